From an optimization exercise on the open Yosys and OpenROAD flow, aimed at small area and a short achievable clock period; shortcuts taken in it are not production practice.
At most, simulation tests tie the RTL to the original design; equivalence was not proved.
Runs are listed by start time; runs that overlapped did not see each other's results, and the first one shown may already differ from the original design.
The series may have gaps, and a smaller design here may also do less where the tests do not look.
Only the layout flow was run in runs 4 to 7 and 11 to 13; the RTL was not checked for function there.
Power figures rest on the tool's default switching activity, not on a simulated workload.

`design/flow/design.v`:
```
module awb_gain_est #(
    parameter int ACC_W = 24,
    parameter int CNT_W = 16
) (
    input  logic            clk,
    input  logic            rst,
    input  logic            pix_valid_i,
    input  logic [1:0]      pix_color_i,
    input  logic [7:0]      pix_value_i,
    input  logic            pix_last_i,
    output logic [15:0]     K_R,
    output logic [15:0]     K_G,
    output logic [15:0]     K_B,
    output logic            valid_gain_o,
    output logic            busy_o,
    output logic            overrun_o
);
    localparam int SW = 13;    
    localparam int NW = 6;     
    assign K_G = 16'h0100;
    logic close_w;
    assign close_w = pix_valid_i & pix_last_i;
    logic [2:0] p_hit;      
    logic [7:0] p_val;
    logic       p_ovr;      
    always_ff @(posedge clk) begin
        p_hit[0] <= pix_valid_i & (pix_color_i == 2'd0);
        p_hit[1] <= pix_valid_i & (pix_color_i == 2'd1);
        p_hit[2] <= pix_valid_i & (pix_color_i == 2'd2);
        p_ovr    <= close_w & busy_o;
        p_val    <= pix_value_i;
    end
    logic [5:0] ctr, ctr_nx;
    logic       a_main;     
    logic       a_side;     
    logic [2:0] m_hit;      
    logic       last_c;     
    logic       first_c;    
    logic       mul_r, mul_b, div_r, div_b, div_p, cmp_r, cmp_b;
    logic       mulb_r, mulb_b;
    logic       div_r_d, div_b_d, div_p_d;
    assign div_r_d = busy_o & (ctr >= 6'd18) & (ctr <= 6'd31);
    assign div_b_d = busy_o & ~ctr[5] & ctr[4] & (ctr[3] | ctr[2] | ctr[1]);
    assign div_p_d = busy_o & ((ctr == 6'd18) | (div_p & ~last_c));
    assign ctr_nx = busy_o ? ctr + 6'd1 : 6'd0;
    always_ff @(posedge clk or posedge rst) begin
        if (rst) begin
            busy_o       <= 1'b0;
            a_main       <= 1'b0;
            a_side       <= 1'b0;
            m_hit        <= 3'b000;
            overrun_o    <= 1'b0;
            valid_gain_o <= 1'b0;
            last_c       <= 1'b0;
            first_c      <= 1'b0;
            mul_r        <= 1'b0;
            mul_b        <= 1'b0;
            div_r        <= 1'b0;
            div_b        <= 1'b0;
            div_p        <= 1'b0;
            cmp_r        <= 1'b0;
            cmp_b        <= 1'b0;
            mulb_r       <= 1'b0;
            mulb_b       <= 1'b0;
        end else begin
            a_main  <= ~last_c;
            a_side  <= last_c & ~(close_w & busy_o);
            for (int c = 0; c < 3; c++)
                m_hit[c] <= (~busy_o | (last_c & ~close_w)) & pix_valid_i &
                            (pix_color_i == 2'(c));
            first_c <= ~busy_o & close_w;
            last_c  <= busy_o & (ctr == 6'd31);
            mul_r   <= busy_o & (ctr >= 6'd2) & (ctr <= 6'd17);
            mul_b   <= busy_o & ((~ctr[5] & ~ctr[4] & (ctr[3] | ctr[2] | ctr[1])) |
                                 (ctr[5:1] == 5'b01000));
            div_r   <= div_r_d;
            div_b   <= div_b_d;
            div_p   <= div_p_d;
            cmp_r   <= busy_o & (ctr >= 6'd2) & (ctr <= 6'd31);
            cmp_b   <= busy_o & ~ctr[5] & (ctr[4:1] != 4'd0);
            mulb_r  <= busy_o & (ctr >= 6'd6) & (ctr <= 6'd17);
            mulb_b  <= busy_o & ((~ctr[5] & ~ctr[4] & (ctr[3] | (ctr[2] & ctr[1]))) |
                                 (ctr[5:1] == 5'b01000));
            if (close_w & busy_o)
                overrun_o <= 1'b1;
            if (busy_o) begin
                if (last_c) begin
                    busy_o       <= 1'b0;
                    valid_gain_o <= 1'b1;
                end
            end else if (close_w) begin
                busy_o <= 1'b1;
            end
        end
    end
    always_ff @(posedge clk)
        ctr <= ctr_nx;
    logic [SW-1:0] side_s [3];
    logic [NW-1:0] side_n [3];
    for (genvar c = 0; c < 3; c++) begin : g_side
        logic [SW-1:0] ss;
        logic [NW-1:0] sn;
        logic          co_s, co_n;
        awb_bk_add #(SW) u_s (.a(side_s[c]), .b(p_hit[c] ? SW'(p_val) : '0),
                              .ci(1'b0), .s(ss), .co(co_s));
        awb_bk_add #(NW) u_n (.a(side_n[c]), .b('0), .ci(p_hit[c]),
                              .s(sn), .co(co_n));
        always_ff @(posedge clk) begin
            if (first_c | p_ovr) begin
                side_s[c] <= '0;
                side_n[c] <= '0;
            end else begin
                side_s[c] <= ss;
                side_n[c] <= sn;
            end
        end
    end
    logic [23:0] S_R, S_G, S_B;
    logic [15:0] N_R, N_G, N_B;
    logic [23:0] s_nx [3];
    logic [15:0] n_nx [3];
    logic [23:0] s_cur [3];
    logic [15:0] n_cur [3];
    assign s_cur[0] = S_R; assign s_cur[1] = S_G; assign s_cur[2] = S_B;
    assign n_cur[0] = N_R; assign n_cur[1] = N_G; assign n_cur[2] = N_B;
    for (genvar c = 0; c < 3; c++) begin : g_main
        logic [23:0] sb;
        logic [15:0] nb;
        logic        hit, co_s, co_n;
        assign hit = m_hit[c];
        assign sb  = (a_side ? 24'(side_s[c]) : 24'd0) | (a_main ? s_cur[c] : 24'd0);
        assign nb  = (a_side ? 16'(side_n[c]) : 16'd0) | (a_main ? n_cur[c] : 16'd0);
        awb_bk_add #(24) u_s (.a(sb), .b(hit ? 24'(p_val) : 24'd0), .ci(1'b0),
                              .s(s_nx[c]), .co(co_s));
        awb_bk_add #(16) u_n (.a(nb), .b(16'd0), .ci(hit), .s(n_nx[c]), .co(co_n));
    end
    logic [23:0] P_AR, P_AB;
    logic [15:0] P_BR, P_BB;
    logic [17:0] t_br, t_bb;
    logic [16:0] x0_r, x1_r, x2_r, cs_s_r, cs_c_r;
    logic [16:0] x0_b, x1_b, x2_b, cs_s_b, cs_c_b;
    assign x0_r = {1'b0, P_BR};
    assign x1_r = {1'b0, S_R[0] ? N_G : 16'd0};
    assign x2_r = {S_R[1] ? N_G : 16'd0, 1'b0};
    assign x0_b = {1'b0, P_BB};
    assign x1_b = {1'b0, S_B[0] ? N_G : 16'd0};
    assign x2_b = {S_B[1] ? N_G : 16'd0, 1'b0};
    assign cs_s_r = x0_r ^ x1_r ^ x2_r;
    assign cs_c_r = (x0_r & x1_r) | (x0_r & x2_r) | (x1_r & x2_r);
    assign cs_s_b = x0_b ^ x1_b ^ x2_b;
    assign cs_c_b = (x0_b & x1_b) | (x0_b & x2_b) | (x1_b & x2_b);
    logic co_br, co_bb;
    awb_bk_add #(17) u_mbr (.a({1'b0, cs_s_r[16:1]}), .b(cs_c_r), .ci(1'b0),
                            .s(t_br[17:1]), .co(co_br));
    awb_bk_add #(17) u_mbb (.a({1'b0, cs_s_b[16:1]}), .b(cs_c_b), .ci(1'b0),
                            .s(t_bb[17:1]), .co(co_bb));
    assign t_br[0] = cs_s_r[0];
    assign t_bb[0] = cs_s_b[0];
    logic [4:0]  E_R, E_B;
    logic [44:0] rem_r, rem_b;
    logic [45:0] op_r, op_b, pre_r, pre_b, sm_r, sm_b;
    logic [39:0] d_r, d_b;
    logic        co_r, co_b;
    logic        iv_r0, iv_r1, iv_b0, iv_b1;
    assign rem_r = {E_R, N_R, P_AR};
    assign rem_b = {E_B, N_B, P_AB};
    assign d_r   = {P_BR, S_R};
    assign d_b   = {P_BB, S_B};
    always_comb begin
        pre_r = '0;
        pre_b = '0;
        if (div_r)
            pre_r = {1'b0, d_r, 5'd0};
        else if (mul_r)
            pre_r[23:0] = N_R[15] ? S_G : 24'd0;
        if (div_b)
            pre_b = {1'b0, d_b, 5'd0};
        else if (mul_b)
            pre_b[23:0] = N_B[15] ? S_G : 24'd0;
    end
    assign op_r = pre_r ^ {{23{iv_r0}}, {23{iv_r1}}};
    assign op_b = pre_b ^ {{23{iv_b0}}, {23{iv_b1}}};
    awb_hc_add #(46) u_ar (.a({rem_r, 1'b0}), .b(op_r), .ci(iv_r1),
                           .s(sm_r), .co(co_r));
    awb_hc_add #(46) u_ab (.a({rem_b, 1'b0}), .b(op_b), .ci(iv_b1),
                           .s(sm_b), .co(co_b));
    always_ff @(posedge clk) begin
        S_R <= mulb_r ? {t_br[1:0], S_R[23:2]} : s_nx[0];
        S_B <= mulb_b ? {t_bb[1:0], S_B[23:2]} : s_nx[2];
        S_G <= div_b ? {s_nx[1][23:13], S_G[11:0], ~sm_b[45]} : s_nx[1];
        N_G <= div_r ? {n_nx[1][15:13], N_G[11:0], ~sm_r[45]} : n_nx[1];
        N_R <= cmp_r ? sm_r[39:24] : n_nx[0];
        N_B <= cmp_b ? sm_b[39:24] : n_nx[2];
    end
    always_ff @(posedge clk) begin
        P_AR <= cmp_r ? sm_r[23:0] : 24'd0;
        P_AB <= cmp_b ? sm_b[23:0] : 24'd0;
        E_R  <= div_p ? sm_r[44:40] : 5'd0;
        E_B  <= div_p ? sm_b[44:40] : 5'd0;
        iv_r0 <= div_r_d & ~sm_r[45];
        iv_r1 <= div_p_d & ~sm_r[45];
        iv_b0 <= div_b_d & ~sm_b[45];
        iv_b1 <= div_p_d & ~sm_b[45];
        if (mulb_r)
            P_BR <= t_br[17:2];
        else if (~div_p)
            P_BR <= '0;
        if (mulb_b)
            P_BB <= t_bb[17:2];
        else if (~div_p)
            P_BB <= '0;
    end
    logic dz_r, dz_b;
    assign dz_r = (d_r == '0);
    assign dz_b = (d_b == '0);
    function automatic logic [11:0] fin(input logic [12:0] q, input logic dz);
        if (dz)
            fin = 12'h100;
        else if (q[12])
            fin = 12'hFFF;
        else
            fin = q[11:0];
    endfunction
    logic [11:0] kr, kb, kr_nx, kb_nx;
    assign kr_nx = fin(N_G[12:0], dz_r) ^ 12'h100;
    assign kb_nx = fin(S_G[12:0], dz_b) ^ 12'h100;
    always_ff @(posedge clk or posedge rst) begin
        if (rst) begin
            kr <= 12'h000;
            kb <= 12'h000;
        end else if (last_c) begin
            kr <= kr_nx;
            kb <= kb_nx;
        end
    end
    assign K_R = {4'h0, kr ^ 12'h100};
    assign K_B = {4'h0, kb ^ 12'h100};
endmodule
module awb_bk_add #(
    parameter int W = 8
) (
    input  logic [W-1:0] a,
    input  logic [W-1:0] b,
    input  logic         ci,
    output logic [W-1:0] s,
    output logic         co
);
    localparam int N = W + 1;           
    localparam int L = (N <= 2) ? 1 : (N <= 4) ? 2 : (N <= 8) ? 3 :
                       (N <= 16) ? 4 : (N <= 32) ? 5 : (N <= 64) ? 6 : 7;
    logic [W:0] g, p, x;
    always_comb begin
        g[0] = ci;
        p[0] = 1'b0;
        x[0] = 1'b0;
        for (int i = 0; i < W; i++) begin
            g[i+1] = a[i] & b[i];
            p[i+1] = a[i] ^ b[i];
            x[i+1] = a[i] ^ b[i];
        end
        for (int l = 0; l < L; l++)
            for (int i = (2 << l) - 1; i < N; i += (2 << l)) begin
                g[i] = g[i] | (p[i] & g[i - (1 << l)]);
                p[i] = p[i] & p[i - (1 << l)];
            end
        for (int l = L - 2; l >= 0; l--)
            for (int i = (3 << l) - 1; i < N; i += (2 << l)) begin
                g[i] = g[i] | (p[i] & g[i - (1 << l)]);
                p[i] = p[i] & p[i - (1 << l)];
            end
    end
    for (genvar i = 0; i < W; i++) begin : g_s
        assign s[i] = x[i+1] ^ g[i];
    end
    assign co = g[W];
endmodule
module awb_hc_add #(
    parameter int W = 8
) (
    input  logic [W-1:0] a,
    input  logic [W-1:0] b,
    input  logic         ci,
    output logic [W-1:0] s,
    output logic         co
);
    localparam int N = W + 1;
    localparam int L = (N <= 2) ? 1 : (N <= 4) ? 2 : (N <= 8) ? 3 :
                       (N <= 16) ? 4 : (N <= 32) ? 5 : (N <= 64) ? 6 : 7;
    logic [W:0] g, p, x, gn, pn;
    always_comb begin
        g[0] = ci;
        p[0] = 1'b0;
        x[0] = 1'b0;
        for (int i = 0; i < W; i++) begin
            g[i+1] = a[i] & b[i];
            p[i+1] = a[i] ^ b[i];
            x[i+1] = a[i] ^ b[i];
        end
        for (int i = 1; i < N; i += 2) begin
            g[i] = g[i] | (p[i] & g[i-1]);
            p[i] = p[i] & p[i-1];
        end
        for (int l = 1; l < L; l++) begin
            gn = g;
            pn = p;
            for (int i = 1; i < N; i += 2)
                if (i - (1 << l) >= 0) begin
                    gn[i] = g[i] | (p[i] & g[i - (1 << l)]);
                    pn[i] = p[i] & p[i - (1 << l)];
                end
            g = gn;
            p = pn;
        end
        for (int i = 2; i < N; i += 2) begin
            g[i] = g[i] | (p[i] & g[i-1]);
            p[i] = p[i] & p[i-1];
        end
    end
    for (genvar i = 0; i < W; i++) begin : g_s
        assign s[i] = x[i+1] ^ g[i];
    end
    assign co = g[W];
endmodule
```
`design/flow/flow/run.sh`:
```
#!/bin/bash
# Standard layout, with fast port buffers and repair_timing asked for extra
# setup slack so the achieved period shrinks. Each make step's log lands in
# orfs/logs; make's own output goes to make_finish.log.
set -euo pipefail
bash standard.sh SETUP_SLACK_MARGIN=9 \
  "BUFFER_PORTS_ARGS=-buffer_cell sky130_fd_sc_hd__buf_4" \
  finish > make_finish.log 2>&1
```
`design/flow/standard.sh`:
```
#!/bin/bash
# synth_recipe.tcl (not shown) runs the flow's synth.tcl, then flattens the netlist and writes it again
# the make line also repeats each setting of config.mk as NAME=value (left out here)
make -C /OpenROAD-flow-scripts/flow DESIGN_CONFIG=/design/flow/config.mk WORK_HOME=/design/flow/orfs CLKGATE_MAP_FILE= SYNTH_SCRIPT=/design/flow/synth_recipe.tcl "${@:-finish}"
```
`design/flow/config.mk`:
```
export PLATFORM = sky130hd
export DESIGN_NAME = awb_gain_est
export DESIGN_NICKNAME = awb_gain_est
export VERILOG_FILES = /design/flow/design.v
export SDC_FILE = /design/flow/constraint.sdc
export NUM_CORES = 4
export LEC_CHECK = 0
export CAP_MARGIN = 20
export CELL_PAD_IN_SITES_DETAIL_PLACEMENT = 0
export CELL_PAD_IN_SITES_GLOBAL_PLACEMENT = 0
export CORE_MARGIN = 2
export CORE_UTILIZATION = 40
export CTS_BUF_LIST = sky130_fd_sc_hd__clkbuf_8
export CTS_CLUSTER_DIAMETER = 55
export CTS_CLUSTER_SIZE = 16
export PLACE_DENSITY = 0.75
export SLEW_MARGIN = 20
```
`design/flow/constraint.sdc`:
```
create_clock -name core_clock -period 13.0 [get_ports {clk}]
set_input_delay 2.6000 -clock core_clock [delete_from_list [all_inputs] [get_ports {clk}]]
set_output_delay 2.6000 -clock core_clock [all_outputs]
set_load 0.01 [all_outputs]
```
==> results by group, run 1 <==
Run status
  – Outcome: complete, no violations

Detailed routing
  – Iteration-0 DRC Markers: 1,035
  – M1 WL: 24.1 mm
  – Final wirelength: 52.8 mm
  – Met2 Routed Length: 23.6 mm
  – DR DRC count: 0
  – Detailed-router iteration count before antenna repair: 5
  – Via count: 16,700
  – Vias per cell: 5.18
  – Antenna viol nets, final: 0
  – Top sig layer: met5
  – Met3 wire len: 3.19 mm
  – Avg WL per Cell: 16.4 um

Global route
  – Largest net degree at the start of global routing: 59
  – Vias in the first global route: 16,500
  – Total track usage: 0.179
  – Initial antenna violation count: 2
  – First-pass GRT wire length: 86.1 mm
  – Global route overflow: 0

Worst setup path
  – R2r endpoint: P_BB[13]
  – Setup slack, reg-to-reg: 9.10 ns
  – CP max stage delay: 0.50 ns
  – Crit end category: primary output
  – Slowest CP cell: dfrtp_2
  – Crit path buf inv count: 1
  – CP Class: flip-flop to primary output
  – Cell family with most CP delay: flip-flops
  – R2R cell count: 16
  – Worst EP required: 10.40 ns
  – Reg-to-Reg Start: S_B[0]
  – CP cell instances: buf_4
  – Worst path arrival time: 1.31 ns
  – CP Max Fanout: 14
  – Startpoint types: flip-flop

Finish
  – Footprint of the multi-input gates: 15,000 um2
  – Area grow syn2layout: 10.1%
  – Post-Layout Inst Area: 25,300 um2
  – Fin util: 0.447
  – Seq. cell area: 7220 um2
  – Share of layout cells above drive strength 1: 0.117
  – Max FFs per register: 39
  – Fillers: 5,352
  – Nets@finish: 2,792

Synth
  – Avg Inst Size Synth: 9.50 um2
  – Synth top cells by count: dfxtp_1, nand2_1, ha_1, and2_1, inv_1
  – Post-synthesis mux area share: 0.0229
  – Most common cell in the netlist: dfxtp_1
  – Share of the synthesized area in the top cell type: 0.224
  – Area share of fa/ha/maj cells after synthesis: 0.226
  – Sequential-to-total area share from yosys stat: 0.312
  – #FFs+latches synth: 332
  – Cells after Synth: 2,423
  – Compound-Gate Fraction of Synth Area: 0.127
  – Post-synthesis cell area: 23,000 um2
  – Distinct cells, synth: 71
  – Fraction of registers with async set/reset: 0.130
  – Post-synthesis xor/xnor area fraction: 0.0921
  – Synth top area cells: dfxtp_1, ha_1, fa_1
  – Post-synthesis simple-gate area fraction: 0.163
  – Post-synth top area cell: dfxtp_1
  – Yosys warns: 17
  – Number of synthesized flops with an enable pin: 32
  – Synth Flop Type: dfxtp_1
  – Largest family of logic cells by synthesized area: adder cells

Clock tree
  – Clock buffer depth: 3
  – Sink Count: 332
  – CTS tree: done
  – CTS H-tree lvls: 2
  – Worst-Skew Late Latency: 0.63 ns
  – CTS buffer count: 38
  – Root buffer cell: clkbuf_8
  – Clock slew at reported path FFs: 0.10 ns

STA
  – Final setup margin: 9.09 ns
  – Fin crit share: 0.301
  – Setup TNS Final: 0 ns
  – Final Hold Vio Count: 0
  – Final Max Tran Viols: 0
  – Slew headroom: 0.298
  – Max Clock Skew: 0.0205 ns
  – Unrepaired setup endpoints after global routing: true
  – Minimum clock period: 3.91 ns
  – Slew @ Worst Pin: 1.05 ns
  – Achievable frequency: 256 MHz
  – Final setup viols: 0

Min path
  – Hold Crit Start: valid_gain_o
  – Hold Path Class: flip-flop to flip-flop
  – Hold endpoint: valid_gain_o
  – Hold path depth: 1

Die
  – Placeable Area: 56,600 um2
  – Std cell rows: 87
  – Die X: 244 um
  – Die area: 59,500 um2
  – I/O pin cnt: 65
  – Vert. Die Dim: 244 um
  – Initial Util: 0.407

Place
  – Port Buffers: 40
  – Placed Instance Area: 23,800 um2
  – Gp weighted congestion: 0.900
  – Place WS: 7.94 ns
  – HPWL after DPL: 38.0 mm

Pwr
  – Total Power: 4.87 mW
  – Maximum vdd drop: 0.000168 V
  – Pwr per Cell Area: 192 nW/um2
  – P_leak: 12.2 nW

Flow run
  – Max-Cap Viols: 0
[cell type report]
cell class / instances / share of cell area
diodes: 1 / 0.0000988
flip-flops and latches: 332 / 0.285
multi-input cells: 1820 / 0.591
clock buffers: 41 / 0.0223
inverters: 152 / 0.0229
repair buffers: 86 / 0.0281
well taps: 756 / 0.0373
clock inverters: 29 / 0.0130
[stage by stage]
stage,hold WS [ns],std cells
4_1_cts,0.470,3197
3_3_place_gp,0.445,3113
2_1_floorplan,0.452,2445
3_5_place_dp,0.448,3113
5_1_grt,0.482,3217
6_report,0.470,3217
[report_power, final]
group / switching [mW] / internal, mW / total (mW)
Clock: 0.468 / 0.384 / 0.853
Combinational: 1.25 / 1.04 / 2.29
Sequential: 0.368 / 1.36 / 1.73
[placed cells by master, fill, tap and decap left out, types with 41 or more instances in the layout]
cell type    n
xnor2_1    141
buf_4       81
a22o_1      53
a21oi_1     62
o21ai_0     73
a22oi_1     44
clkbuf_8    41
nand2_1    237
ha_1       233
xor2_1      93
dfxtp_1    247
fa_1       112
and2_1     226
inv_1      149
nor2_1     107
a21o_1      75
[worst max-delay path by stage]
| stage | from | to | slack (ns) | depth (start not counted) |
|---|---|---|---|---|
| final | busy_o | busy_o | 9.09 | 1 |
| after global routing | div_r | N_R[15] | 8.96 | 15 |
| after CTS | N_R[15] | N_R[15] | 9.00 | 14 |
| after detailed placement | div_r | E_R[0] | 7.94 | 16 |
| after global placement | div_r | E_R[0] | 8.01 | 16 |
| after floorplan | S_R[1] | P_BR[13] | 9.00 | 17 |
[cells by family (layout without fill, tap and decap cells)]
| kind of cell | after synthesis | count (layout) |
|---|---|---|
| adder cells (fa/ha/maj) | 348 | 348 |
| flip-flops | 332 | 332 |
| buffers and inverters | 297 | 308 |
| AND/OR/NAND/NOR | 739 | 743 |
| other | 2 | 25 |
| AO/OA/AOI/OAI | 415 | 415 |
| XOR/XNOR | 242 | 242 |
| multiplexers | 48 | 48 |
[what timing repair did]
item | 4_1_cts | 5_1_grt
hold buffers | 0 | 0
cloned | 4 | 1
gates resized for setup | 32 | 64
endpoints found under the setup margin | 95 | 48
pin swaps | 3 | 23
setup buffers | 10 | 18
[routing by layer]
layer | global-route usage | vias to the layer above
met5 | 0 | -
met4 | 0.0692 | 2
met3 | 0.0258 | 90
met2 | 0.286 | 435
met1 | 0.244 | 7975
li1 | - | 8164
==> run 2: changes to the inputs <==
--- a/design/flow/config.mk
+++ b/design/flow/config.mk
@@ -12,5 +12,5 @@
 export CORE_UTILIZATION = 40
-export CTS_BUF_LIST = sky130_fd_sc_hd__clkbuf_8
-export CTS_CLUSTER_DIAMETER = 55
-export CTS_CLUSTER_SIZE = 16
+export CTS_BUF_LIST = sky130_fd_sc_hd__clkbuf_8 sky130_fd_sc_hd__clkbuf_16
+export CTS_CLUSTER_DIAMETER = 70
+export CTS_CLUSTER_SIZE = 24
 export PLACE_DENSITY = 0.75
==> results by group, run 2 <==
Run status
  – Outcome: complete, no violations

STA
  – Final Max Tran Viols: 0 (unchanged)
  – Final setup viols: 0 (unchanged)
  – Setup TNS Final: 0 ns (unchanged)
  – Final hold slack: 0.469 ns (-0.00112 ns)
  – Final Hold Vio Count: 0 (unchanged)
  – Slew @ Worst Pin: 1.03 ns (-0.0122 ns)
  – Max Clock Skew: 0.0333 ns (+0.0127 ns)
  – Fin crit share: 0.301 (about the same)
  – Final setup margin: 9.09 ns (-0.00387 ns)
  – Slew headroom: 0.306 (+0.00820)
  – Minimum clock period: 3.91 ns (+0.00387 ns)
  – Unrepaired setup endpoints after global routing: true
  – Achievable frequency: 256 MHz (about the same)

Die
  – Die area: 59,500 um2 (unchanged)
  – Vert. Die Dim: 244 um (unchanged)
  – Die X: 244 um (unchanged)
  – Initial Util: 0.407 (unchanged)
  – I/O pin cnt: 65 (unchanged)
  – Placeable Area: 56,600 um2 (unchanged)
  – Std cell rows: 87 (unchanged)

Worst setup path
  – CP Class: flip-flop to flip-flop
  – Worst EP required: 13.36 ns (+2.96 ns)
  – Startpoint types: flip-flop
  – Slowest CP cell: or4b_4
  – Cell family with most CP delay: adder cells
  – Crit path buf inv count: 2 (+1)
  – CP most frequent cell: a21o_1
  – Crit end category: flip-flop
  – CP cell instances: buf_8, nand2_1, fa_1, inv_2, ha_1, a21o_1, a21o_1, a21o_1, a21oi_2, nor2b_1, or4b_4, a21oi_4, nor2_2, fa_2, xor2_1, and2_1
  – CP Max Fanout: 4 (-10)
  – CP max stage delay: 0.57 ns (+0.07 ns)
  – Worst path arrival time: 4.28 ns (+2.97 ns)

Detailed routing
  – Vias per cell: 5.22 (+0.76%)
  – DR DRC count: 0 (unchanged)
  – Final wirelength: 53.1 mm (+0.55%)
  – Via count: 16,700 (+0.072%)
  – Iteration-0 DRC Markers: 1,027 (-0.77%)
  – Antenna viol nets, final: 0 (unchanged)
  – Detailed-router iteration count before antenna repair: 5 (unchanged)
  – Avg WL per Cell: 16.6 um (+1.2%)

Synth
  – Number of synthesized flops with an enable pin: 32 (unchanged)
  – Share of the synthesized area in the top cell type: 0.224 (unchanged)
  – Post-synthesis cell area: 23,000 um2 (unchanged)
  – Distinct cells, synth: 71 (unchanged)
  – Post-synth top area cell: dfxtp_1
  – Synth top area cells: dfxtp_1, ha_1, fa_1
  – Sequential-to-total area share from yosys stat: 0.312 (unchanged)
  – Avg Inst Size Synth: 9.50 um2 (unchanged)
  – Cells after Synth: 2,423 (unchanged)
  – Fraction of registers with async set/reset: 0.130 (unchanged)
  – Synth top cells by count: dfxtp_1, nand2_1, ha_1, and2_1, inv_1
  – #FFs+latches synth: 332 (unchanged)
  – Most common cell in the netlist: dfxtp_1
  – Synth Flop Type: dfxtp_1
  – Yosys warns: 17 (unchanged)

Clock tree
  – Hold_buf cts: 0 (unchanged)
  – Worst-Skew Late Latency: 0.60 ns (-0.03 ns)
  – Clock buffer depth: 3 (unchanged)
  – Root buffer cell: clkbuf_16
  – CTS H-tree lvls: 1 (-1)
  – Clock slew at reported path FFs: 0.09 ns (about the same)
  – CTS buffer count: 27 (-29%)
  – CTS tree: done
  – Sink Count: 332 (unchanged)

Finish
  – Commonest non-fill, non-tap cell in the layout: dfxtp_1
  – Nets@finish: 2,779 (-0.47%)
  – Max FFs per register: 39 (unchanged)
  – Area grow syn2layout: 10.0% (about the same)
  – Post-Layout Inst Area: 25,300 um2 (about the same)
  – Fin util: 0.447 (about the same)
  – Commonest non-fill, non-tap cells in the layout: dfxtp_1, nand2_1, ha_1, and2_1, inv_1
  – Layout Cells excl Fill: 3,195 (-0.68%)
  – Share of layout cells above drive strength 1: 0.109 (-0.00838)

Pwr
  – P_leak: 12.2 nW (-0.20%)
  – Pwr per Cell Area: 194 nW/um2 (+1.1%)
  – Maximum vdd drop: 0.000148 V (-12%)
  – Total Power: 4.92 mW (+1.0%)

Global route
  – Largest net degree at the start of global routing: 59 (unchanged)
  – Vias in the first global route: 16,500 (-0.030%)
  – Total track usage: 0.178 (-0.00116)
  – First-pass GRT wire length: 86.0 mm (about the same)
  – Initial antenna violation count: 0 (-2)
  – Global route overflow: 0 (unchanged)

Place
  – Place WS: 7.94 ns (unchanged)
  – Inst Count DP: 3,113 (unchanged)
  – Gp weighted congestion: 0.900 (unchanged)
  – HPWL after DPL: 38.0 mm (unchanged)
  – Port Buffers: 40 (unchanged)
  – Placed Instance Area: 23,800 um2 (unchanged)

Flow run
  – Max-Cap Viols: 0 (unchanged)

Min path
  – Hold Path Class: flip-flop to flip-flop
run 2: cells by family after synthesis:
group                      count (synthesis)  synth area share
other                                      2          0.000326
AOI/OAI and AO/OA                        415             0.127
DFF                                      332             0.312
muxes                                     48            0.0229
adders and majority gates                348             0.226
buffers and inverters                    297            0.0564
xor gates and xnor gates                 242            0.0921
and+or+nand+nor                          739             0.163
run 2: routing by layer:
| metal | global-route usage | routed length (um) | up-vias |
|---|---|---|---|
| met1 | 0.243 | 24400 | 8055 |
| li1 | - | - | 8155 |
| met5 | 0 | 0 | - |
| met3 | 0.0236 | 2880 | 80 |
| met2 | 0.291 | 24100 | 388 |
| met4 | 0.0565 | 1720 | 0 |
run 2: final cells by class:
class                           instances  area [um2]
Fill cell                            5348       31300
Multi-Input combinational cell       1820       14900
Sequential cell                       332        7220
Tap cell                              756         946
Clock buffer                           28         701
Timing Repair Buffer                   84         674
Inverter                              152         581
Clock inverter                         22         250
Antenna cell                            1        2.50
run 2: path summary, 6_finish.rpt:
kind / startpoint / end / slack (ns) / depth (start not counted)
setup / recovery: S_B[0] / P_BB[13] / 9.09 / 16
hold / removal: valid_gain_o / valid_gain_o / 0.47 / 1
setup reg to reg: S_B[0] / P_BB[13] / 9.09 / 16
hold reg to reg: valid_gain_o / valid_gain_o / 0.47 / 1
max in group asynchronous: rst / div_r / 10.22 / 2
min in group asynchronous: rst / kr[11] / 2.14 / 2
run 2: what timing repair did:
action	in CTS	in global routing
gates resized for setup	32	60
cloned	3	1
hold endpoints to repair	0	0
setup buffers	12	15
pin swaps	4	29
endpoints found under the setup margin	93	49
run 2: report_power, final:
part / internal [mW] / switching (mW) / total (mW) / leakage, nW
Combinational: 1.04 / 1.25 / 2.29 / 8.64
Clock: 0.441 / 0.458 / 0.898 / 0.468
Sequential: 1.36 / 0.369 / 1.73 / 3.06
Total: 2.84 / 2.08 / 4.92 / 12.2
==> run 3: changes to the inputs <==
--- a/design/flow/config.mk
+++ b/design/flow/config.mk
@@ -12,5 +12,5 @@
 export CORE_UTILIZATION = 40
-export CTS_BUF_LIST = sky130_fd_sc_hd__clkbuf_8 sky130_fd_sc_hd__clkbuf_16
-export CTS_CLUSTER_DIAMETER = 70
-export CTS_CLUSTER_SIZE = 24
+export CTS_BUF_LIST = sky130_fd_sc_hd__clkbuf_16
+export CTS_CLUSTER_DIAMETER = 80
+export CTS_CLUSTER_SIZE = 26
 export PLACE_DENSITY = 0.75
==> results by group, run 3 <==
Worst setup path
  – R2r endpoint: P_BB[13]
  – Worst EP required: 13.35 ns (about the same)
  – R2R cell count: 16 (unchanged)
  – CP cell instances: buf_8, nand2_1, fa_1, inv_2, ha_1, a21o_1, a21o_1, a21o_1, a21oi_2, nor2b_2, or4b_4, a21oi_4, nor2_2, fa_2, xor2_1, and2_1
  – Setup slack, reg-to-reg: 9.12 ns (+0.03 ns)
  – Worst path arrival time: 4.23 ns (-0.05 ns)
  – CP Max Fanout: 4 (unchanged)
  – CP most frequent cell: a21o_1
  – CP endpoint: P_BB[13]
  – CP Class: flip-flop to flip-flop
  – CP startpoint: S_B[0]
  – CP max stage delay: 0.57 ns (about the same)
  – Startpoint types: flip-flop
  – Reg-to-Reg Start: S_B[0]
  – Crit end category: flip-flop
  – Slowest CP cell: or4b_4

STA
  – Achievable frequency: 258 MHz (+0.72%)
  – Slew @ Worst Pin: 1.03 ns (-0.00323 ns)
  – Max Clock Skew: 0.0334 ns (+0.000178 ns)
  – Unrepaired setup endpoints after global routing: true
  – Final Hold Vio Count: 0 (unchanged)
  – Final setup viols: 0 (unchanged)
  – Slew headroom: 0.308 (+0.00217)
  – Final Max Tran Viols: 0 (unchanged)
  – Minimum clock period: 3.88 ns (-0.0279 ns)
  – Final setup margin: 9.12 ns (+0.0279 ns)
  – Fin crit share: 0.299 (-0.00215)
  – Setup TNS Final: 0 ns (unchanged)

Synth
  – Yosys warns: 17 (unchanged)
  – Synth top cells by count: dfxtp_1, nand2_1, ha_1, and2_1, inv_1
  – #FFs+latches synth: 332 (unchanged)
  – Cells after Synth: 2,423 (unchanged)
  – Most common cell in the netlist: dfxtp_1
  – Compound-Gate Fraction of Synth Area: 0.127 (unchanged)
  – Post-synthesis xor/xnor area fraction: 0.0921 (unchanged)
  – Post-synthesis simple-gate area fraction: 0.163 (unchanged)
  – Largest family of logic cells by synthesized area: adder cells
  – Synth top area cells: dfxtp_1, ha_1, fa_1
  – Share of the synthesized area in the top cell type: 0.224 (unchanged)
  – Synth Flop Type: dfxtp_1
  – Distinct cells, synth: 71 (unchanged)
  – Sequential-to-total area share from yosys stat: 0.312 (unchanged)
  – Fraction of registers with async set/reset: 0.130 (unchanged)
  – Area share of fa/ha/maj cells after synthesis: 0.226 (unchanged)
  – Post-synth top area cell: dfxtp_1
  – Post-synthesis mux area share: 0.0229 (unchanged)
  – Number of synthesized flops with an enable pin: 32 (unchanged)
  – Post-synthesis cell area: 23,000 um2 (unchanged)
  – Avg Inst Size Synth: 9.50 um2 (unchanged)

Pwr
  – Maximum vdd drop: 0.000141 V (-4.9%)
  – Total Power: 4.84 mW (-1.8%)
  – Flop pwr share: 0.358 (+0.006)
  – NetSw: 2.05 mW (-1.7%)
  – P_leak: 12.1 nW (-0.65%)
  – Sw frac: 0.423 (about the same)
  – Clock power frac: 0.173 (-0.010)
  – Internal power: 2.79 mW (-1.8%)
  – Comb pwr share: 0.470 (+0.005)
  – Pwr per Cell Area: 192 nW/um2 (-1.1%)

Detailed routing
  – Via count: 16,700 (-0.012%)
  – Vias per cell: 5.23 (+0.27%)
  – Final wirelength: 52.8 mm (-0.59%)
  – Iteration-0 DRC Markers: 1,037 (+0.97%)
  – Detailed-router iteration count before antenna repair: 5 (unchanged)
  – DR DRC count: 0 (unchanged)
  – Avg WL per Cell: 16.6 um (-0.31%)
  – Antenna viol nets, final: 0 (unchanged)

Clock tree
  – CTS buffer count: 23 (-15%)
  – CTS H-tree lvls: 1 (unchanged)
  – CTS tree: done
  – Hold_buf cts: 0 (unchanged)
  – Worst-Skew Late Latency: 0.58 ns (-0.02 ns)
  – Clock slew at reported path FFs: 0.10 ns (about the same)
  – Root buffer cell: clkbuf_16
  – Clock buffer depth: 3 (unchanged)
  – Sink Count: 332 (unchanged)

Finish
  – Max FFs per register: 39 (unchanged)
  – Post-Layout Inst Area: 25,200 um2 (-0.63%)
  – Nets@finish: 2,773 (-0.22%)
  – Commonest non-fill, non-tap cell in the layout: dfxtp_1
  – Fillers: 5,350 (+0.037%)
  – Layout Cells excl Fill: 3,186 (-0.28%)
  – Share of layout cells above drive strength 1: 0.102 (-0.00697)
  – Commonest non-fill, non-tap cells in the layout: dfxtp_1, nand2_1, ha_1, and2_1, inv_1
  – Area grow syn2layout: 9.33%

Place
  – Gp weighted congestion: 0.900 (unchanged)
  – Port Buffers: 40 (unchanged)
  – Inst Count DP: 3,113 (unchanged)
  – HPWL after DPL: 38.0 mm (unchanged)
  – Place WS: 7.94 ns (unchanged)
  – Placed Instance Area: 23,800 um2 (unchanged)

Global route
  – Largest net degree at the start of global routing: 59 (unchanged)
  – First-pass GRT wire length: 86.6 mm (+0.69%)
  – Global route overflow: 0 (unchanged)
  – Initial antenna violation count: 0 (unchanged)
  – Total track usage: 0.178 (+0.000372)
  – Vias in the first global route: 16,400 (-0.18%)

Min path
  – Hold path depth: 1 (unchanged)
  – Hold Path Class: flip-flop to flip-flop

Flow run
  – Max-Cap Viols: 0 (unchanged)

Die
  – Vert. Die Dim: 244 um (unchanged)
  – Die area: 59,500 um2 (unchanged)
  – Std cell rows: 87 (unchanged)
  – Initial Util: 0.407 (unchanged)
  – I/O pin cnt: 65 (unchanged)
  – Placeable Area: 56,600 um2 (unchanged)
  – Die X: 244 um (unchanged)

Run status
  – Outcome: complete, no violations
==> run 3: cell counts after synthesis <==
No cell type changed its count.
==> run 3: how the worst min path moves through the flow <==
stage                       startpoint            to  slack, ns
after floorplan                 ctr[0]        ctr[0]       0.45
after global placement    valid_gain_o  valid_gain_o       0.45
after detailed placement  valid_gain_o  valid_gain_o       0.45
after CTS                 valid_gain_o  valid_gain_o       0.47
after global routing      valid_gain_o  valid_gain_o       0.49
final                     valid_gain_o  valid_gain_o       0.47
==> run 3: layout make-up <==
| type | instances | area [um2] | share of cell area |
|---|---|---|---|
| timing repair buffer | 82 | 659 | 0.0262 |
| inverter | 152 | 581 | 0.0231 |
| clock buffer | 24 | 601 | 0.0239 |
| antenna | 2 | 5.00 | 0.000199 |
| multi-input combinational | 1820 | 14900 | 0.592 |
| tap | 756 | 946 | 0.0376 |
| clock inverter | 18 | 241 | 0.00960 |
| sequential | 332 | 7220 | 0.287 |
==> run 3: per-stage QoR <==
step	util	hold slack (ns)
final	0.444	0.472
after global routing	0.444	0.487
after CTS	0.439	0.474
after detailed placement	0.420	0.448
after global placement	0.420	0.445
after floorplan	-	0.452
==> run 3: routing by layer <==
| layer | vias to the layer above | wire length, um | GRT usage |
|---|---|---|---|
| li1 | 8136 | - | - |
| met1 | 8068 | 23900 | 0.248 |
| met2 | 407 | 24300 | 0.295 |
| met3 | 65 | 3280 | 0.0206 |
| met4 | 0 | 1310 | 0.0441 |
| met5 | - | 0 | 0 |
==> run 3: cells by family (layout without fill, tap and decap cells) <==
group | after synthesis | after routing
compound gates | 415 | 415
buf+inv | 297 | 276
fa+ha+maj | 348 | 348
simple gates | 739 | 743
other cells | 2 | 26
xor+xnor | 242 | 242
mux | 48 | 48
flops | 332 | 332
==> run 3: repair_timing <==
| item | CTS | global route |
|---|---|---|
| cloned | 4 | 0 |
| pin swaps | 3 | 27 |
| endpoints found under the hold margin | 0 | 0 |
| resized for setup | 32 | 52 |
| setup buffers | 11 | 14 |
| endpoints found under the setup margin | 93 | 47 |
==> run 3: power by group through the flow <==
stage	Clock, mW	Combinational [mW]	Sequential, mW
after global placement	0	2.03	1.76
after floorplan	0	1.74	1.56
after detailed placement	0	2.09	1.76
final	0.834	2.27	1.73
after CTS	0.847	2.20	1.72
after global routing	0.887	2.55	1.77
==> run 3: critical path, delay by kind of cell (launching register included) <==
kind | cells | cell delay [ns]
and+or+nand+nor | 5 | 0.93
buffers and inverters | 2 | 0.18
AOI/OAI and AO/OA | 5 | 0.85
DFF | 1 | 0.41
adders and majority gates | 3 | 1.14
xor gates and xnor gates | 1 | 0.14
==> run 4: changes to the inputs <==
--- a/design/flow/design.v
+++ b/design/flow/design.v
@@ -25,2 +25,3 @@
     logic       p_ovr;      
+    logic       busy;       
     always_ff @(posedge clk) begin
@@ -29,3 +30,3 @@
         p_hit[2] <= pix_valid_i & (pix_color_i == 2'd2);
-        p_ovr    <= close_w & busy_o;
+        p_ovr    <= close_w & busy;
         p_val    <= pix_value_i;
@@ -41,6 +42,6 @@
     logic       div_r_d, div_b_d, div_p_d;
-    assign div_r_d = busy_o & (ctr >= 6'd18) & (ctr <= 6'd31);
-    assign div_b_d = busy_o & ~ctr[5] & ctr[4] & (ctr[3] | ctr[2] | ctr[1]);
-    assign div_p_d = busy_o & ((ctr == 6'd18) | (div_p & ~last_c));
-    assign ctr_nx = busy_o ? ctr + 6'd1 : 6'd0;
+    assign div_r_d = busy & (ctr >= 6'd18) & (ctr <= 6'd31);
+    assign div_b_d = busy & ~ctr[5] & ctr[4] & (ctr[3] | ctr[2] | ctr[1]);
+    assign div_p_d = busy & ((ctr == 6'd18) | (div_p & ~last_c));
+    assign ctr_nx = busy ? ctr + 6'd1 : 6'd0;
     always_ff @(posedge clk or posedge rst) begin
@@ -48,2 +49,3 @@
             busy_o       <= 1'b0;
+            busy         <= 1'b0;
             a_main       <= 1'b0;
@@ -66,10 +68,10 @@
             a_main  <= ~last_c;
-            a_side  <= last_c & ~(close_w & busy_o);
+            a_side  <= last_c & ~(close_w & busy);
             for (int c = 0; c < 3; c++)
-                m_hit[c] <= (~busy_o | (last_c & ~close_w)) & pix_valid_i &
+                m_hit[c] <= (~busy | (last_c & ~close_w)) & pix_valid_i &
                             (pix_color_i == 2'(c));
-            first_c <= ~busy_o & close_w;
-            last_c  <= busy_o & (ctr == 6'd31);
-            mul_r   <= busy_o & (ctr >= 6'd2) & (ctr <= 6'd17);
-            mul_b   <= busy_o & ((~ctr[5] & ~ctr[4] & (ctr[3] | ctr[2] | ctr[1])) |
+            first_c <= ~busy & close_w;
+            last_c  <= busy & (ctr == 6'd31);
+            mul_r   <= busy & (ctr >= 6'd2) & (ctr <= 6'd17);
+            mul_b   <= busy & ((~ctr[5] & ~ctr[4] & (ctr[3] | ctr[2] | ctr[1])) |
                                  (ctr[5:1] == 5'b01000));
@@ -78,8 +80,8 @@
             div_p   <= div_p_d;
-            cmp_r   <= busy_o & (ctr >= 6'd2) & (ctr <= 6'd31);
-            cmp_b   <= busy_o & ~ctr[5] & (ctr[4:1] != 4'd0);
-            mulb_r  <= busy_o & (ctr >= 6'd6) & (ctr <= 6'd17);
-            mulb_b  <= busy_o & ((~ctr[5] & ~ctr[4] & (ctr[3] | (ctr[2] & ctr[1]))) |
+            cmp_r   <= busy & (ctr >= 6'd2) & (ctr <= 6'd31);
+            cmp_b   <= busy & ~ctr[5] & (ctr[4:1] != 4'd0);
+            mulb_r  <= busy & (ctr >= 6'd6) & (ctr <= 6'd17);
+            mulb_b  <= busy & ((~ctr[5] & ~ctr[4] & (ctr[3] | (ctr[2] & ctr[1]))) |
                                  (ctr[5:1] == 5'b01000));
-            if (close_w & busy_o)
+            if (close_w & busy)
                 overrun_o <= 1'b1;
@@ -93,2 +95,3 @@
             end
+            busy <= busy ? ~last_c : close_w;
         end
--- a/design/flow/config.mk
+++ b/design/flow/config.mk
@@ -12,5 +12,5 @@
 export CORE_UTILIZATION = 40
-export CTS_BUF_LIST = sky130_fd_sc_hd__clkbuf_16
-export CTS_CLUSTER_DIAMETER = 80
-export CTS_CLUSTER_SIZE = 26
+export CTS_BUF_LIST = sky130_fd_sc_hd__clkbuf_8
+export CTS_CLUSTER_DIAMETER = 55
+export CTS_CLUSTER_SIZE = 16
 export PLACE_DENSITY = 0.75
==> results by group, run 4 <==
Worst setup path
  – R2r endpoint: E_B[0]
  – Reg-to-Reg Start: N_B[15]
  – CP startpoint: N_B[15]
  – Worst path arrival time: 4.47 ns (+0.24 ns)
  – Setup slack, reg-to-reg: 9.04 ns (-0.08 ns)
  – Worst EP required: 13.51 ns (+0.16 ns)
  – CP Max Fanout: 5 (+1)
  – Crit end category: flip-flop
  – Startpoint types: flip-flop
  – CP Class: flip-flop to flip-flop
  – CP endpoint: E_B[0]
  – R2R cell count: 15 (-1)

Global route
  – Total track usage: 0.180 (+0.00131)
  – Vias in the first global route: 16,600 (+1.0%)
  – First-pass GRT wire length: 86.8 mm (+0.28%)
  – Largest net degree at the start of global routing: 88 (+49%)
  – Global route overflow: 0 (unchanged)
  – Initial antenna violation count: 4 (+4)

Finish
  – Max FFs per register: 39 (unchanged)
  – Share of layout cells above drive strength 1: 0.108 (+0.00620)
  – Fillers: 5,334 (-0.30%)
  – Fin util: 0.442 (-0.00232)
  – Area grow syn2layout: 9.99%
  – Commonest non-fill, non-tap cells in the layout: dfxtp_1, nand2_1, ha_1, and2_1, inv_1
  – Nets@finish: 2,822 (+1.8%)
  – Commonest non-fill, non-tap cell in the layout: dfxtp_1

Synth
  – Fraction of registers with async set/reset: 0.132 (+0.00261)
  – Yosys warns: 17 (unchanged)
  – Synth Flop Type: dfxtp_1
  – Cells after Synth: 2,446 (+0.95%)
  – Post-synthesis cell area: 23,100 um2 (+0.21%)
  – #FFs+latches synth: 333 (+0.30%)
  – Distinct cells, synth: 73 (+2.8%)
  – Post-synth top area cell: dfxtp_1
  – Avg Inst Size Synth: 9.43 um2 (-0.74%)
  – Sequential-to-total area share from yosys stat: 0.313 (+0.000442)
  – Most common cell in the netlist: dfxtp_1
  – Number of synthesized flops with an enable pin: 32 (unchanged)
  – Share of the synthesized area in the top cell type: 0.223 (-0.000461)
  – Synth top cells by count: dfxtp_1, nand2_1, ha_1, and2_1, inv_1
  – Synth top area cells: dfxtp_1, ha_1, fa_1

STA
  – Final Max Tran Viols: 0 (unchanged)
  – Fin crit share: 0.304 (+0.00583)
  – Slew @ Worst Pin: 1.01 ns (-0.0190 ns)
  – Unrepaired setup endpoints after global routing: true
  – Max Clock Skew: 0.0466 ns (+0.0131 ns)
  – Slew headroom: 0.321 (+0.0127)
  – Setup TNS Final: 0 ns (unchanged)
  – Minimum clock period: 3.96 ns (+0.0758 ns)
  – Final Hold Vio Count: 0 (unchanged)
  – Achievable frequency: 253 MHz (-1.9%)
  – Final setup viols: 0 (unchanged)

Pwr
  – P_leak: 12.2 nW (+0.77%)
  – Maximum vdd drop: 0.000147 V (+4.3%)
  – Pwr per Cell Area: 188 nW/um2 (-2.3%)

Clock tree
  – Clock slew at reported path FFs: 0.10 ns (about the same)
  – Worst-Skew Late Latency: 0.64 ns (+0.06 ns)
  – CTS buffer count: 34 (+48%)
  – Clock buffer depth: 3 (unchanged)
  – CTS tree: done
  – CTS H-tree lvls: 2 (+1)
  – Root buffer cell: clkbuf_8
  – Hold_buf cts: 0 (unchanged)
  – Sink Count: 333 (+0.30%)

Die
  – I/O pin cnt: 65 (unchanged)
  – Die area: 59,600 um2 (+0.20%)
  – Die X: 244 um (+0.10%)
  – Initial Util: 0.402 (-0.00456)
  – Placeable Area: 57,400 um2 (+1.3%)
  – Vert. Die Dim: 244 um (+0.10%)
  – Std cell rows: 88 (+1.1%)

Min path
  – Hold Path Class: flip-flop to flip-flop
  – Hold path depth: 1 (unchanged)

Detailed routing
  – Detailed-router iteration count before antenna repair: 5 (unchanged)
  – Via count: 16,900 (+1.5%)
  – Vias per cell: 5.21 (-0.49%)
  – Avg WL per Cell: 16.6 um (+0.33%)
  – Iteration-0 DRC Markers: 1,094 (+5.5%)
  – Antenna viol nets, final: 0 (unchanged)
  – DR DRC count: 0 (unchanged)
  – Final wirelength: 54.0 mm (+2.3%)

Flow run
  – Max-Cap Viols: 0 (unchanged)

Run status
  – Outcome: complete, no violations

Place
  – HPWL after DPL: 38.1 mm (+0.33%)
  – Port Buffers: 40 (unchanged)
  – Gp weighted congestion: 0.894 (-0.76%)
[run 4: report_power, final]
group	total, mW	switching (mW)	internal (mW)
sequential	1.73	0.372	1.36
clock	0.747	0.435	0.312
combinational	2.28	1.22	1.06
total	4.76	2.03	2.73
[run 4: cell type report]
type / count / area (um2) / share of cell area
Sequential cell: 333 / 7230 / 0.285
Inverter: 155 / 594 / 0.0234
Tap cell: 765 / 957 / 0.0377
Antenna cell: 2 / 5.00 / 0.000197
Timing Repair Buffer: 100 / 953 / 0.0376
Multi-Input combinational cell: 1836 / 14900 / 0.587
Clock inverter: 24 / 243 / 0.00957
Clock buffer: 35 / 482 / 0.0190
[run 4: worst min-delay path by stage]
stage | endpoint | start | slack, ns
2_1_floorplan | ctr[0] | ctr[0] | 0.45
3_3_place_gp | valid_gain_o | valid_gain_o | 0.45
3_5_place_dp | valid_gain_o | valid_gain_o | 0.45
4_1_cts | valid_gain_o | valid_gain_o | 0.48
5_1_grt | valid_gain_o | valid_gain_o | 0.51
6_report | valid_gain_o | valid_gain_o | 0.48
[run 4: worst max-delay path, stage by stage (launching register included)]
cell and delay, ns:
dfxtp_1 0.56, and3_4 0.33, a22oi_2 0.08, xnor2_1 0.14, ha_1 0.39, nand4_1 0.14, o21ai_1 0.14, o221ai_2 0.16
or4_4 0.54, o21bai_4 0.19, and3b_2 0.24, o21ai_1 0.06, and3b_2 0.22, fa_2 0.36, xnor2_1 0.12, and2_1 0.14
[run 4: through the flow]
| step | worst slack [ns] | cells | hold slack, ns | cell area, um2 | total power [mW] |
|---|---|---|---|---|---|
| after floorplan | 9.05 | 2468 | 0.452 | 23100 | 3.27 |
| after global placement | 7.89 | 3145 | 0.448 | 23800 | 3.74 |
| after detailed placement | 7.78 | 3145 | 0.450 | 23800 | 3.81 |
| after CTS | 8.93 | 3219 | 0.480 | 24900 | 4.66 |
| after global routing | 8.90 | 3249 | 0.511 | 25400 | 5.14 |
| final | 9.04 | 3250 | 0.477 | 25400 | 4.76 |
[run 4: kinds of logic (layout without fill, tap and decap cells)]
| group | after synthesis | after routing | synth area share |
|---|---|---|---|
| compound gates | 423 | 423 | 0.126 |
| xor+xnor | 242 | 242 | 0.0919 |
| fa+ha+maj | 348 | 348 | 0.226 |
| buf+inv | 301 | 314 | 0.0571 |
| flops | 333 | 333 | 0.313 |
| mux | 51 | 51 | 0.0244 |
| other cells | 2 | 26 | 0.000326 |
| simple gates | 746 | 748 | 0.162 |
[run 4: repair_timing]
item / CTS / global route
pin swaps: 8 / 38
setup buffers: 10 / 25
cloned: 5 / 4
setup endpoints to repair: 92 / 49
endpoints found under the hold margin: 0 / 0
resized for setup: 42 / 53
[run 4: metal layers]
metal | track usage | part of all wire | vias up
li1 | - | - | 8243
met1 | 0.244 | 0.46 | 8187
met2 | 0.297 | 0.47 | 390
met3 | 0.0235 | 0.048 | 108
met4 | 0.0536 | 0.028 | 0
met5 | 0 | 0 | -
==> run 5: changes to the inputs <==
--- a/design/flow/flow/run.sh
+++ b/design/flow/flow/run.sh
@@ -5,3 +5,3 @@
 set -euo pipefail
-bash standard.sh SETUP_SLACK_MARGIN=9 \
+bash standard.sh SETUP_SLACK_MARGIN=9.15 \
   "BUFFER_PORTS_ARGS=-buffer_cell sky130_fd_sc_hd__buf_4" \
==> results by group, run 5 <==
Clock tree
  – CTS H-tree lvls: 2 (unchanged)
  – Worst-Skew Late Latency: 0.61 ns (-0.03 ns)
  – CTS buffer count: 35 (+2.9%)
  – Clock slew at reported path FFs: 0.09 ns (about the same)
  – CTS tree: done
  – Clock buffer depth: 3 (unchanged)
  – Sink Count: 333 (unchanged)
  – Root buffer cell: clkbuf_8

Detailed routing
  – Vias per cell: 5.23 (+0.38%)
  – Antenna viol nets, final: 0 (unchanged)
  – Avg WL per Cell: 16.6 um (about the same)
  – Iteration-0 DRC Markers: 1,096 (+0.18%)
  – Final wirelength: 54.4 mm (+0.69%)
  – Detailed-router iteration count before antenna repair: 6 (+1)
  – Via count: 17,100 (+1.2%)
  – DR DRC count: 0 (unchanged)

Worst setup path
  – Startpoint types: flip-flop
  – Crit end category: flip-flop
  – Worst path arrival time: 4.35 ns (-0.12 ns)
  – CP Class: flip-flop to flip-flop
  – Slowest CP cell: dfrtp_4
  – Worst EP required: 13.50 ns (about the same)
  – CP cell instances: buf_12, nor2_4, buf_6, a22oi_1, xnor2_1, ha_1, nand2_2, o21ai_1, a21oi_2, a211oi_4, o21ai_4, o21ai_4, a41oi_2, o21ba_4, fa_2, xnor2_1, and2_1
  – CP max stage delay: 0.51 ns (-0.05 ns)
  – CP Max Fanout: 6 (+1)

Die
  – I/O pin cnt: 65 (unchanged)
  – Std cell rows: 88 (unchanged)
  – Die area: 59,600 um2 (unchanged)
  – Die X: 244 um (unchanged)
  – Initial Util: 0.402 (unchanged)
  – Vert. Die Dim: 244 um (unchanged)
  – Placeable Area: 57,400 um2 (unchanged)

Min path
  – Hold Path Class: flip-flop to flip-flop

Global route
  – Largest net degree at the start of global routing: 79 (-10%)
  – Global route overflow: 0 (unchanged)
  – Initial antenna violation count: 1 (-3)
  – First-pass GRT wire length: 86.9 mm (about the same)
  – Vias in the first global route: 16,900 (+1.6%)
  – Total track usage: 0.178 (-0.00160)

Synth
  – Yosys warns: 17 (unchanged)
  – Synth top cells by count: dfxtp_1, nand2_1, ha_1, and2_1, inv_1
  – Fraction of registers with async set/reset: 0.132 (unchanged)
  – #FFs+latches synth: 333 (unchanged)
  – Most common cell in the netlist: dfxtp_1
  – Synth top area cells: dfxtp_1, ha_1, fa_1
  – Avg Inst Size Synth: 9.43 um2 (unchanged)
  – Share of the synthesized area in the top cell type: 0.223 (unchanged)
  – Synth Flop Type: dfxtp_1
  – Distinct cells, synth: 73 (unchanged)
  – Sequential-to-total area share from yosys stat: 0.313 (unchanged)
  – Post-synth top area cell: dfxtp_1
  – Post-synthesis cell area: 23,100 um2 (unchanged)
  – Number of synthesized flops with an enable pin: 32 (unchanged)
  – Cells after Synth: 2,446 (unchanged)

Pwr
  – P_leak: 12.4 nW (+1.7%)
  – Maximum vdd drop: 0.000156 V (+6.1%)
  – Pwr per Cell Area: 191 nW/um2 (+1.6%)

Finish
  – Commonest non-fill, non-tap cell in the layout: dfxtp_1
  – Max FFs per register: 39 (unchanged)
  – Commonest non-fill, non-tap cells in the layout: dfxtp_1, nand2_1, ha_1, and2_1, inv_1
  – Share of layout cells above drive strength 1: 0.135 (+0.0268)
  – Area grow syn2layout: 11.6%
  – Nets@finish: 2,845 (+0.82%)

STA
  – Slew headroom: 0.325 (+0.00336)
  – Fin crit share: 0.296 (-0.00854)
  – Max Clock Skew: 0.0517 ns (+0.00508 ns)
  – Unrepaired setup endpoints after global routing: true
  – Achievable frequency: 260 MHz (+2.9%)
  – Slew @ Worst Pin: 1.01 ns (-0.00653 ns)
  – Minimum clock period: 3.85 ns (-0.111 ns)
  – Setup TNS Final: 0 ns (unchanged)
  – Final setup margin: 9.15 ns (+0.111 ns)
  – Final setup viols: 0 (unchanged)
  – Final Max Tran Viols: 0 (unchanged)
  – Final Hold Vio Count: 0 (unchanged)

Run status
  – Outcome: complete, no violations

Place
  – Port Buffers: 40 (unchanged)
  – Place WS: 8.15 ns (+0.370 ns)
  – Gp weighted congestion: 0.853 (-4.6%)
  – HPWL after DPL: 37.7 mm (-1.1%)

Flow run
  – Max-Cap Viols: 0 (unchanged)
run 5: cell type report:
cell class              instances  area [um2]
clock inverters                27         304
well taps                     765         957
clock buffers                  36         495
multi-input cells            1837       15100
fillers                      5313       31600
repair buffers                121        1040
inverters                     155         587
flip-flops and latches        333        7230
diodes                          1        2.50
run 5: kinds of logic after synthesis:
family / count (synthesis) / share of synthesized area
adders and majority gates: 348 / 0.226
AOI/OAI and AO/OA: 423 / 0.126
other: 2 / 0.000326
and+or+nand+nor: 746 / 0.162
xor gates and xnor gates: 242 / 0.0919
muxes: 51 / 0.0244
buffers and inverters: 301 / 0.0571
DFF: 333 / 0.313
run 5: where the power goes:
group | switching [mW] | internal, mW
Combinational | 1.27 | 1.10
Clock | 0.443 | 0.363
Sequential | 0.372 | 1.36
run 5: worst paths after layout:
path	startpoint	endpoint	slack, ns	cells after the start
worst max-delay path	div_r	E_R[0]	9.15	17
worst min-delay path	valid_gain_o	valid_gain_o	0.47	1
worst max register to register	div_r	E_R[0]	9.15	17
worst min register to register	valid_gain_o	valid_gain_o	0.47	1
max in group asynchronous	rst	a_main	10.29	3
min in group asynchronous	rst	kr[11]	2.16	3
run 5: repair_timing:
item                                    4_1_cts  5_1_grt
hold buffers                                  0        0
resized for setup                            58       84
setup buffers                                21       38
cloned                                        5        2
pin swaps                                    20       80
endpoints found under the setup margin       97       61
run 5: layer usage:
layer | routed length (um) | GRT usage | up-vias | share of wire
li1 | - | - | 8276 | -
met1 | 24100 | 0.239 | 8252 | 0.44
met2 | 25500 | 0.298 | 488 | 0.47
met3 | 3180 | 0.0206 | 107 | 0.058
met4 | 1550 | 0.0599 | 0 | 0.029
met5 | 0 | 0 | - | 0
run 5: critical path: cells and delay by family, from the launching register on:
| kind | cells | cell delay (ns) |
|---|---|---|
| AOI/OAI and AO/OA | 8 | 1.47 |
| xor gates and xnor gates | 2 | 0.30 |
| adders and majority gates | 2 | 0.72 |
| buffers and inverters | 2 | 0.31 |
| DFF | 1 | 0.51 |
| and+or+nand+nor | 3 | 0.43 |
run 5: metrics by stage:
step / hold WS (ns) / instances / instance area (um2) / util / power (mW)
detailed placement: 0.449 / 3145 / 23800 / 0.415 / 3.80
global route: 0.498 / 3275 / 25700 / 0.449 / 5.29
finish: 0.470 / 3275 / 25700 / 0.449 / 4.91
floorplan: 0.452 / 2468 / 23200 / - / 3.27
global placement: 0.445 / 3145 / 23800 / 0.415 / 3.75
CTS: 0.474 / 3234 / 25000 / 0.437 / 4.73
==> run 6: changes to the inputs <==
--- a/design/flow/flow/run.sh
+++ b/design/flow/flow/run.sh
@@ -5,3 +5,3 @@
 set -euo pipefail
-bash standard.sh SETUP_SLACK_MARGIN=9.15 \
+bash standard.sh SETUP_SLACK_MARGIN=9 \
   "BUFFER_PORTS_ARGS=-buffer_cell sky130_fd_sc_hd__buf_4" \
--- a/design/flow/config.mk
+++ b/design/flow/config.mk
@@ -8,4 +8,2 @@
 export CAP_MARGIN = 20
-export CELL_PAD_IN_SITES_DETAIL_PLACEMENT = 0
-export CELL_PAD_IN_SITES_GLOBAL_PLACEMENT = 0
 export CORE_MARGIN = 2
@@ -15,3 +13,3 @@
 export CTS_CLUSTER_SIZE = 16
-export PLACE_DENSITY = 0.75
+export PLACE_DENSITY = 0.85
 export SLEW_MARGIN = 20
==> results by group, run 6 <==
Finish
  – Nets@finish: 2,806 (-1.4%)
  – Max FFs per register: 39 (unchanged)
  – Fillers: 5,144 (-3.2%)
  – Commonest non-fill, non-tap cells in the layout: dfxtp_1, nand2_1, ha_1, and2_1, inv_1
  – Area grow syn2layout: 9.08%
  – Share of layout cells above drive strength 1: 0.0992 (-0.0355)
  – Commonest non-fill, non-tap cell in the layout: dfxtp_1

Run status
  – Outcome: complete, no violations

Global route
  – Total track usage: 0.178 (-0.000386)
  – First-pass GRT wire length: 86.8 mm (about the same)
  – Initial antenna violation count: 4 (+3)
  – Global route overflow: 0 (unchanged)
  – Vias in the first global route: 17,100 (+1.6%)
  – Largest net degree at the start of global routing: 66 (-16%)

Worst setup path
  – CP Class: flip-flop to flip-flop
  – Worst EP required: 13.59 ns (+0.09 ns)
  – CP Max Fanout: 8 (+2)
  – Worst path arrival time: 4.57 ns (+0.22 ns)
  – Startpoint types: flip-flop
  – Crit end category: flip-flop
  – Setup slack, reg-to-reg: 9.02 ns (-0.13 ns)

STA
  – Final Max Tran Viols: 0 (unchanged)
  – Slew @ Worst Pin: 1.01 ns (+0.00402 ns)
  – Fin crit share: 0.306 (+0.00984)
  – Final Hold Vio Count: 0 (unchanged)
  – Achievable frequency: 252 MHz (-3.2%)
  – Final setup viols: 0 (unchanged)
  – Minimum clock period: 3.98 ns (+0.128 ns)
  – Max Clock Skew: 0.0604 ns (+0.00875 ns)
  – Unrepaired setup endpoints after global routing: true
  – Slew headroom: 0.323 (-0.00168)
  – Setup TNS Final: 0 ns (unchanged)

Place
  – Port Buffers: 40 (unchanged)
  – HPWL after DPL: 38.1 mm (+1.1%)
  – Gp weighted congestion: 0.886 (+4.0%)

Die
  – Vert. Die Dim: 244 um (unchanged)
  – Std cell rows: 88 (unchanged)
  – Die X: 244 um (unchanged)
  – Initial Util: 0.402 (unchanged)
  – Placeable Area: 57,400 um2 (unchanged)
  – Die area: 59,600 um2 (unchanged)
  – I/O pin cnt: 65 (unchanged)

Clock tree
  – Worst-Skew Late Latency: 0.69 ns (+0.08 ns)
  – CTS tree: done
  – Clock slew at reported path FFs: 0.11 ns (+0.02 ns)
  – Clock buffer depth: 3 (unchanged)
  – CTS H-tree lvls: 1 (-1)
  – CTS buffer count: 31 (-11%)
  – Sink Count: 333 (unchanged)
  – Hold_buf cts: 0 (unchanged)
  – Root buffer cell: clkbuf_8

Min path
  – Hold Path Class: flip-flop to flip-flop

Synth
  – Synth Flop Type: dfxtp_1
  – Synth top cells by count: dfxtp_1, nand2_1, ha_1, and2_1, inv_1
  – Yosys warns: 17 (unchanged)
  – Number of synthesized flops with an enable pin: 32 (unchanged)
  – Sequential-to-total area share from yosys stat: 0.313 (unchanged)
  – Most common cell in the netlist: dfxtp_1
  – Post-synthesis cell area: 23,100 um2 (unchanged)
  – Share of the synthesized area in the top cell type: 0.223 (unchanged)
  – Post-synth top area cell: dfxtp_1
  – Cells after Synth: 2,446 (unchanged)
  – Distinct cells, synth: 73 (unchanged)
  – Synth top area cells: dfxtp_1, ha_1, fa_1
  – Avg Inst Size Synth: 9.43 um2 (unchanged)
  – #FFs+latches synth: 333 (unchanged)
  – Fraction of registers with async set/reset: 0.132 (unchanged)

Flow run
  – Max-Cap Viols: 0 (unchanged)

Detailed routing
  – Vias per cell: 5.37 (+2.7%)
  – DR DRC count: 0 (unchanged)
  – Final wirelength: 54.6 mm (+0.44%)
  – Avg WL per Cell: 16.9 um (+1.7%)
  – Via count: 17,400 (+1.4%)
  – Antenna viol nets, final: 0 (unchanged)
  – Iteration-0 DRC Markers: 1,389 (+27%)
  – Detailed-router iteration count before antenna repair: 5 (-1)

Pwr
  – P_leak: 12.1 nW (-2.2%)
  – Total Power: 4.71 mW (-4.0%)
  – Maximum vdd drop: 0.000129 V (-17%)
  – Pwr per Cell Area: 187 nW/um2 (-1.7%)
==> run 6: cell type report <==
class                   count  area, um2  area share
clock inverters            24        230     0.00915
diodes                      1       2.50   0.0000995
flip-flops and latches    333       7230       0.288
clock buffers              34        468      0.0186
repair buffers             87        815      0.0324
inverters                 155        596      0.0237
multi-input cells        1836      14900       0.590
well taps                 765        957      0.0381
==> run 6: layer usage <==
metal  global-route usage  routed length (um)  vias up
met5                    0                  18        -
met4               0.0737                2090        2
met3               0.0278                4100      150
met2                0.293               25400      641
met1                0.232               23000     8364
li1                     -                   -     8212
==> run 6: critical path, cell delays in order (launching register included) <==
cell and delay [ns]:
dfrtp_2 0.40, buf_12 0.15, clkinv_8 0.07, and3_4 0.17, buf_12 0.13, a22oi_1 0.25, xnor2_1 0.20, ha_1 0.24
a211oi_2 0.11, o21ai_1 0.21, o221ai_2 0.15, or4_4 0.45, o21bai_4 0.19, buf_6 0.13, a21o_1 0.16, a21o_1 0.15
a21oi_2 0.06, fa_2 0.38, xnor2_1 0.12, and2_1 0.15
==> run 6: final timing paths <==
kind,startpoint,end,cells after the start
max in group asynchronous,rst,a_main,2
max reg2reg,div_b,E_B[4],19
max,div_b,E_B[4],19
min in group asynchronous,rst,kr[0],2
min,valid_gain_o,valid_gain_o,1
min reg2reg,valid_gain_o,valid_gain_o,1
==> run 6: per-stage QoR <==
step / utilization / worst slack [ns] / hold slack (ns) / area (um2) / std cells
floorplan: - / 9.05 / 0.452 / 23100 / 2468
global placement: 0.415 / 7.88 / 0.446 / 23800 / 3141
detailed placement: 0.415 / 7.79 / 0.460 / 23800 / 3141
CTS: 0.433 / 8.97 / 0.492 / 24800 / 3214
global route: 0.438 / 8.88 / 0.519 / 25200 / 3235
finish: 0.438 / 9.02 / 0.491 / 25200 / 3235
==> run 6: logic make-up after synthesis <==
group / count (synthesis) / share of synthesized area
AO/OA/AOI/OAI: 423 / 0.126
XOR/XNOR: 242 / 0.0919
adder cells (fa/ha/maj): 348 / 0.226
buffers and inverters: 301 / 0.0571
flip-flops: 333 / 0.313
multiplexers: 51 / 0.0244
other: 2 / 0.000326
AND/OR/NAND/NOR: 746 / 0.162
==> run 6: power by group <==
| group | internal [mW] | total, mW | switching (mW) |
|---|---|---|---|
| sequential | 1.36 | 1.74 | 0.378 |
| clock | 0.298 | 0.715 | 0.417 |
| combinational | 1.04 | 2.26 | 1.23 |
==> run 6: timing repair <==
action	CTS	global route
pin swaps	6	29
setup buffers	11	19
hold endpoints to repair	0	0
setup endpoints to repair	102	71
resized for setup	32	49
gates cloned	4	1
==> run 7: changes to the inputs <==
--- a/design/flow/config.mk
+++ b/design/flow/config.mk
@@ -13,3 +13,4 @@
 export CTS_CLUSTER_SIZE = 16
-export PLACE_DENSITY = 0.85
+export GPL_ROUTABILITY_DRIVEN = 0
+export PLACE_DENSITY = 0.75
 export SLEW_MARGIN = 20
==> results by group, run 7 <==
Run status
  – Outcome: complete, no violations

Worst setup path
  – CP Max Fanout: 5 (-3)
  – Crit end category: flip-flop
  – CP max stage delay: 0.56 ns (+0.11 ns)
  – CP cell instances: and3_4, a22oi_2, xnor2_1, ha_1, nand4_1, o21ai_1, o221ai_2, or4_4, o21bai_4, and3b_2, o21ai_1, and3b_2, fa_2, xnor2_1, and2_1
  – R2r endpoint: E_B[0]
  – Slowest CP cell: dfxtp_1
  – Startpoint types: flip-flop
  – Worst EP required: 13.51 ns (-0.08 ns)
  – Reg-to-Reg Start: N_B[15]
  – Setup slack, reg-to-reg: 9.04 ns (+0.02 ns)
  – R2R cell count: 15 (-4)
  – Worst path arrival time: 4.47 ns (-0.10 ns)
  – CP Class: flip-flop to flip-flop
  – CP startpoint: N_B[15]

Synth
  – Synth top area cells: dfxtp_1, ha_1, fa_1
  – Most common cell in the netlist: dfxtp_1
  – Share of the synthesized area in the top cell type: 0.223 (unchanged)
  – Synth top cells by count: dfxtp_1, nand2_1, ha_1, and2_1, inv_1
  – Synth Flop Type: dfxtp_1
  – Number of synthesized flops with an enable pin: 32 (unchanged)
  – Post-synthesis cell area: 23,100 um2 (unchanged)
  – Distinct cells, synth: 73 (unchanged)
  – #FFs+latches synth: 333 (unchanged)
  – Sequential-to-total area share from yosys stat: 0.313 (unchanged)
  – Post-synth top area cell: dfxtp_1
  – Yosys warns: 17 (unchanged)
  – Fraction of registers with async set/reset: 0.132 (unchanged)
  – Avg Inst Size Synth: 9.43 um2 (unchanged)
  – Cells after Synth: 2,446 (unchanged)

STA
  – Final Hold Vio Count: 0 (unchanged)
  – Unrepaired setup endpoints after global routing: true
  – Fin crit share: 0.304 (-0.00129)
  – Minimum clock period: 3.96 ns (-0.0168 ns)
  – Final hold slack: 0.477 ns (-0.0139 ns)
  – Slew headroom: 0.321 (-0.00168)
  – Final setup viols: 0 (unchanged)
  – Final Max Tran Viols: 0 (unchanged)
  – Setup TNS Final: 0 ns (unchanged)
  – Slew @ Worst Pin: 1.01 ns (+0.00250 ns)
  – Final setup margin: 9.04 ns (+0.0168 ns)
  – Max Clock Skew: 0.0466 ns (-0.0138 ns)
  – Achievable frequency: 253 MHz (+0.42%)

Finish
  – Commonest non-fill, non-tap cells in the layout: dfxtp_1, nand2_1, ha_1, and2_1, inv_1
  – Max FFs per register: 39 (unchanged)
  – Post-Layout Inst Area: 25,400 um2 (+0.84%)
  – Nets@finish: 2,822 (+0.57%)
  – Commonest non-fill, non-tap cell in the layout: dfxtp_1
  – Layout Cells excl Fill: 3,250 (+0.46%)
  – Fin util: 0.442 (+0.00369)
  – Area grow syn2layout: 9.99%
  – Share of layout cells above drive strength 1: 0.108 (+0.00870)

Global route
  – Largest net degree at the start of global routing: 88 (+33%)
  – First-pass GRT wire length: 86.8 mm (about the same)
  – Vias in the first global route: 16,600 (-3.1%)
  – Global route overflow: 0 (unchanged)
  – Total track usage: 0.180 (+0.00199)
  – Initial antenna violation count: 4 (unchanged)

Clock tree
  – Worst-Skew Late Latency: 0.64 ns (-0.05 ns)
  – Sink Count: 333 (unchanged)
  – Root buffer cell: clkbuf_8
  – Clock buffer depth: 3 (unchanged)
  – CTS H-tree lvls: 2 (+1)
  – Hold_buf cts: 0 (unchanged)
  – Clock slew at reported path FFs: 0.10 ns (about the same)
  – CTS buffer count: 34 (+9.7%)
  – CTS tree: done

Die
  – I/O pin cnt: 65 (unchanged)
  – Initial Util: 0.402 (unchanged)
  – Die X: 244 um (unchanged)
  – Std cell rows: 88 (unchanged)
  – Vert. Die Dim: 244 um (unchanged)
  – Placeable Area: 57,400 um2 (unchanged)
  – Die area: 59,600 um2 (unchanged)

Detailed routing
  – Iteration-0 DRC Markers: 1,094 (-21%)
  – Antenna viol nets, final: 0 (unchanged)
  – Vias per cell: 5.21 (-3.0%)
  – Detailed-router iteration count before antenna repair: 5 (unchanged)
  – Avg WL per Cell: 16.6 um (-1.6%)
  – DR DRC count: 0 (unchanged)
  – Via count: 16,900 (-2.5%)
  – Final wirelength: 54.0 mm (-1.1%)

Pwr
  – Maximum vdd drop: 0.000147 V (+14%)
  – Sw frac: 0.426 (-0.00268)
  – Flop pwr share: 0.364 (-0.004)
  – Comb pwr share: 0.480 (about the same)
  – Total Power: 4.76 mW (+1.0%)
  – Internal power: 2.73 mW (+1.5%)
  – Pwr per Cell Area: 188 nW/um2 (+0.17%)
  – Clock power frac: 0.157 (+0.005)
  – P_leak: 12.2 nW (+0.63%)
  – NetSw: 2.03 mW (+0.39%)

Place
  – Inst Count DP: 3,145 (+0.13%)
  – HPWL after DPL: 38.1 mm (about the same)
  – Port Buffers: 40 (unchanged)
  – Placed Instance Area: 23,800 um2 (+0.13%)
  – Place WS: 7.78 ns (-0.0115 ns)

Flow run
  – Max-Cap Viols: 0 (unchanged)

Min path
  – Hold path depth: 1 (unchanged)
  – Hold endpoint: valid_gain_o
  – Hold Crit Start: valid_gain_o
  – Hold Path Class: flip-flop to flip-flop
==> run 7: cell type report <==
type	instances	area (um2)
Tap cell	765	957
Multi-Input combinational cell	1836	14900
Antenna cell	2	5.00
Inverter	155	594
Clock buffer	35	482
Clock inverter	24	243
Timing Repair Buffer	100	953
Sequential cell	333	7230
Fill cell	5334	32000
==> run 7: power groups by stage <==
stage	combinational, mW	clock [mW]	sequential [mW]
finish	2.28	0.747	1.73
floorplan	1.71	0	1.56
global route	2.57	0.800	1.78
detailed placement	2.07	0	1.74
global placement	2.00	0	1.74
CTS	2.17	0.764	1.73
==> run 7: how the worst max path moves through the flow <==
stage / to / slack (ns)
3_3_place_gp: E_B[0] / 7.89
6_report: E_B[0] / 9.04
4_1_cts: E_B[0] / 8.93
2_1_floorplan: S_B[21] / 9.05
5_1_grt: E_B[0] / 8.90
3_5_place_dp: E_B[0] / 7.78
==> run 7: per-layer routing <==
metal	part of all wire	vias to the layer above	global-route usage	wire length, um
met1	0.46	8187	0.244	24800
met2	0.47	390	0.297	25200
met3	0.048	108	0.0235	2590
met4	0.028	0	0.0536	1510
met5	0	-	0	0
li1	-	8243	-	-
==> run 7: timing repair <==
action                                  CTS  global route
cloned                                    5             4
endpoints found under the setup margin   92            49
setup buffers                            10            25
gates resized for setup                  42            53
pin swaps                                 8            38
==> run 7: critical path: cells and delay by family, from the launching register on <==
kind / cells / cell delay (ns)
AND/OR/NAND/NOR: 6 / 1.61
adder cells (fa/ha/maj): 2 / 0.75
AO/OA/AOI/OAI: 5 / 0.63
flip-flops: 1 / 0.56
XOR/XNOR: 2 / 0.26
==> run 7: logic make-up after synthesis <==
family,after synthesis,share of synthesized area
xor gates and xnor gates,242,0.0919
AOI/OAI and AO/OA,423,0.126
and+or+nand+nor,746,0.162
adders and majority gates,348,0.226
muxes,51,0.0244
other,2,0.000326
DFF,333,0.313
buffers and inverters,301,0.0571
==> run 8: changes to the inputs <==
==> design/flow/design.v: back to that of run 1 <==
--- a/design/flow/flow/run.sh
+++ b/design/flow/flow/run.sh
@@ -5,3 +5,3 @@
 set -euo pipefail
-bash standard.sh SETUP_SLACK_MARGIN=9 \
+bash standard.sh SETUP_SLACK_MARGIN=9.1 \
   "BUFFER_PORTS_ARGS=-buffer_cell sky130_fd_sc_hd__buf_4" \
--- a/design/flow/config.mk
+++ b/design/flow/config.mk
@@ -8,2 +8,4 @@
 export CAP_MARGIN = 20
+export CELL_PAD_IN_SITES_DETAIL_PLACEMENT = 0
+export CELL_PAD_IN_SITES_GLOBAL_PLACEMENT = 0
 export CORE_MARGIN = 2
@@ -13,3 +15,2 @@
 export CTS_CLUSTER_SIZE = 16
-export GPL_ROUTABILITY_DRIVEN = 0
 export PLACE_DENSITY = 0.75
==> results by group, run 8 <==
STA
  – Final setup viols: 0 (unchanged)
  – Final setup margin: 9.10 ns (+0.0581 ns)
  – Minimum clock period: 3.90 ns (-0.0581 ns)
  – Achievable frequency: 256 MHz (+1.5%)
  – Unrepaired setup endpoints after global routing: true
  – Setup TNS Final: 0 ns (unchanged)
  – Slew headroom: 0.290 (-0.0308)
  – Slew @ Worst Pin: 1.06 ns (+0.0461 ns)
  – Max Clock Skew: 0.0370 ns (-0.00961 ns)
  – Final Hold Vio Count: 0 (unchanged)
  – Final Max Tran Viols: 0 (unchanged)
  – Fin crit share: 0.300 (-0.00447)

Synth
  – Compound-Gate Fraction of Synth Area: 0.127 (+0.00156)
  – Distinct cells, synth: 71 (-2.7%)
  – Share of the synthesized area in the top cell type: 0.224 (+0.000461)
  – Post-synthesis xor/xnor area fraction: 0.0921 (+0.000190)
  – Post-synthesis simple-gate area fraction: 0.163 (+0.000335)
  – Synth top cells by count: dfxtp_1, nand2_1, ha_1, and2_1, inv_1
  – Most common cell in the netlist: dfxtp_1
  – #FFs+latches synth: 332 (-0.30%)
  – Yosys warns: 17 (unchanged)
  – Post-synthesis mux area share: 0.0229 (-0.00147)
  – Largest family of logic cells by synthesized area: adder cells
  – Synth Flop Type: dfxtp_1
  – Area share of fa/ha/maj cells after synthesis: 0.226 (+0.000467)
  – Avg Inst Size Synth: 9.50 um2 (+0.74%)
  – Synth top area cells: dfxtp_1, ha_1, fa_1
  – Number of synthesized flops with an enable pin: 32 (unchanged)
  – Fraction of registers with async set/reset: 0.130 (-0.00261)
  – Sequential-to-total area share from yosys stat: 0.312 (-0.000442)
  – Post-synth top area cell: dfxtp_1
  – Post-synthesis cell area: 23,000 um2 (-0.21%)
  – Cells after Synth: 2,423 (-0.94%)

Place
  – Gp weighted congestion: 0.889
  – HPWL after DPL: 38.7 mm (+1.5%)
  – Port Buffers: 40 (unchanged)
  – Place WS: 8.04 ns (+0.256 ns)

Finish
  – Max FFs per register: 39 (unchanged)
  – Fillers: 5,286 (-0.90%)
  – Commonest non-fill, non-tap cells in the layout: dfxtp_1, nand2_1, ha_1, and2_1, inv_1
  – Share of layout cells above drive strength 1: 0.137 (+0.0293)
  – Commonest non-fill, non-tap cell in the layout: dfxtp_1
  – Nets@finish: 2,818 (-0.14%)
  – Area grow syn2layout: 11.6%

Worst setup path
  – CP endpoint: N_B[12]
  – Startpoint types: flip-flop
  – CP startpoint: div_b
  – R2r endpoint: N_B[12]
  – CP Class: flip-flop to flip-flop
  – CP Max Fanout: 6 (+1)
  – Worst path arrival time: 4.39 ns (-0.08 ns)
  – Reg-to-Reg Start: div_b
  – Setup slack, reg-to-reg: 9.10 ns (+0.06 ns)
  – Crit end category: flip-flop
  – R2R cell count: 18 (+3)
  – Worst EP required: 13.49 ns (-0.02 ns)

Die
  – Std cell rows: 87 (-1.1%)
  – Vert. Die Dim: 244 um (-0.10%)
  – I/O pin cnt: 65 (unchanged)
  – Placeable Area: 56,600 um2 (-1.3%)
  – Initial Util: 0.407 (+0.00456)
  – Die X: 244 um (-0.10%)
  – Die area: 59,500 um2 (-0.20%)

Clock tree
  – Clock slew at reported path FFs: 0.09 ns (about the same)
  – Clock buffer depth: 3 (unchanged)
  – CTS tree: done
  – Root buffer cell: clkbuf_8
  – Sink Count: 332 (-0.30%)
  – CTS buffer count: 37 (+8.8%)
  – CTS H-tree lvls: 2 (unchanged)
  – Worst-Skew Late Latency: 0.63 ns (about the same)

Pwr
  – Maximum vdd drop: 0.000156 V (+6.6%)
  – Comb pwr share: 0.484 (+0.004)
  – P_leak: 12.3 nW (+1.3%)
  – Flop pwr share: 0.353 (-0.011)
  – Pwr per Cell Area: 193 nW/um2 (+2.8%)
  – Internal power: 2.82 mW (+3.2%)
  – Clock power frac: 0.163 (+0.006)
  – NetSw: 2.14 mW (+5.3%)
  – Sw frac: 0.431 (+0.00504)

Detailed routing
  – Via count: 17,000 (+0.55%)
  – Final wirelength: 54.8 mm (+1.4%)
  – Avg WL per Cell: 16.9 um (+1.6%)
  – DR DRC count: 0 (unchanged)
  – Iteration-0 DRC Markers: 1,072 (-2.0%)
  – Detailed-router iteration count before antenna repair: 6 (+1)
  – Vias per cell: 5.25 (+0.80%)
  – Antenna viol nets, final: 0 (unchanged)

Global route
  – Global route overflow: 0 (unchanged)
  – Total track usage: 0.181 (+0.00128)
  – Largest net degree at the start of global routing: 74 (-16%)
  – First-pass GRT wire length: 87.1 mm (+0.31%)
  – Vias in the first global route: 16,800 (+1.2%)
  – Initial antenna violation count: 3 (-1)

Min path
  – Hold Path Class: flip-flop to flip-flop
  – Hold Crit Start: valid_gain_o

Flow run
  – Max-Cap Viols: 0 (unchanged)

Run status
  – Outcome: complete, no violations
run 8: changes by cell type after synthesis, moves of 4 or more:
cell	delta
nand3_1	-10
nor2_1	-14
o211ai_1	-4
and4_1	+4
o21ai_0	-9
a21oi_1	-5
a22o_1	+7
and3_1	+10
a21o_1	+4
run 8: power by group through the flow:
stage               Clock (mW)  Sequential, mW  Combinational, mW
CTS                      0.827            1.74               2.24
finish                   0.809            1.75               2.40
detailed placement           0            1.78               2.10
floorplan                    0            1.56               1.74
global placement             0            1.77               2.04
global route             0.861            1.78               2.68
run 8: critical path, stage by stage (launching register included):
cell and delay, ns:
dfrtp_2 0.42, buf_12 0.15, buf_12 0.13, buf_4 0.14, a22oi_2 0.18, xnor2_1 0.09, ha_1 0.39, nand4_1 0.15
or3_4 0.43, nor2_4 0.11, o41a_1 0.23, o21ai_1 0.13, nand2b_1 0.18, a31oi_4 0.12, o31a_1 0.27, fa_1 0.38
xnor2_1 0.14, nand2_1 0.06, o21ai_0 0.07
run 8: worst min-delay path by stage:
stage / to / slack (ns) / depth (start not counted)
6_report: valid_gain_o / 0.48 / 1
5_1_grt: valid_gain_o / 0.48 / 1
4_1_cts: valid_gain_o / 0.47 / 1
3_5_place_dp: valid_gain_o / 0.45 / 1
3_3_place_gp: valid_gain_o / 0.45 / 1
2_1_floorplan: ctr[0] / 0.45 / 1
run 8: timing repair:
action                                 in CTS  in global routing
setup endpoints to repair                 100                 60
gates resized for setup                    51                 92
endpoints found under the hold margin       0                  0
hold buffers                                0                  0
pin swaps                                   8                 58
gates cloned                                5                  2
setup buffers                              19                 33
run 8: cell type report:
type                            instances  area, um2  area share
Multi-Input combinational cell       1821      15100       0.588
Sequential cell                       332       7220       0.281
Timing Repair Buffer                  112        986      0.0384
Tap cell                              756        946      0.0368
Inverter                              152        587      0.0228
Clock buffer                           40        551      0.0214
Clock inverter                         28        284      0.0111
Antenna cell                            1       2.50   0.0000974
run 8: through the flow:
step | cell area, um2 | instances | hold slack, ns | util | power, mW
after floorplan | 23100 | 2445 | 0.452 | - | 3.31
after global placement | 23800 | 3114 | 0.448 | 0.420 | 3.81
after detailed placement | 23800 | 3114 | 0.450 | 0.420 | 3.87
after CTS | 25000 | 3206 | 0.471 | 0.442 | 4.80
after global routing | 25700 | 3242 | 0.476 | 0.454 | 5.33
final | 25700 | 3242 | 0.481 | 0.454 | 4.96
run 8: layer usage:
layer,track usage,up-vias,share of wire
met1,0.243,8194,0.45
met4,0.0676,0,0.036
met3,0.0228,116,0.060
met5,0,-,0
met2,0.297,490,0.46
li1,-,8221,-
run 8: cells by family after synthesis:
logic type / after synthesis
AO/OA/AOI/OAI: 415
XOR/XNOR: 242
adder cells (fa/ha/maj): 348
buffers and inverters: 297
flip-flops: 332
multiplexers: 48
other: 2
AND/OR/NAND/NOR: 739
==> run 9: changes to the inputs <==
--- a/design/flow/flow/run.sh
+++ b/design/flow/flow/run.sh
@@ -5,3 +5,3 @@
 set -euo pipefail
-bash standard.sh SETUP_SLACK_MARGIN=9.1 \
+bash standard.sh SETUP_SLACK_MARGIN=9 \
   "BUFFER_PORTS_ARGS=-buffer_cell sky130_fd_sc_hd__buf_4" \
--- a/design/flow/config.mk
+++ b/design/flow/config.mk
@@ -15,3 +15,3 @@
 export CTS_CLUSTER_SIZE = 16
-export PLACE_DENSITY = 0.75
+export PLACE_DENSITY = 0.7
 export SLEW_MARGIN = 20
==> results by group, run 9 <==
Clock tree
  – Worst-Skew Late Latency: 0.63 ns (about the same)
  – Root buffer cell: clkbuf_8
  – Clock buffer depth: 3 (unchanged)
  – CTS H-tree lvls: 2 (unchanged)
  – CTS tree: done
  – Sink Count: 332 (unchanged)
  – Clock slew at reported path FFs: 0.09 ns (about the same)
  – CTS buffer count: 35 (-5.4%)

Global route
  – Initial antenna violation count: 3 (unchanged)
  – First-pass GRT wire length: 89.9 mm (+3.2%)
  – GRT busiest layer: met2
  – Global route overflow: 0 (unchanged)
  – Largest net degree at the start of global routing: 79 (+6.8%)
  – Vias in the first global route: 17,300 (+2.8%)
  – GR Util met2: 0.309 (+0.0121)
  – Met1 Use GR: 0.238 (-0.00481)
  – M3 GR Usage: 0.0304 (+0.00760)
  – Total track usage: 0.187 (+0.00608)

Worst setup path
  – CP Class: flip-flop to flip-flop
  – Worst EP required: 13.50 ns (about the same)
  – CP Max Fanout: 8 (+2)
  – Crit end category: flip-flop
  – Startpoint types: flip-flop
  – Worst path arrival time: 4.46 ns (+0.07 ns)

Finish
  – Commonest non-fill, non-tap cells in the layout: dfxtp_1, nand2_1, ha_1, and2_1, inv_1
  – Layout Cells excl Fill: 3,241 (-0.031%)
  – Commonest non-fill, non-tap cell in the layout: dfxtp_1
  – Seq. cell area: 7220 um2 (about the same)
  – Area grow syn2layout: 11.3%
  – Footprint of the multi-input gates: 15,100 um2 (-0.27%)
  – Nets@finish: 2,819 (+0.035%)
  – Max FFs per register: 39 (unchanged)
  – Share of layout cells above drive strength 1: 0.132 (-0.00513)
  – Fillers: 5,333 (+0.89%)

Pwr
  – Maximum vdd drop: 0.000120 V (-23%)
  – Sw frac: 0.431 (about the same)
  – Comb pwr share: 0.493 (+0.009)
  – Flop pwr share: 0.352 (about the same)
  – P_leak: 12.4 nW (+0.30%)
  – Internal power: 2.81 mW (-0.18%)
  – Pwr per Cell Area: 193 nW/um2 (+0.17%)
  – Clock power frac: 0.156 (-0.007)
  – NetSw: 2.13 mW (-0.13%)

Die
  – Die area: 59,500 um2 (unchanged)
  – Placeable Area: 56,600 um2 (unchanged)
  – Std cell rows: 87 (unchanged)
  – I/O pin cnt: 65 (unchanged)
  – Die X: 244 um (unchanged)
  – Vert. Die Dim: 244 um (unchanged)
  – Initial Util: 0.407 (unchanged)

Detailed routing
  – Antenna viol nets, final: 0 (unchanged)
  – Detailed-router iteration count before antenna repair: 5 (-1)
  – DR DRC count: 0 (unchanged)
  – Vias per cell: 5.31 (+1.1%)
  – Avg WL per Cell: 17.5 um (+3.8%)
  – Final wirelength: 56.8 mm (+3.8%)
  – Iteration-0 DRC Markers: 948 (-12%)
  – Via count: 17,200 (+1.0%)

Synth
  – Post-synth top area cell: dfxtp_1
  – Yosys warns: 17 (unchanged)
  – Synth top area cells: dfxtp_1, ha_1, fa_1
  – Number of synthesized flops with an enable pin: 32 (unchanged)
  – #FFs+latches synth: 332 (unchanged)
  – Synth top cells by count: dfxtp_1, nand2_1, ha_1, and2_1, inv_1
  – Cells after Synth: 2,423 (unchanged)
  – Fraction of registers with async set/reset: 0.130 (unchanged)
  – Avg Inst Size Synth: 9.50 um2 (unchanged)
  – Most common cell in the netlist: dfxtp_1
  – Synth Flop Type: dfxtp_1
  – Distinct cells, synth: 71 (unchanged)
  – Sequential-to-total area share from yosys stat: 0.312 (unchanged)
  – Share of the synthesized area in the top cell type: 0.224 (unchanged)
  – Post-synthesis cell area: 23,000 um2 (unchanged)

STA
  – Final setup viols: 0 (unchanged)
  – Fin crit share: 0.305 (+0.00450)
  – Slew @ Worst Pin: 0.928 ns (-0.130 ns)
  – Final Hold Vio Count: 0 (unchanged)
  – Unrepaired setup endpoints after global routing: true
  – Achievable frequency: 253 MHz (-1.5%)
  – Final Max Tran Viols: 0 (unchanged)
  – Slew headroom: 0.381 (+0.0907)
  – Setup TNS Final: 0 ns (unchanged)
  – Minimum clock period: 3.96 ns (+0.0586 ns)
  – Max Clock Skew: 0.0357 ns (-0.00127 ns)

Min path
  – Hold Path Class: flip-flop to flip-flop

Flow run
  – Max-Cap Viols: 0 (unchanged)

Place
  – Port Buffers: 40 (unchanged)
  – Gp weighted congestion: 0.910 (+2.3%)
  – Inst Count DP: 3,111 (-0.096%)
  – HPWL after DPL: 40.1 mm (+3.8%)

Run status
  – Outcome: complete, no violations
==> run 9: cell counts after synthesis <==
No cell type changed its count.
==> run 9: per-layer routing <==
layer / vias up / routed length, um
met3: 123 / 3230
li1: 8229 / -
met1: 8362 / 24400
met2: 480 / 26700
met4: 2 / 2500
met5: - / 12
==> run 9: logic make-up (layout without fill, tap and decap cells) <==
logic type | count (synthesis) | in the layout | share of synthesized area
other | 2 | 26 | 0.000326
DFF | 332 | 332 | 0.312
and+or+nand+nor | 739 | 741 | 0.163
adders and majority gates | 348 | 348 | 0.226
muxes | 48 | 48 | 0.0229
xor gates and xnor gates | 242 | 242 | 0.0921
buffers and inverters | 297 | 333 | 0.0564
AOI/OAI and AO/OA | 415 | 415 | 0.127
==> run 9: layout make-up <==
cell class	instances	share of cell area
clock inverters	26	0.0104
diodes	2	0.000195
inverters	152	0.0229
clock buffers	37	0.0199
well taps	756	0.0369
repair buffers	118	0.0393
flip-flops and latches	332	0.282
multi-input cells	1818	0.588
==> run 9: through the flow <==
step                      utilization  worst slack [ns]  power, mW  hold slack [ns]  instance area (um2)
after CTS                       0.442              8.99       4.80            0.485                25000
after global routing            0.452              8.88       5.33            0.495                25600
after detailed placement        0.419              7.98       3.88            0.464                23700
after floorplan                     -              9.00       3.30            0.452                23100
after global placement          0.419              8.15       3.78            0.442                23700
final                           0.452              9.04       4.95            0.480                25600
==> run 9: power groups by stage <==
stage	Combinational, mW	Clock [mW]	Sequential, mW
after global placement	2.03	0	1.75
after global routing	2.72	0.828	1.78
after detailed placement	2.13	0	1.75
after floorplan	1.74	0	1.56
final	2.44	0.770	1.74
after CTS	2.28	0.790	1.73
==> run 9: final timing paths <==
kind / start / endpoint / slack [ns] / cells past startpoint
min in group asynchronous: rst / mul_r / 2.13 / 2
hold / removal: valid_gain_o / valid_gain_o / 0.48 / 1
setup reg to reg: div_b / N_B[3] / 9.04 / 17
setup / recovery: div_b / N_B[3] / 9.04 / 17
hold reg to reg: valid_gain_o / valid_gain_o / 0.48 / 1
max in group asynchronous: rst / a_main / 10.27 / 2
==> run 9: what timing repair did <==
action,CTS,global route
setup endpoints to repair,91,59
cloned,4,1
hold buffers,0,0
resized for setup,54,73
pin swaps,14,53
setup buffers,24,35
==> run 9: worst max-delay path: stages (launching register included) <==
cell and delay [ns]:
dfrtp_2 0.43, buf_12 0.14, clkinv_8 0.05, and3_4 0.25, buf_6 0.12, a22oi_1 0.08
xnor2_1 0.19, ha_1 0.38, nand2_2 0.11, or3_4 0.15, nor2_2 0.04, or4_4 0.52
a21oi_4 0.14, o21ai_2 0.09, a21o_1 0.21, a31o_2 0.25, fa_1 0.42, mux2_2 0.26
==> run 10: changes to the inputs <==
--- a/design/flow/flow/run.sh
+++ b/design/flow/flow/run.sh
@@ -6,3 +6,3 @@
 bash standard.sh SETUP_SLACK_MARGIN=9 \
-  "BUFFER_PORTS_ARGS=-buffer_cell sky130_fd_sc_hd__buf_4" \
+  "BUFFER_PORTS_ARGS=-buffer_cell sky130_fd_sc_hd__buf_2" \
   finish > make_finish.log 2>&1
--- a/design/flow/config.mk
+++ b/design/flow/config.mk
@@ -15,3 +15,3 @@
 export CTS_CLUSTER_SIZE = 16
-export PLACE_DENSITY = 0.7
+export PLACE_DENSITY = 0.75
 export SLEW_MARGIN = 20
==> results by group, run 10 <==
STA
  – Slew headroom: 0.280 (-0.101)
  – Final Hold Vio Count: 0 (unchanged)
  – Max Clock Skew: 0.0370 ns (+0.00132 ns)
  – Slew @ Worst Pin: 1.07 ns (+0.146 ns)
  – Final hold slack: 0.464 ns (-0.0159 ns)
  – Final setup viols: 0 (unchanged)
  – Setup TNS Final: 0 ns (unchanged)
  – Fin crit share: 0.299 (-0.00506)
  – Achievable frequency: 257 MHz (+1.7%)
  – Final Max Tran Viols: 0 (unchanged)
  – Unrepaired setup endpoints after global routing: true
  – Minimum clock period: 3.89 ns (-0.0658 ns)

Finish
  – Commonest non-fill, non-tap cell in the layout: dfxtp_1
  – Inserted Diodes: 0 (-2)
  – Layout Cells excl Fill: 3,218 (-0.71%)
  – Max FFs per register: 39 (unchanged)
  – Area grow syn2layout: 9.83%
  – Seq. cell area: 7220 um2 (about the same)
  – Nets@finish: 2,795 (-0.85%)
  – Commonest non-fill, non-tap cells in the layout: dfxtp_1, nand2_1, ha_1, and2_1, inv_1
  – Fin util: 0.447 (-0.00583)
  – Fillers: 5,302 (-0.58%)
  – Footprint of the multi-input gates: 15,000 um2 (-0.56%)
  – Share of layout cells above drive strength 1: 0.118 (-0.0139)

Global route
  – Total track usage: 0.181 (-0.00591)
  – Largest net degree at the start of global routing: 78 (-1.3%)
  – Global route overflow: 0 (unchanged)
  – First-pass GRT wire length: 87.1 mm (-3.1%)
  – Vias in the first global route: 16,700 (-3.5%)
  – Initial antenna violation count: 1 (-2)

Detailed routing
  – Iteration-0 DRC Markers: 980 (+3.4%)
  – DR DRC count: 0 (unchanged)
  – Antenna viol nets, final: 0 (unchanged)
  – Vias per cell: 5.25 (-1.1%)
  – Avg WL per Cell: 16.7 um (-4.7%)
  – Detailed-router iteration count before antenna repair: 5 (unchanged)
  – Final wirelength: 53.8 mm (-5.4%)
  – Via count: 16,900 (-1.8%)

Place
  – HPWL after DPL: 38.1 mm (-5.1%)
  – Inst Count DP: 3,113 (+0.064%)
  – Gp weighted congestion: 0.877 (-3.6%)
  – Port Buffers: 40 (unchanged)

Synth
  – #FFs+latches synth: 332 (unchanged)
  – Share of the synthesized area in the top cell type: 0.224 (unchanged)
  – Yosys warns: 17 (unchanged)
  – Distinct cells, synth: 71 (unchanged)
  – Synth top cells by count: dfxtp_1, nand2_1, ha_1, and2_1, inv_1
  – Post-synthesis cell area: 23,000 um2 (unchanged)
  – Avg Inst Size Synth: 9.50 um2 (unchanged)
  – Synth Flop Type: dfxtp_1
  – Number of synthesized flops with an enable pin: 32 (unchanged)
  – Post-synth top area cell: dfxtp_1
  – Synth top area cells: dfxtp_1, ha_1, fa_1
  – Sequential-to-total area share from yosys stat: 0.312 (unchanged)
  – Cells after Synth: 2,423 (unchanged)
  – Fraction of registers with async set/reset: 0.130 (unchanged)
  – Most common cell in the netlist: dfxtp_1

Flow run
  – Max-Cap Viols: 0 (unchanged)

Worst setup path
  – Worst EP required: 13.54 ns (+0.04 ns)
  – Crit end category: flip-flop
  – CP Class: flip-flop to flip-flop
  – Startpoint types: flip-flop
  – Worst path arrival time: 4.43 ns (-0.03 ns)
  – R2R cell count: 16 (-1)
  – CP Max Fanout: 6 (-2)

Clock tree
  – CTS buffer count: 37 (+5.7%)
  – Clock slew at reported path FFs: 0.09 ns (about the same)
  – CTS H-tree lvls: 2 (unchanged)
  – Worst-Skew Late Latency: 0.62 ns (about the same)
  – Clock buffer depth: 3 (unchanged)
  – Sink Count: 332 (unchanged)
  – Root buffer cell: clkbuf_8
  – CTS tree: done

Min path
  – Hold path depth: 1 (unchanged)
  – Hold Path Class: flip-flop to flip-flop

Die
  – Initial Util: 0.407 (unchanged)
  – Placeable Area: 56,600 um2 (unchanged)
  – Die X: 244 um (unchanged)
  – I/O pin cnt: 65 (unchanged)
  – Vert. Die Dim: 244 um (unchanged)
  – Std cell rows: 87 (unchanged)
  – Die area: 59,500 um2 (unchanged)

Pwr
  – P_leak: 12.2 nW (-1.5%)
  – Maximum vdd drop: 0.000157 V (+30%)
  – Pwr per Cell Area: 193 nW/um2 (about the same)

Run status
  – Outcome: complete, no violations
[run 10: what timing repair did]
| item | in CTS | in global routing |
|---|---|---|
| endpoints found under the setup margin | 93 | 55 |
| hold endpoints to repair | 0 | 0 |
| cloned | 6 | 0 |
| resized for setup | 41 | 64 |
| setup buffers | 13 | 18 |
| pin swaps | 9 | 37 |
| hold buffers | 0 | 0 |
[run 10: logic make-up after synthesis]
group	share of synthesized area
AO/OA/AOI/OAI	0.127
XOR/XNOR	0.0921
adder cells (fa/ha/maj)	0.226
buffers and inverters	0.0564
flip-flops	0.312
multiplexers	0.0229
other	0.000326
AND/OR/NAND/NOR	0.163
[run 10: metrics by stage]
stage	cell area, um2	power, mW	worst slack, ns
after CTS	24900	4.79	9.00
final	25300	4.88	9.11
after global routing	25300	5.25	8.94
after floorplan	23100	3.30	9.00
after detailed placement	23700	3.85	8.10
after global placement	23700	3.79	8.16
[run 10: worst max-delay path, stage by stage (launching register included)]
cell and delay (ns):
dfrtp_2 0.43, buf_12 0.13, clkinvlp_4 0.11, and3_4 0.31, nand2_4 0.10, xnor2_4 0.17
ha_1 0.30, a21o_1 0.17, a21o_1 0.18, a31o_4 0.26, a41o_1 0.25, a21o_1 0.21
a21o_1 0.20, a21o_1 0.19, a221oi_2 0.26, fa_1 0.45, nor2b_1 0.10
[run 10: path summary, 6_finish.rpt]
path,start,to,slack [ns]
setup / recovery,div_r,P_AR[15],9.11
hold / removal,valid_gain_o,valid_gain_o,0.46
setup reg to reg,div_r,P_AR[15],9.11
hold reg to reg,valid_gain_o,valid_gain_o,0.46
max in group asynchronous,rst,a_main,10.29
min in group asynchronous,rst,kr[7],2.11
[run 10: report_power, final]
part	leakage (nW)	internal, mW	switching (mW)
Sequential	3.06	1.36	0.374
Clock	0.455	0.387	0.448
Combinational	8.67	1.05	1.26
Total	12.2	2.80	2.08
[run 10: final cells by class]
| class | instances | share of cell area |
|---|---|---|
| tap | 756 | 0.0374 |
| inverter | 152 | 0.0230 |
| timing repair buffer | 90 | 0.0263 |
| clock inverter | 25 | 0.0113 |
| clock buffer | 43 | 0.0234 |
| multi-input combinational | 1820 | 0.593 |
| sequential | 332 | 0.286 |
[run 10: per-layer routing]
layer / global-route usage / part of all wire / vias to the layer above
met5: 0 / 0 / -
met4: 0.0633 / 0.030 / 0
met3: 0.0284 / 0.059 / 97
met2: 0.294 / 0.46 / 425
met1: 0.244 / 0.45 / 8194
li1: - / - / 8174
==> run 11: changes to the inputs <==
--- a/design/flow/design.v
+++ b/design/flow/design.v
@@ -182,5 +182,5 @@
     assign op_b = pre_b ^ {{23{iv_b0}}, {23{iv_b1}}};
-    awb_hc_add #(46) u_ar (.a({rem_r, 1'b0}), .b(op_r), .ci(iv_r1),
+    awb_bk_add #(46) u_ar (.a({rem_r, 1'b0}), .b(op_r), .ci(iv_r1),
                            .s(sm_r), .co(co_r));
-    awb_hc_add #(46) u_ab (.a({rem_b, 1'b0}), .b(op_b), .ci(iv_b1),
+    awb_bk_add #(46) u_ab (.a({rem_b, 1'b0}), .b(op_b), .ci(iv_b1),
                            .s(sm_b), .co(co_b));
@@ -276,48 +276 @@
 endmodule
-module awb_hc_add #(
-    parameter int W = 8
-) (
-    input  logic [W-1:0] a,
-    input  logic [W-1:0] b,
-    input  logic         ci,
-    output logic [W-1:0] s,
-    output logic         co
-);
-    localparam int N = W + 1;
-    localparam int L = (N <= 2) ? 1 : (N <= 4) ? 2 : (N <= 8) ? 3 :
-                       (N <= 16) ? 4 : (N <= 32) ? 5 : (N <= 64) ? 6 : 7;
-    logic [W:0] g, p, x, gn, pn;
-    always_comb begin
-        g[0] = ci;
-        p[0] = 1'b0;
-        x[0] = 1'b0;
-        for (int i = 0; i < W; i++) begin
-            g[i+1] = a[i] & b[i];
-            p[i+1] = a[i] ^ b[i];
-            x[i+1] = a[i] ^ b[i];
-        end
-        for (int i = 1; i < N; i += 2) begin
-            g[i] = g[i] | (p[i] & g[i-1]);
-            p[i] = p[i] & p[i-1];
-        end
-        for (int l = 1; l < L; l++) begin
-            gn = g;
-            pn = p;
-            for (int i = 1; i < N; i += 2)
-                if (i - (1 << l) >= 0) begin
-                    gn[i] = g[i] | (p[i] & g[i - (1 << l)]);
-                    pn[i] = p[i] & p[i - (1 << l)];
-                end
-            g = gn;
-            p = pn;
-        end
-        for (int i = 2; i < N; i += 2) begin
-            g[i] = g[i] | (p[i] & g[i-1]);
-            p[i] = p[i] & p[i-1];
-        end
-    end
-    for (genvar i = 0; i < W; i++) begin : g_s
-        assign s[i] = x[i+1] ^ g[i];
-    end
-    assign co = g[W];
-endmodule
--- a/design/flow/flow/run.sh
+++ b/design/flow/flow/run.sh
@@ -6,3 +6,3 @@
 bash standard.sh SETUP_SLACK_MARGIN=9 \
-  "BUFFER_PORTS_ARGS=-buffer_cell sky130_fd_sc_hd__buf_2" \
+  "BUFFER_PORTS_ARGS=-buffer_cell sky130_fd_sc_hd__buf_4" \
   finish > make_finish.log 2>&1
==> results by group, run 11 <==
STA
  – Fin crit share: 0.312 (+0.0124)
  – Final setup margin: 8.95 ns (-0.161 ns)
  – Minimum clock period: 4.05 ns (+0.161 ns)
  – Final setup viols: 0 (unchanged)
  – Final Max Tran Viols: 0 (unchanged)
  – Slew @ Worst Pin: 1.05 ns (-0.0232 ns)
  – Setup TNS Final: 0 ns (unchanged)
  – Unrepaired setup endpoints after global routing: true
  – Final Hold Vio Count: 0 (unchanged)
  – Slew headroom: 0.295 (+0.0155)
  – Max Clock Skew: 0.0294 ns (-0.00762 ns)
  – Achievable frequency: 247 MHz (-4.0%)

Synth
  – Synth Flop Type: dfxtp_1
  – Share of the synthesized area in the top cell type: 0.225 (+0.00106)
  – Most common cell in the netlist: dfxtp_1
  – Avg Inst Size Synth: 9.77 um2 (+2.9%)
  – Sequential-to-total area share from yosys stat: 0.314 (+0.00148)
  – #FFs+latches synth: 332 (unchanged)
  – Distinct cells, synth: 78 (+9.9%)
  – Synth top cells by count: dfxtp_1, and2_1, ha_1, nand2_1, xnor2_1
  – Number of synthesized flops with an enable pin: 32 (unchanged)
  – Synth top area cells: dfxtp_1, ha_1, fa_1
  – Post-synth top area cell: dfxtp_1
  – Post-synthesis cell area: 22,900 um2 (-0.47%)
  – Yosys warns: 17 (unchanged)
  – Fraction of registers with async set/reset: 0.130 (unchanged)
  – Cells after Synth: 2,344 (-3.3%)

Die
  – Initial Util: 0.405 (-0.00114)
  – Std cell rows: 87 (unchanged)
  – I/O pin cnt: 65 (unchanged)
  – Placeable Area: 56,500 um2 (-0.19%)
  – Vert. Die Dim: 243 um (-0.23%)
  – Die area: 59,200 um2 (-0.47%)
  – Die X: 243 um (-0.23%)

Detailed routing
  – Antenna viol nets, final: 0 (unchanged)
  – Detailed-router iteration count before antenna repair: 7 (+2)
  – DR DRC count: 0 (unchanged)
  – Final wirelength: 57.5 mm (+6.8%)
  – Via count: 16,900 (+0.22%)
  – Avg WL per Cell: 18.2 um (+8.6%)
  – Vias per cell: 5.35 (+1.9%)
  – Iteration-0 DRC Markers: 1,062 (+8.4%)

Clock tree
  – Sink Count: 332 (unchanged)
  – Clock slew at reported path FFs: 0.10 ns (about the same)
  – Hold_buf cts: 0 (unchanged)
  – CTS tree: done
  – Clock buffer depth: 3 (unchanged)
  – CTS buffer count: 35 (-5.4%)
  – Worst-Skew Late Latency: 0.60 ns (-0.02 ns)
  – CTS H-tree lvls: 2 (unchanged)
  – Root buffer cell: clkbuf_8

Pwr
  – Pwr per Cell Area: 209 nW/um2 (+8.1%)
  – Internal power: 3.03 mW (+8.2%)
  – Flop pwr share: 0.335 (-0.021)
  – Clock power frac: 0.152 (-0.019)
  – NetSw: 2.28 mW (+9.6%)
  – Maximum vdd drop: 0.000155 V (-1.1%)
  – P_leak: 12.3 nW (+0.49%)
  – Sw frac: 0.429 (+0.00302)
  – Comb pwr share: 0.513 (+0.039)

Worst setup path
  – Crit end category: flip-flop
  – Worst path arrival time: 4.57 ns (+0.14 ns)
  – Startpoint types: flip-flop
  – CP Max Fanout: 5 (-1)
  – CP Class: flip-flop to flip-flop
  – Worst EP required: 13.51 ns (-0.03 ns)

Global route
  – Global route overflow: 0 (unchanged)
  – Total track usage: 0.188 (+0.00733)
  – Initial antenna violation count: 1 (unchanged)
  – First-pass GRT wire length: 90.1 mm (+3.4%)
  – Vias in the first global route: 17,400 (+4.3%)
  – Largest net degree at the start of global routing: 58 (-26%)

Place
  – Gp weighted congestion: 0.914 (+4.2%)
  – Port Buffers: 40 (unchanged)
  – Place WS: 8.04 ns (-0.0598 ns)
  – HPWL after DPL: 41.2 mm (+8.2%)
  – Placed Instance Area: 23,700 um2 (about the same)

Finish
  – Post-Layout Inst Area: 25,400 um2 (+0.67%)
  – Fillers: 5,181 (-2.3%)
  – Max FFs per register: 39 (unchanged)
  – Share of layout cells above drive strength 1: 0.134 (+0.0159)
  – Commonest non-fill, non-tap cells in the layout: and2_1, dfxtp_1, ha_1, nand2_1, xnor2_1
  – Nets@finish: 2,745 (-1.8%)
  – Area grow syn2layout: 11.1%
  – Commonest non-fill, non-tap cell in the layout: and2_1

Min path
  – Hold Path Class: flip-flop to flip-flop

Run status
  – Outcome: complete, no violations

Flow run
  – Max-Cap Viols: 0 (unchanged)
## run 11: cell types whose count changed in the layout (fill, tap and decap cells not counted), moves of 8 or more
cell and change:
buf_4 +62, nand2_1 -55, buf_2 -40, and2_1 +24, inv_1 -17, a21oi_1 -15, a22o_1 -14, and3_1 -11
nor2_1 -10, mux2i_1 +8
## run 11: stage by stage
step            util  std cells  power (mW)  hold slack (ns)
2_1_floorplan      -       2366        3.55            0.448
3_3_place_gp   0.419       3042        4.05            0.454
3_5_place_dp   0.419       3042        4.20            0.456
4_1_cts        0.440       3122        5.13            0.485
5_1_grt        0.450       3165        5.70            0.500
6_report       0.450       3165        5.31            0.487
## run 11: logic make-up after synthesis
kind of cell,after synthesis,synth area share
DFF,332,0.314
buffers and inverters,275,0.0547
adders and majority gates,348,0.227
xor gates and xnor gates,240,0.0918
other,2,0.000328
muxes,52,0.0245
and+or+nand+nor,706,0.164
AOI/OAI and AO/OA,389,0.124
## run 11: timing repair
action,4_1_cts,5_1_grt
gates cloned,4,1
pin swaps,13,55
endpoints found under the setup margin,70,49
setup buffers,14,41
gates resized for setup,42,55
## run 11: worst max-delay path, cell delays in order, from the launching register on
cell and delay (ns):
dfrtp_2 0.44, buf_12 0.15, nor2_4 0.20, buf_6 0.14
a22oi_1 0.07, xnor2_1 0.21, ha_2 0.32, buf_4 0.16
a221oi_4 0.34, nor3_2 0.07, o41ai_2 0.46, and2_1 0.21
nand2b_4 0.12, o21a_1 0.14, o21bai_1 0.10, a21oi_2 0.20
fa_2 0.47, mux2i_1 0.18
## run 11: metal layers
metal  vias up  global-route usage  part of all wire
li1       7980                   -                 -
met1      8257               0.226              0.40
met4         0              0.0857             0.047
met2       532               0.325              0.48
met3       158              0.0367             0.068
met5         -                   0                 0
## run 11: layout make-up
type / instances / area (um2) / area share
antenna: 1 / 2.50 / 0.0000984
tap: 756 / 946 / 0.0372
multi-input combinational: 1760 / 14900 / 0.585
timing repair buffer: 121 / 1080 / 0.0425
sequential: 332 / 7220 / 0.284
clock inverter: 24 / 289 / 0.0114
clock buffer: 38 / 523 / 0.0206
inverter: 133 / 499 / 0.0196
## run 11: path summary, 6_finish.rpt
check                           startpoint  slack [ns]  depth (start not counted)   endpoint
max in group asynchronous              rst       10.30                          3      div_r
min in group asynchronous              rst        2.13                          3      kb[6]
worst max register to register       div_b        8.95                         17    N_B[13]
worst min register to register   overrun_o        0.49                          1  overrun_o
worst max-delay path                 div_b        8.95                         17    N_B[13]
worst min-delay path             overrun_o        0.49                          1  overrun_o
## run 11: power groups by stage
stage	Clock, mW	Sequential [mW]	Combinational, mW
floorplan	0	1.60	1.95
global placement	0	1.78	2.27
detailed placement	0	1.79	2.41
CTS	0.827	1.77	2.54
global route	0.860	1.82	3.03
finish	0.809	1.78	2.73
==> run 12: changes to the inputs <==
--- a/design/flow/design.v
+++ b/design/flow/design.v
@@ -182,6 +182,4 @@
     assign op_b = pre_b ^ {{23{iv_b0}}, {23{iv_b1}}};
-    awb_bk_add #(46) u_ar (.a({rem_r, 1'b0}), .b(op_r), .ci(iv_r1),
-                           .s(sm_r), .co(co_r));
-    awb_bk_add #(46) u_ab (.a({rem_b, 1'b0}), .b(op_b), .ci(iv_b1),
-                           .s(sm_b), .co(co_b));
+    assign {co_r, sm_r} = {1'b0, rem_r, 1'b0} + {1'b0, op_r} + 47'(iv_r1);
+    assign {co_b, sm_b} = {1'b0, rem_b, 1'b0} + {1'b0, op_b} + 47'(iv_b1);
     always_ff @(posedge clk) begin
==> results by group, run 12 <==
Run status
  – Outcome: complete, no violations

Pwr
  – Pwr per Cell Area: 219 nW/um2 (+4.6%)
  – Maximum vdd drop: 0.000175 V (+13%)
  – P_leak: 12.2 nW (-0.18%)

STA
  – Final Hold Vio Count: 0 (unchanged)
  – Fin crit share: 0.300 (-0.0115)
  – Achievable frequency: 256 MHz (+3.8%)
  – Final Max Tran Viols: 0 (unchanged)
  – Setup TNS Final: 0 ns (unchanged)
  – Slew @ Worst Pin: 1.01 ns (-0.0444 ns)
  – Unrepaired setup endpoints after global routing: true
  – Minimum clock period: 3.90 ns (-0.149 ns)
  – Final setup viols: 0 (unchanged)
  – Slew headroom: 0.325 (+0.0296)
  – Max Clock Skew: 0.0491 ns (+0.0197 ns)

Detailed routing
  – DR DRC count: 0 (unchanged)
  – Via count: 18,900 (+12%)
  – Final wirelength: 61.0 mm (+6.2%)
  – Antenna viol nets, final: 0 (unchanged)
  – Iteration-0 DRC Markers: 1,408 (+33%)
  – Detailed-router iteration count before antenna repair: 5 (-2)
  – Vias per cell: 5.45 (+1.9%)
  – Avg WL per Cell: 17.6 um (-2.9%)

Place
  – HPWL after DPL: 43.8 mm (+6.3%)
  – Port Buffers: 40 (unchanged)
  – Inst Count DP: 3,346 (+10%)
  – Gp weighted congestion: 0.948 (+3.8%)

Synth
  – Distinct cells, synth: 90 (+15%)
  – Avg Inst Size Synth: 8.95 um2 (-8.4%)
  – Most common cell in the netlist: nand2_1
  – Synth top cells by count: nand2_1, dfxtp_1, ha_1, xnor2_1, and2_1
  – Sequential-to-total area share from yosys stat: 0.301 (-0.0129)
  – Cells after Synth: 2,668 (+14%)
  – Synth Flop Type: dfxtp_1
  – Post-synth top area cell: dfxtp_1
  – Post-synthesis cell area: 23,900 um2 (+4.3%)
  – Synth top area cells: dfxtp_1, ha_1, xnor2_1
  – Yosys warns: 16 (-1)
  – Fraction of registers with async set/reset: 0.130 (unchanged)
  – Share of the synthesized area in the top cell type: 0.215 (-0.00923)
  – #FFs+latches synth: 332 (unchanged)
  – Number of synthesized flops with an enable pin: 32 (unchanged)

Min path
  – Hold Path Class: flip-flop to flip-flop

Worst setup path
  – CP Max Fanout: 7 (+2)
  – Worst path arrival time: 4.30 ns (-0.27 ns)
  – Cell family with most CP delay: compound AO/OA/AOI/OAI gates
  – Crit path buf inv count: 2 (-1)
  – CP max stage delay: 0.54 ns (+0.07 ns)
  – Startpoint types: flip-flop
  – Slowest CP cell: fa_1
  – Crit end category: flip-flop
  – CP Class: flip-flop to flip-flop
  – Worst EP required: 13.40 ns (-0.11 ns)
  – CP cell instances: buf_8, nand2_1, fa_1, inv_1, ha_1, or3_1, o211a_1, o21a_1, o21ai_2, a21oi_2, a31o_2, a21o_1, a21o_1, fa_1, and2_4

Die
  – Placeable Area: 59,000 um2 (+4.5%)
  – Die area: 61,700 um2 (+4.2%)
  – I/O pin cnt: 65 (unchanged)
  – Std cell rows: 89 (+2.3%)
  – Die X: 248 um (+2.1%)
  – Initial Util: 0.405 (-0.000714)
  – Vert. Die Dim: 248 um (+2.1%)

Finish
  – Max FFs per register: 39 (unchanged)
  – Fillers: 5,598 (+8.0%)
  – Layout Cells excl Fill: 3,462 (+9.4%)
  – Nets@finish: 2,978 (+8.5%)
  – Footprint of the multi-input gates: 15,800 um2 (+6.1%)
  – Commonest non-fill, non-tap cell in the layout: nand2_1
  – Commonest non-fill, non-tap cells in the layout: nand2_1, dfxtp_1, ha_1, xnor2_1, and2_1
  – Area grow syn2layout: 10.0%
  – Seq. cell area: 7220 um2 (about the same)
  – Share of layout cells above drive strength 1: 0.117 (-0.0169)

Global route
  – Total track usage: 0.195 (+0.00628)
  – Initial antenna violation count: 1 (unchanged)
  – Global route overflow: 0 (unchanged)
  – Largest net degree at the start of global routing: 66 (+14%)
  – Vias in the first global route: 17,800 (+2.3%)
  – First-pass GRT wire length: 95.6 mm (+6.0%)

Clock tree
  – Worst-Skew Late Latency: 0.66 ns (+0.06 ns)
  – CTS tree: done
  – Hold_buf cts: 0 (unchanged)
  – CTS H-tree lvls: 2 (unchanged)
  – Clock buffer depth: 3 (unchanged)
  – CTS buffer count: 39 (+11%)
  – Clock slew at reported path FFs: 0.10 ns (about the same)
  – Root buffer cell: clkbuf_8
  – Sink Count: 332 (unchanged)

Flow run
  – Max-Cap Viols: 0 (unchanged)
run 12: changes by cell type in the layout (fill, tap and decap cells not counted), moves of 16 or more:
cell     change
fa_1        -39
a21oi_1     +61
nor2_1      +71
nand3_1     +17
and2_1      -70
nand2_1     +81
xor2_1      -16
xnor2_1     +45
o21ai_0     +26
run 12: path summary, 6_finish.rpt:
| kind | startpoint | slack, ns | to | cells after the start |
|---|---|---|---|---|
| min in group asynchronous | rst | 2.14 | kb[10] | 2 |
| worst max-delay path | S_R[1] | 9.10 | P_BR[14] | 15 |
| worst min register to register | valid_gain_o | 0.47 | valid_gain_o | 1 |
| max in group asynchronous | rst | 10.22 | a_main | 2 |
| worst min-delay path | valid_gain_o | 0.47 | valid_gain_o | 1 |
| worst max register to register | S_R[1] | 9.10 | P_BR[14] | 15 |
run 12: power by group:
part | switching (mW) | internal, mW | leakage [nW]
Combinational | 1.74 | 1.37 | 8.69
Clock | 0.472 | 0.408 | 0.468
Sequential | 0.390 | 1.37 | 3.07
run 12: cell families (layout without fill, tap and decap cells):
| kind of cell | after synthesis | count (layout) | synth area share |
|---|---|---|---|
| xor gates and xnor gates | 265 | 265 | 0.0975 |
| DFF | 332 | 332 | 0.301 |
| other | 2 | 25 | 0.000314 |
| muxes | 55 | 55 | 0.0256 |
| and+or+nand+nor | 850 | 850 | 0.176 |
| AOI/OAI and AO/OA | 558 | 558 | 0.162 |
| buffers and inverters | 300 | 298 | 0.0553 |
| adders and majority gates | 306 | 306 | 0.183 |
run 12: layout make-up:
type                    instances  area share
diodes                          1   0.0000952
clock inverters                25      0.0114
inverters                     126      0.0180
multi-input cells            2058       0.601
repair buffers                101      0.0336
flip-flops and latches        332       0.275
clock buffers                  46      0.0241
well taps                     773      0.0368
run 12: worst reg2reg max path: cells and delay by family (launching register included):
kind                     cells  cell delay, ns
AND/OR/NAND/NOR              3            0.60
flip-flops                   1            0.40
AO/OA/AOI/OAI                7            1.28
buffers and inverters        2            0.18
adder cells (fa/ha/maj)      3            1.17
run 12: routing by layer:
layer	routed length, um	vias to the layer above	part of all wire	GRT usage
li1	-	9151	-	-
met1	27600	9040	0.45	0.270
met2	27700	582	0.45	0.310
met3	4080	101	0.067	0.0284
met4	1690	0	0.028	0.0629
met5	0	-	0	0
run 12: timing repair:
item	4_1_cts	5_1_grt
setup endpoints to repair	51	41
setup buffers	22	19
gates cloned	2	1
pin swaps	6	36
resized for setup	43	63
run 12: per-stage QoR:
stage	setup WS [ns]	power, mW	hold slack (ns)	utilization	cell area, um2
3_5_place_dp	8.44	4.61	0.466	0.416	24500
3_3_place_gp	8.42	4.56	0.467	0.416	24500
5_1_grt	8.98	6.15	0.505	0.445	26300
2_1_floorplan	8.99	3.91	0.451	-	24100
4_1_cts	8.94	5.59	0.487	0.438	25800
6_report	9.10	5.74	0.474	0.445	26300
==> run 13: changes to the inputs <==
--- a/design/flow/design.v
+++ b/design/flow/design.v
@@ -152,5 +152,5 @@
     logic co_br, co_bb;
-    awb_bk_add #(17) u_mbr (.a({1'b0, cs_s_r[16:1]}), .b(cs_c_r), .ci(1'b0),
+    awb_hc_add #(17) u_mbr (.a({1'b0, cs_s_r[16:1]}), .b(cs_c_r), .ci(1'b0),
                             .s(t_br[17:1]), .co(co_br));
-    awb_bk_add #(17) u_mbb (.a({1'b0, cs_s_b[16:1]}), .b(cs_c_b), .ci(1'b0),
+    awb_hc_add #(17) u_mbb (.a({1'b0, cs_s_b[16:1]}), .b(cs_c_b), .ci(1'b0),
                             .s(t_bb[17:1]), .co(co_bb));
@@ -182,4 +182,6 @@
     assign op_b = pre_b ^ {{23{iv_b0}}, {23{iv_b1}}};
-    assign {co_r, sm_r} = {1'b0, rem_r, 1'b0} + {1'b0, op_r} + 47'(iv_r1);
-    assign {co_b, sm_b} = {1'b0, rem_b, 1'b0} + {1'b0, op_b} + 47'(iv_b1);
+    awb_hc_add #(46) u_ar (.a({rem_r, 1'b0}), .b(op_r), .ci(iv_r1),
+                           .s(sm_r), .co(co_r));
+    awb_hc_add #(46) u_ab (.a({rem_b, 1'b0}), .b(op_b), .ci(iv_b1),
+                           .s(sm_b), .co(co_b));
     always_ff @(posedge clk) begin
@@ -274 +276,48 @@
 endmodule
+module awb_hc_add #(
+    parameter int W = 8
+) (
+    input  logic [W-1:0] a,
+    input  logic [W-1:0] b,
+    input  logic         ci,
+    output logic [W-1:0] s,
+    output logic         co
+);
+    localparam int N = W + 1;
+    localparam int L = (N <= 2) ? 1 : (N <= 4) ? 2 : (N <= 8) ? 3 :
+                       (N <= 16) ? 4 : (N <= 32) ? 5 : (N <= 64) ? 6 : 7;
+    logic [W:0] g, p, x, gn, pn;
+    always_comb begin
+        g[0] = ci;
+        p[0] = 1'b0;
+        x[0] = 1'b0;
+        for (int i = 0; i < W; i++) begin
+            g[i+1] = a[i] & b[i];
+            p[i+1] = a[i] ^ b[i];
+            x[i+1] = a[i] ^ b[i];
+        end
+        for (int i = 1; i < N; i += 2) begin
+            g[i] = g[i] | (p[i] & g[i-1]);
+            p[i] = p[i] & p[i-1];
+        end
+        for (int l = 1; l < L; l++) begin
+            gn = g;
+            pn = p;
+            for (int i = 1; i < N; i += 2)
+                if (i - (1 << l) >= 0) begin
+                    gn[i] = g[i] | (p[i] & g[i - (1 << l)]);
+                    pn[i] = p[i] & p[i - (1 << l)];
+                end
+            g = gn;
+            p = pn;
+        end
+        for (int i = 2; i < N; i += 2) begin
+            g[i] = g[i] | (p[i] & g[i-1]);
+            p[i] = p[i] & p[i-1];
+        end
+    end
+    for (genvar i = 0; i < W; i++) begin : g_s
+        assign s[i] = x[i+1] ^ g[i];
+    end
+    assign co = g[W];
+endmodule
==> results by group, run 13 <==
Synth
  – Post-synthesis cell area: 23,200 um2 (-2.8%)
  – Distinct cells, synth: 78 (-13%)
  – Synth Flop Type: dfxtp_1
  – Synth top cells by count: dfxtp_1, and2_1, ha_1, nand2_1, xnor2_1
  – Post-synth top area cell: dfxtp_1
  – Fraction of registers with async set/reset: 0.130 (unchanged)
  – Most common cell in the netlist: dfxtp_1
  – Sequential-to-total area share from yosys stat: 0.309 (+0.00859)
  – Number of synthesized flops with an enable pin: 32 (unchanged)
  – Yosys warns: 17 (+1)
  – Synth top area cells: dfxtp_1, ha_1, fa_1
  – Avg Inst Size Synth: 9.55 um2 (+6.7%)
  – Cells after Synth: 2,432 (-8.8%)
  – Share of the synthesized area in the top cell type: 0.222 (+0.00615)
  – #FFs+latches synth: 332 (unchanged)

Min path
  – Hold Path Class: flip-flop to flip-flop

Worst setup path
  – Startpoint types: flip-flop
  – Cell family with most CP delay: compound AO/OA/AOI/OAI gates
  – CP Max Fanout: 6 (-1)
  – Worst path arrival time: 4.65 ns (+0.35 ns)
  – Crit path buf inv count: 2 (unchanged)
  – CP Class: flip-flop to flip-flop
  – CP cell instances: buf_12, nor2_4, buf_6, a22oi_1, xnor2_1, ha_1, a21o_1, a21oi_2, or2b_2, o21ai_0, o21ba_4, a221o_2, a221oi_4, nor2_2, a211oi_2, fa_1, mux2i_1
  – Crit end category: flip-flop
  – Slowest CP cell: dfrtp_2
  – Worst EP required: 13.51 ns (+0.11 ns)
  – CP max stage delay: 0.44 ns (-0.10 ns)

Clock tree
  – Worst-Skew Late Latency: 0.60 ns (-0.06 ns)
  – Sink Count: 332 (unchanged)
  – Root buffer cell: clkbuf_8
  – CTS buffer count: 36 (-7.7%)
  – CTS tree: done
  – Hold_buf cts: 0 (unchanged)
  – Clock buffer depth: 3 (unchanged)
  – Clock slew at reported path FFs: 0.10 ns (about the same)
  – CTS H-tree lvls: 2 (unchanged)

Detailed routing
  – Avg WL per Cell: 16.9 um (-4.3%)
  – DR DRC count: 0 (unchanged)
  – Via count: 17,100 (-9.3%)
  – Antenna viol nets, final: 0 (unchanged)
  – Detailed-router iteration count before antenna repair: 5 (unchanged)
  – Iteration-0 DRC Markers: 1,027 (-27%)
  – Vias per cell: 5.26 (-3.5%)
  – Final wirelength: 54.8 mm (-10%)

STA
  – Fin crit share: 0.319 (+0.0182)
  – Max Clock Skew: 0.0339 ns (-0.0152 ns)
  – Setup TNS Final: 0 ns (unchanged)
  – Final setup viols: 0 (unchanged)
  – Final Hold Vio Count: 0 (unchanged)
  – Achievable frequency: 241 MHz (-5.7%)
  – Slew @ Worst Pin: 1.07 ns (+0.0656 ns)
  – Unrepaired setup endpoints after global routing: true
  – Minimum clock period: 4.14 ns (+0.237 ns)
  – Slew headroom: 0.281 (-0.0439)
  – Final Max Tran Viols: 0 (unchanged)

Finish
  – Footprint of the multi-input gates: 15,300 um2 (-3.4%)
  – Area grow syn2layout: 11.0%
  – Commonest non-fill, non-tap cell in the layout: and2_1
  – Fillers: 5,339 (-4.6%)
  – Share of layout cells above drive strength 1: 0.127 (+0.00992)
  – Seq. cell area: 7220 um2 (-0.10%)
  – Nets@finish: 2,820 (-5.3%)
  – Commonest non-fill, non-tap cells in the layout: and2_1, dfxtp_1, ha_1, nand2_1, xnor2_1
  – Max FFs per register: 39 (unchanged)

Die
  – Std cell rows: 88 (-1.1%)
  – Vert. Die Dim: 245 um (-1.4%)
  – Placeable Area: 57,600 um2 (-2.4%)
  – Die area: 60,000 um2 (-2.7%)
  – Initial Util: 0.403 (-0.00144)
  – I/O pin cnt: 65 (unchanged)
  – Die X: 245 um (-1.4%)

Place
  – Port Buffers: 40 (unchanged)
  – HPWL after DPL: 38.2 mm (-13%)
  – Gp weighted congestion: 0.859 (-9.4%)

Global route
  – Global route overflow: 0 (unchanged)
  – Total track usage: 0.180 (-0.0146)
  – Vias in the first global route: 16,600 (-6.8%)
  – Largest net degree at the start of global routing: 77 (+17%)
  – Initial antenna violation count: 1 (unchanged)
  – First-pass GRT wire length: 87.5 mm (-8.4%)

Pwr
  – Pwr per Cell Area: 209 nW/um2 (-4.5%)
  – P_leak: 12.1 nW (-1.0%)
  – Total Power: 5.38 mW (-6.4%)
  – Maximum vdd drop: 0.000161 V (-7.6%)

Flow run
  – Max-Cap Viols: 0 (unchanged)

Run status
  – Outcome: complete, no violations
-- run 13: cell types whose count changed after synthesis, moves of 22 or more --
cell      change
a21oi_1      -44
nand2_1      -50
fa_1         +42
nor2_1       -65
xor2_1       +22
o21ai_0      -24
and2_1       +68
xnor2_1      -46
clkbuf_1     -22
a21o_1       -35
-- run 13: report_power, final --
part	internal, mW	switching, mW	total [mW]	leakage [nW]
logic	1.33	1.51	2.84	8.62
registers	1.37	0.371	1.74	3.07
clock network	0.366	0.432	0.797	0.416
total	3.06	2.31	5.38	12.1
-- run 13: repair_timing --
action                     4_1_cts  5_1_grt
pin swaps                       19       52
setup buffers                   19       29
gates resized for setup         42       73
cloned                           5        1
setup endpoints to repair       72       45
-- run 13: area by class of cell --
class | count | share of cell area
Multi-Input combinational cell | 1846 | 0.592
Sequential cell | 332 | 0.280
Timing Repair Buffer | 112 | 0.0398
Tap cell | 765 | 0.0371
Clock buffer | 40 | 0.0214
Inverter | 130 | 0.0189
Clock inverter | 26 | 0.0107
Antenna cell | 1 | 0.0000971
-- run 13: path summary, 6_finish.rpt --
| kind | start | endpoint | slack (ns) | cells after the start |
|---|---|---|---|---|
| worst max-delay path | div_b | N_B[11] | 8.86 | 17 |
| worst min-delay path | valid_gain_o | valid_gain_o | 0.47 | 1 |
| worst min register to register | valid_gain_o | valid_gain_o | 0.47 | 1 |
| min in group asynchronous | rst | kb[3] | 2.21 | 3 |
| worst max register to register | div_b | N_B[11] | 8.86 | 17 |
| max in group asynchronous | rst | a_side | 10.24 | 3 |
-- run 13: layer usage --
layer	up-vias	GRT usage	wire length (um)	part of all wire
met1	8281	0.245	25000	0.46
met5	-	0	0	0
li1	8302	-	-	-
met2	422	0.301	25600	0.47
met4	0	0.0538	1540	0.028
met3	105	0.0183	2680	0.049
-- run 13: metrics by stage --
step                cell area (um2)  std cells  utilization  hold slack [ns]  setup WS, ns
floorplan                     23300       2454            -            0.456          8.97
global placement              24000       3131        0.416            0.449          8.49
detailed placement            24000       3131        0.416            0.451          8.49
CTS                           25200       3221        0.438            0.476          8.92
global route                  25800       3252        0.448            0.505          8.64
finish                        25800       3252        0.448            0.474          8.86
-- run 13: kinds of logic after synthesis --
group	synth area share
AO/OA/AOI/OAI	0.128
XOR/XNOR	0.0905
adder cells (fa/ha/maj)	0.224
buffers and inverters	0.0530
flip-flops	0.309
multiplexers	0.0248
other	0.000323
AND/OR/NAND/NOR	0.170
-- run 13: worst reg2reg max path, stage by stage, from the launching register on --
cell,delay (ns)
dfrtp_2,0.44
buf_12,0.14
nor2_4,0.16
buf_6,0.15
a22oi_1,0.08
xnor2_1,0.15
ha_1,0.33
a21o_1,0.19
a21oi_2,0.18
or2b_2,0.32
o21ai_0,0.23
o21ba_4,0.21
a221o_2,0.37
a221oi_4,0.27
nor2_2,0.06
a211oi_2,0.22
fa_1,0.44
mux2i_1,0.12

==> port drivers added, routing unchanged <==
The results above use ideal ports. As a check the final layouts listed here were re-extracted and re-timed, cells and wires unchanged. Step 1 assumes that a clkbuf_16 drives the clock port and a buf_2 every other input. Step 2 also shifts input and output timing later by t, the mid clock arrival at the registers, as if the neighbouring blocks saw the same clock. a / b / c = ideal / step 1 / step 2; a / b = the first two.
| run | t, ns | setup WS [ns] | clock arrival spread, ns |
|---|---|---|---|
| run 1 | 0.675 | 9.093 / 9.041 / 9.101 | 0.021 / 0.021 |
| run 2 | 0.637 | 9.090 / 9.075 / 9.090 | 0.034 / 0.034 |
| run 3 | 0.620 | 9.118 / 9.097 / 9.118 | 0.036 / 0.036 |
| run 4 | 0.659 | 9.042 / 9.042 / 9.042 | 0.047 / 0.047 |
| run 5 | 0.640 | 9.153 / 9.153 / 9.153 | 0.051 / 0.052 |
| run 6 | 0.708 | 9.025 / 9.025 / 9.025 | 0.060 / 0.060 |
| run 7 | 0.659 | 9.042 / 9.042 / 9.042 | 0.047 / 0.047 |
| run 8 | 0.659 | 9.100 / 9.094 / 9.100 | 0.037 / 0.038 |
| run 9 | 0.665 | 9.041 / 9.026 / 9.041 | 0.038 / 0.039 |
| run 10 | 0.661 | 9.107 / 9.060 / 9.107 | 0.042 / 0.042 |
| run 11 | 0.637 | 8.947 / 8.947 / 8.947 | 0.030 / 0.031 |
| run 12 | 0.695 | 9.096 / 9.063 / 9.096 | 0.049 / 0.049 |
| run 13 | 0.628 | 8.859 / 8.859 / 8.859 | 0.036 / 0.036 |
After both steps every run listed still meets setup and hold.
